This design comes from an exercise in tuning for small area, a short achievable clock period and few clock cycles per item on the open sky130 flow, not from production work.
The RTL was checked by simulation tests, not by an equivalence proof against the original design.
The runs stand in the order in which they began. Some may have run side by side, so a run need not build on the results above it, and the first need not be the original design.
Not every run is shown, and edits may drop behaviour that the tests do not exercise.

### flow/config.mk
export PLATFORM = sky130hd
export DESIGN_NAME = integer_calculator_alu
export DESIGN_NICKNAME = integer_calculator_alu
export VERILOG_FILES = /design/flow/design.v
export SDC_FILE = /design/flow/constraint.sdc
export NUM_CORES = 4
export LEC_CHECK = 0
export CAP_MARGIN = 20
export CORE_MARGIN = 2
export CORE_UTILIZATION = 40
export SLEW_MARGIN = 20
### flow/constraint.sdc
create_clock -name core_clock -period 8.0 [get_ports {clk_i}]
set_input_delay 1.6000 -clock core_clock [delete_from_list [all_inputs] [get_ports {clk_i}]]
set_output_delay 1.6000 -clock core_clock [all_outputs]
set_load 0.01 [all_outputs]
### flow/design.v
package ica_pkg;
  localparam logic [3:0] OP_ADD  = 4'd0;
  localparam logic [3:0] OP_SUB  = 4'd1;
  localparam logic [3:0] OP_MUL  = 4'd2;
  localparam logic [3:0] OP_DIV  = 4'd3;
  localparam logic [3:0] OP_MOD  = 4'd4;
  localparam logic [3:0] OP_POW  = 4'd5;
  localparam logic [3:0] OP_FACT = 4'd6;
  localparam logic [3:0] OP_GCD  = 4'd7;
  localparam logic [3:0] OP_LCM  = 4'd8;
  localparam logic [2:0] ST_OK       = 3'd0;
  localparam logic [2:0] ST_UNKNOWN  = 3'd1;
  localparam logic [2:0] ST_DIVZERO  = 3'd2;
  localparam logic [2:0] ST_DOMAIN   = 3'd3;
  localparam logic [2:0] ST_OVERFLOW = 3'd4;
  typedef enum logic [2:0] {
    SEL_XY, SEL_ACCX, SEL_XX, SEL_ACCY, SEL_ABS, SEL_AX, SEL_QB
  } sel_e;
  typedef enum logic [2:0] {
    WB_NONE, WB_ACC, WB_SQ, WB_FACT, WB_GCD, WB_TWO
  } wb_e;
  typedef enum logic [2:0] {
    RES_ZERO, RES_ADD, RES_SUB, RES_PROD, RES_QUO, RES_REM, RES_ACC, RES_X
  } res_e;
  typedef struct packed {
    logic       load;
    logic       start;
    logic       div;
    sel_e       sel;
    wb_e        wb;
    logic       fin;
    res_e       res;
    logic [2:0] status;
  } cmd_t;
  typedef struct packed {
    logic a_neg;
    logic b_neg;
    logic a_zero;
    logic b_zero;
    logic b_ones;
    logic a_min;
    logic y_zero;
    logic y_lsb;
    logic acc_zero;
    logic y_gt_a;
    logic busy;
    logic prod_ovf;
  } sts_t;
endpackage
import ica_pkg::*;
module ica_dpath #(
  parameter int DATA_WIDTH = 32
) (
  input  logic          clk_i,
  input  logic          rst_ni,
  input  ica_pkg::cmd_t cmd_i,
  output ica_pkg::sts_t sts_o,
  input  logic [31:0]   operand_a_i,
  input  logic [31:0]   operand_b_i,
  output logic [31:0]   result_value_o,
  output logic [2:0]    status_o
);
  localparam int W    = DATA_WIDTH;
  localparam int CNTW = $clog2(W);
  logic [W-1:0] a_q, b_q, x_q, y_q, acc_q;
  logic [W-1:0] hi_q, lo_q, dv_q;
  logic [CNTW-1:0] cnt_q;
  logic busy_q, div_q;
  logic [W-1:0] res_q;
  logic [2:0]   st_q;
  logic [W-1:0] a_in, b_in, abs_a, abs_b, lo_init, dv_init, res_d;
  logic [W:0]   mul_sum, div_sh, div_diff;
  assign a_in  = W'($signed(operand_a_i));
  assign b_in  = W'($signed(operand_b_i));
  assign abs_a = a_q[W-1] ? (~a_q + W'(1)) : a_q;
  assign abs_b = b_q[W-1] ? (~b_q + W'(1)) : b_q;
  assign mul_sum  = {1'b0, hi_q} + (lo_q[0] ? {1'b0, dv_q} : '0);
  assign div_sh   = {hi_q, lo_q[W-1]};
  assign div_diff = div_sh - {1'b0, dv_q};
  always_comb begin
    unique case (cmd_i.sel)
      SEL_XY:   begin lo_init = x_q;   dv_init = y_q;   end
      SEL_ACCX: begin lo_init = acc_q; dv_init = x_q;   end
      SEL_XX:   begin lo_init = x_q;   dv_init = x_q;   end
      SEL_ACCY: begin lo_init = acc_q; dv_init = y_q;   end
      SEL_ABS:  begin lo_init = abs_a; dv_init = abs_b; end
      SEL_AX:   begin lo_init = a_q;   dv_init = x_q;   end
      SEL_QB:   begin lo_init = lo_q;  dv_init = b_q;   end
      default:  begin lo_init = x_q;   dv_init = y_q;   end
    endcase
  end
  always_ff @(posedge clk_i or negedge rst_ni) begin
    if (!rst_ni) begin
      busy_q <= 1'b0;
      cnt_q  <= '0;
      div_q  <= 1'b0;
    end else if (cmd_i.start) begin
      busy_q <= 1'b1;
      cnt_q  <= '0;
      div_q  <= cmd_i.div;
    end else if (busy_q) begin
      cnt_q <= cnt_q + CNTW'(1);
      if (cnt_q == CNTW'(W - 1)) busy_q <= 1'b0;
    end
  end
  always_ff @(posedge clk_i) begin
    if (cmd_i.start) begin
      hi_q <= '0;
      lo_q <= lo_init;
      dv_q <= dv_init;
    end else if (busy_q) begin
      if (div_q) begin
        hi_q <= div_diff[W] ? div_sh[W-1:0] : div_diff[W-1:0];
        lo_q <= {lo_q[W-2:0], ~div_diff[W]};
      end else begin
        hi_q <= mul_sum[W:1];
        lo_q <= {mul_sum[0], lo_q[W-1:1]};
      end
    end
  end
  always_ff @(posedge clk_i) begin
    if (cmd_i.load) begin
      a_q   <= a_in;
      b_q   <= b_in;
      x_q   <= a_in;
      y_q   <= b_in;
      acc_q <= W'(1);
    end else begin
      unique case (cmd_i.wb)
        WB_ACC:  acc_q <= lo_q;
        WB_SQ:   begin x_q <= lo_q; y_q <= y_q >> 1; end
        WB_FACT: begin acc_q <= lo_q; y_q <= y_q + W'(1); end
        WB_GCD:  begin x_q <= y_q; y_q <= hi_q; end
        WB_TWO:  y_q <= W'(2);
        default: ;
      endcase
    end
  end
  always_comb begin
    unique case (cmd_i.res)
      RES_ADD:  res_d = a_q + b_q;
      RES_SUB:  res_d = a_q - b_q;
      RES_PROD: res_d = lo_q;
      RES_QUO:  res_d = (a_q[W-1] ^ b_q[W-1]) ? (~lo_q + W'(1)) : lo_q;
      RES_REM:  res_d = a_q[W-1] ? (~hi_q + W'(1)) : hi_q;
      RES_ACC:  res_d = acc_q;
      RES_X:    res_d = x_q;
      default:  res_d = '0;
    endcase
  end
  always_ff @(posedge clk_i) begin
    if (cmd_i.fin) begin
      res_q <= res_d;
      st_q  <= cmd_i.status;
    end
  end
  assign result_value_o = 32'($signed(res_q));
  assign status_o       = st_q;
  assign sts_o.a_neg    = a_q[W-1];
  assign sts_o.b_neg    = b_q[W-1];
  assign sts_o.a_zero   = (a_q == '0);
  assign sts_o.b_zero   = (b_q == '0);
  assign sts_o.b_ones   = &b_q;
  assign sts_o.a_min    = (a_q == {1'b1, {(W-1){1'b0}}});
  assign sts_o.y_zero   = (y_q == '0);
  assign sts_o.y_lsb    = y_q[0];
  assign sts_o.acc_zero = (acc_q == '0);
  assign sts_o.y_gt_a   = (y_q > a_q);
  assign sts_o.busy     = busy_q;
  assign sts_o.prod_ovf = (hi_q != '0) || lo_q[W-1];
endmodule
import ica_pkg::*;
module ica_ctrl (
  input  logic          clk_i,
  input  logic          rst_ni,
  input  logic          in_valid_i,
  output logic          in_ready_o,
  input  logic [3:0]    req_type_i,
  output logic          out_valid_o,
  input  logic          out_ready_i,
  output ica_pkg::cmd_t cmd_o,
  input  ica_pkg::sts_t sts_i
);
  localparam logic [3:0] S_IDLE     = 4'd0;
  localparam logic [3:0] S_DEC      = 4'd1;
  localparam logic [3:0] S_MUL_W    = 4'd2;
  localparam logic [3:0] S_DIV_W    = 4'd3;
  localparam logic [3:0] S_POW_CHK  = 4'd4;
  localparam logic [3:0] S_POW_MA   = 4'd5;
  localparam logic [3:0] S_POW_SQ   = 4'd6;
  localparam logic [3:0] S_FACT_CHK = 4'd7;
  localparam logic [3:0] S_FACT_W   = 4'd8;
  localparam logic [3:0] S_GCD_CHK  = 4'd9;
  localparam logic [3:0] S_GCD_W    = 4'd10;
  localparam logic [3:0] S_LCM_DIV  = 4'd11;
  localparam logic [3:0] S_LCM_MUL  = 4'd12;
  localparam logic [3:0] S_DONE     = 4'd13;
  logic [3:0] state_q, state_d;
  logic [3:0] op_q;
  logic       accept;
  assign in_ready_o  = (state_q == S_IDLE);
  assign out_valid_o = (state_q == S_DONE);
  assign accept      = in_valid_i && in_ready_o;
  always_comb begin
    state_d    = state_q;
    cmd_o      = '0;
    cmd_o.sel  = SEL_XY;
    cmd_o.wb   = WB_NONE;
    cmd_o.res  = RES_ZERO;
    cmd_o.status = ST_OK;
    cmd_o.load = accept;
    unique case (state_q)
      S_IDLE: if (accept) state_d = S_DEC;
      S_DEC: begin
        state_d   = S_DONE;
        cmd_o.fin = 1'b1;
        unique case (op_q)
          OP_ADD: cmd_o.res = RES_ADD;
          OP_SUB: cmd_o.res = RES_SUB;
          OP_MUL: begin
            cmd_o.fin   = 1'b0;
            cmd_o.start = 1'b1;
            state_d     = S_MUL_W;
          end
          OP_DIV, OP_MOD: begin
            if (sts_i.b_zero) begin
              cmd_o.status = ST_DIVZERO;
            end else if (op_q == OP_DIV && sts_i.a_min && sts_i.b_ones) begin
              cmd_o.status = ST_OVERFLOW;
            end else begin
              cmd_o.fin   = 1'b0;
              cmd_o.start = 1'b1;
              cmd_o.div   = 1'b1;
              cmd_o.sel   = SEL_ABS;
              state_d     = S_DIV_W;
            end
          end
          OP_POW: begin
            if (sts_i.b_neg) cmd_o.status = ST_DOMAIN;
            else begin
              cmd_o.fin = 1'b0;
              state_d   = S_POW_CHK;
            end
          end
          OP_FACT: begin
            if (sts_i.a_neg) cmd_o.status = ST_DOMAIN;
            else begin
              cmd_o.fin = 1'b0;
              cmd_o.wb  = WB_TWO;
              state_d   = S_FACT_CHK;
            end
          end
          OP_GCD, OP_LCM: begin
            if (sts_i.a_neg || sts_i.b_neg || sts_i.a_zero || sts_i.b_zero) begin
              cmd_o.status = ST_DOMAIN;
            end else begin
              cmd_o.fin = 1'b0;
              state_d   = S_GCD_CHK;
            end
          end
          default: cmd_o.status = ST_UNKNOWN;
        endcase
      end
      S_MUL_W: if (!sts_i.busy) begin
        cmd_o.fin = 1'b1;
        cmd_o.res = RES_PROD;
        state_d   = S_DONE;
      end
      S_DIV_W: if (!sts_i.busy) begin
        cmd_o.fin = 1'b1;
        cmd_o.res = (op_q == OP_DIV) ? RES_QUO : RES_REM;
        state_d   = S_DONE;
      end
      S_POW_CHK: begin
        if (sts_i.y_zero) begin
          cmd_o.fin = 1'b1;
          cmd_o.res = RES_ACC;
          state_d   = S_DONE;
        end else begin
          cmd_o.start = 1'b1;
          cmd_o.sel   = sts_i.y_lsb ? SEL_ACCX : SEL_XX;
          state_d     = sts_i.y_lsb ? S_POW_MA : S_POW_SQ;
        end
      end
      S_POW_MA: if (!sts_i.busy) begin
        cmd_o.wb    = WB_ACC;
        cmd_o.start = 1'b1;
        cmd_o.sel   = SEL_XX;
        state_d     = S_POW_SQ;
      end
      S_POW_SQ: if (!sts_i.busy) begin
        cmd_o.wb = WB_SQ;
        state_d  = S_POW_CHK;
      end
      S_FACT_CHK: begin
        if (sts_i.y_gt_a || sts_i.acc_zero) begin
          cmd_o.fin = 1'b1;
          cmd_o.res = RES_ACC;
          state_d   = S_DONE;
        end else begin
          cmd_o.start = 1'b1;
          cmd_o.sel   = SEL_ACCY;
          state_d     = S_FACT_W;
        end
      end
      S_FACT_W: if (!sts_i.busy) begin
        cmd_o.wb = WB_FACT;
        state_d  = S_FACT_CHK;
      end
      S_GCD_CHK: begin
        if (!sts_i.y_zero) begin
          cmd_o.start = 1'b1;
          cmd_o.div   = 1'b1;
          cmd_o.sel   = SEL_XY;
          state_d     = S_GCD_W;
        end else if (op_q == OP_LCM) begin
          cmd_o.start = 1'b1;
          cmd_o.div   = 1'b1;
          cmd_o.sel   = SEL_AX;
          state_d     = S_LCM_DIV;
        end else begin
          cmd_o.fin = 1'b1;
          cmd_o.res = RES_X;
          state_d   = S_DONE;
        end
      end
      S_GCD_W: if (!sts_i.busy) begin
        cmd_o.wb = WB_GCD;
        state_d  = S_GCD_CHK;
      end
      S_LCM_DIV: if (!sts_i.busy) begin
        cmd_o.start = 1'b1;
        cmd_o.sel   = SEL_QB;
        state_d     = S_LCM_MUL;
      end
      S_LCM_MUL: if (!sts_i.busy) begin
        cmd_o.fin = 1'b1;
        if (sts_i.prod_ovf) cmd_o.status = ST_OVERFLOW;
        else cmd_o.res = RES_PROD;
        state_d = S_DONE;
      end
      S_DONE: if (out_ready_i) state_d = S_IDLE;
      default: state_d = S_IDLE;
    endcase
  end
  always_ff @(posedge clk_i or negedge rst_ni) begin
    if (!rst_ni) begin
      state_q <= S_IDLE;
    end else begin
      state_q <= state_d;
    end
  end
  always_ff @(posedge clk_i) begin
    if (accept) op_q <= req_type_i;
  end
endmodule
import ica_pkg::*;
module integer_calculator_alu #(
  parameter int DATA_WIDTH = 32
) (
  input  logic        clk_i,
  input  logic        rst_ni,
  input  logic        in_valid_i,
  output logic        in_ready_o,
  input  logic [3:0]  req_type_i,
  input  logic [31:0] operand_a_i,
  input  logic [31:0] operand_b_i,
  output logic        out_valid_o,
  input  logic        out_ready_i,
  output logic [31:0] result_value_o,
  output logic [2:0]  status_o
);
  ica_pkg::cmd_t cmd;
  ica_pkg::sts_t sts;
  ica_ctrl u_ctrl (
    .clk_i       (clk_i),
    .rst_ni      (rst_ni),
    .in_valid_i  (in_valid_i),
    .in_ready_o  (in_ready_o),
    .req_type_i  (req_type_i),
    .out_valid_o (out_valid_o),
    .out_ready_i (out_ready_i),
    .cmd_o       (cmd),
    .sts_i       (sts)
  );
  ica_dpath #(
    .DATA_WIDTH (DATA_WIDTH)
  ) u_dpath (
    .clk_i          (clk_i),
    .rst_ni         (rst_ni),
    .cmd_i          (cmd),
    .sts_o          (sts),
    .operand_a_i    (operand_a_i),
    .operand_b_i    (operand_b_i),
    .result_value_o (result_value_o),
    .status_o       (status_o)
  );
endmodule
### flow/run.sh
#!/bin/bash
# synth_recipe.tcl (not shown) runs the flow's synth.tcl, then flattens the netlist and writes it again
# the make line also repeats each setting of config.mk as NAME=value (left out here)
make -C /OpenROAD-flow-scripts/flow DESIGN_CONFIG=/design/flow/config.mk WORK_HOME=/design/flow/orfs CLKGATE_MAP_FILE= SYNTH_SCRIPT=/design/flow/synth_recipe.tcl finish
==> results.txt, run 1 <==
- Io pins: 109
- Seq/Total Area, Yosys: 0.336
- Placed Area: 27100 µm²
- CTS tree: built
- Number of synthesis warnings: 2
- Vias: 26200
- CP endpoint kind: register
- M1 GR Usage: 0.498
- Initial antenna violation count: 4
- Largest net degree at the start of global routing: 103
- Post-CTS setup buffers: 0
- Post-synth top area cell: edfxtp_1
- CP Class: register to register
- Data required, critical path: 8330 ps
- Number of flops mapped to enable cells by yosys: 231
- Final Hold Fails: 0
- Fin crit share: 0.776
- Layout area overhead: 12.9%
- M2 GR Usage: 0.513
- Min-delay worst type: register to register
- Synth top area share: 0.275
- Finish-stage setup viols: 0
- Least-Margin Pin Slew: 1230 ps
- Fmax: 161 MHz
- Dominant synthesized flop cell: edfxtp_1
- Grt total ovfl: 0
- Total of max-cap violations: 0
- Syn_area_per_cell: 8.06 µm²
- H-tree Lvls: 2
- Grt peak-use layer: met2
- Clock transition at path regs: 60 ps
- Yosys cell types: 90
- Drt via density: 6.54
- WL final: 115000 µm
- Slew Viols, Final: 0
- Clock Tree Buf Depth: 3
- Setup tns final: 0 ps
- Port Buffer Count: 108
- #FFs+latches synth: 306
- Starting Density: 0.403
- Clock Latency Late Sink: 610 ps
- DRT Pass-1 Iters: 7
- Root Driver: clkbuf_16
- Core area: 62700 µm²
- PostCTS Resize Cnt: 0
- FP Rows: 92
- Clock skew: 26.9 ps
- Filler Cell Count: 6148
- Total CTS buffers: 41
- RSZ-0062 raised after global routing: no
- Die W: 255 µm
- Fin area: 28500 µm²
- CTS sink cnt: 306
- Asr flop ratio synth: 0.0359
- Area contributors post-synth: edfxtp_1 27%, ha_1 6.8%, nand2_1 5.6%
- Final ANT Viol Nets: 0
- Most frequent cell after synthesis: nand2_1
- Iteration-0 DRC Markers: 3787
- Mapped Cells: 3134
- Hold buffers post-CTS: 0
- GR Util met3: 0.0792
- Global-route wire length before repair: 166000 µm
- GRT Total Usage: 0.348
- # nets final: 3336
- DP Wirelength: 86600 µm
- Crit start category: register
- Post-Syn Area: 25300 µm²
- Average wire per cell in the routed design: 28.6 µm
- RePlAce Congestion: 1.00
- Minimum clock period: 6210 ps
- Die Ht: 255 µm
- Crit-path max FO: 23
- Share of cells above drive strength 1: 0.0599
- Outcome: finished clean
- Slew margin rel.: 0.178
- Most common library cells after synthesis: 379 x nand2_1, 297 x nor2_1, 273 x a21oi_1, 231 x edfxtp_1, 216 x o21ai_0
- Crit path DAT: 6540 ps
- Die Area: 65200 µm²
- Number of global-route vias before repair: 24400
- # DRC: 0
- Worst hold margin: 502 ps
-- area by class of cell --
cell class                      count  area, µm²  area share
Clock inverter                     29        354      0.0124
Timing Repair Buffer              166       1530      0.0536
Antenna cell                        1       2.50   0.0000878
Multi-Input combinational cell   2485      15500       0.545
Tap cell                          846       1060      0.0371
Inverter                          123        465      0.0163
Clock buffer                       46       1060      0.0374
Sequential cell                   306       8490       0.298
-- worst max-delay path: stages, from the launching register on --
cell and delay, ps:
dfrtp_1 770, or4b_2 750, nor3_1 320, nand2_1 610, mux2i_1 500, fa_1 290
a21o_1 160, a211oi_1 100, or4b_2 710, o21ai_0 450, a21oi_1 260, a31oi_1 340
a311o_1 280, a21oi_1 80, or3_1 310
-- sequential cells by signal, indices dropped and copies added (netlist names) --
register / cells
u_dpath.res_q: 32
u_dpath.hi_q: 32
u_dpath.b_q: 32
u_dpath.busy_q: 1
u_dpath.dv_q: 32
u_dpath.acc_q: 32
u_dpath.div_q: 1
u_ctrl.state_q: 4
u_dpath.y_q: 32
u_dpath.cnt_q: 5
u_dpath.st_q: 3
u_ctrl.op_q: 4
u_dpath.lo_q: 32
u_dpath.x_q: 32
u_dpath.a_q: 32
-- placed cells by master, fill, tap and decap left out, drive strengths merged, types with 18 or more instances in the layout --
cell / instances
and2: 28
nand3: 70
nor2b: 20
a21oi: 274
xor2: 77
nor4: 45
dfxtp: 64
or3: 29
nor3: 95
a211oi: 58
nand2b: 26
mux2i: 33
ha: 138
o21a: 22
a21o: 30
clkdlybuf4s50: 108
a22oi: 35
xnor2: 85
nand4: 48
o31ai: 36
a221oi: 25
a31oi: 71
nor2: 297
a222oi: 18
and3: 47
buf: 58
o21ai: 218
nand2: 379
inv: 125
or4: 18
o211ai: 30
clkbuf: 46
o22ai: 36
edfxtp: 231
-- layer usage --
layer	vias to the layer above	wire, µm	part of all wire
met5	-	8	0.000070
met4	2	4210	0.037
met3	211	13100	0.11
met2	1594	48000	0.42
met1	12600	49200	0.43
li1	11700	-	-
-- cell families after synthesis --
logic type / count (synthesis) / share of synthesized area
simple gates: 1142 / 0.213
buf+inv: 343 / 0.0523
flops: 306 / 0.336
xor+xnor: 162 / 0.0562
fa+ha+maj: 141 / 0.0708
mux: 41 / 0.0166
compound gates: 999 / 0.255
-- through the flow --
stage          setup WS (ps)   util  std cells
6_report                1790  0.454       4002
3_5_place_dp            1860  0.432       3926
4_1_cts                 1850  0.454       4001
3_3_place_gp            1910  0.432       3926
2_1_floorplan           3250      -       3134
5_1_grt                 1340  0.454       4001
-- final timing paths --
path	start	end	slack (ps)	cells after the start
min in group asynchronous	rst_ni	u_ctrl.state_q[3]$_DFFE_PN0P_	1360	1
worst max-delay path	u_ctrl.state_q[0]$_DFFE_PN0P_	u_dpath.res_q[30]$_DFFE_PP_	1790	14
worst min register to register	u_dpath.acc_q[6]$_SDFFE_PP0P_	u_dpath.acc_q[6]$_SDFFE_PP0P_	500	2
worst min-delay path	u_dpath.acc_q[6]$_SDFFE_PP0P_	u_dpath.acc_q[6]$_SDFFE_PP0P_	500	2
max in group asynchronous	rst_ni	u_dpath.div_q$_DFFE_PN0P_	6250	1
worst max register to register	u_ctrl.state_q[0]$_DFFE_PN0P_	u_dpath.res_q[30]$_DFFE_PP_	1790	14
Testbench counts, summed over its fixed seeds: cycles 408,799, items 2,400.
Power of run 1 is not shown: the default activity estimate is doubtful for this run.
==> run 2, diff against run 1 <==
==> flow/design.v (replaced) <==
package ica_pkg;
  localparam logic [3:0] OP_ADD  = 4'd0;
  localparam logic [3:0] OP_SUB  = 4'd1;
  localparam logic [3:0] OP_MUL  = 4'd2;
  localparam logic [3:0] OP_DIV  = 4'd3;
  localparam logic [3:0] OP_MOD  = 4'd4;
  localparam logic [3:0] OP_POW  = 4'd5;
  localparam logic [3:0] OP_FACT = 4'd6;
  localparam logic [3:0] OP_GCD  = 4'd7;
  localparam logic [3:0] OP_LCM  = 4'd8;
  localparam logic [2:0] ST_OK       = 3'd0;
  localparam logic [2:0] ST_UNKNOWN  = 3'd1;
  localparam logic [2:0] ST_DIVZERO  = 3'd2;
  localparam logic [2:0] ST_DOMAIN   = 3'd3;
  localparam logic [2:0] ST_OVERFLOW = 3'd4;
endpackage
import ica_pkg::*;
module integer_calculator_alu #(
  parameter int DATA_WIDTH = 32
) (
  input  logic        clk_i,
  input  logic        rst_ni,
  input  logic        in_valid_i,
  output logic        in_ready_o,
  input  logic [3:0]  req_type_i,
  input  logic [31:0] operand_a_i,
  input  logic [31:0] operand_b_i,
  output logic        out_valid_o,
  input  logic        out_ready_i,
  output logic [31:0] result_value_o,
  output logic [2:0]  status_o
);
  localparam logic [3:0] S_IDLE  = 4'd0;
  localparam logic [3:0] S_SETUP = 4'd1;
  localparam logic [3:0] S_MUL   = 4'd2;
  localparam logic [3:0] S_NORM  = 4'd3;
  localparam logic [3:0] S_DIV   = 4'd4;
  localparam logic [3:0] S_GINIT = 4'd5;
  localparam logic [3:0] S_GCD   = 4'd6;
  localparam logic [3:0] S_POWST = 4'd7;
  localparam logic [3:0] S_PMUL  = 4'd8;
  localparam logic [3:0] S_PSQ   = 4'd9;
  localparam logic [3:0] S_LCHK  = 4'd10;
  localparam logic [3:0] S_LMUL  = 4'd11;
  localparam logic [3:0] S_FIN   = 4'd12;
  function automatic logic [5:0] clz32(input logic [31:0] x);
    logic [31:0] v;
    logic [5:0]  n;
    v = x;
    n = 6'd0;
    if (v == 32'd0) begin
      n = 6'd32;
    end else begin
      if (v[31:16] == 16'd0) begin n = n + 6'd16; v = v << 16; end
      if (v[31:24] == 8'd0)  begin n = n + 6'd8;  v = v << 8;  end
      if (v[31:28] == 4'd0)  begin n = n + 6'd4;  v = v << 4;  end
      if (v[31:30] == 2'd0)  begin n = n + 6'd2;  v = v << 2;  end
      if (v[31] == 1'b0)     begin n = n + 6'd1;               end
    end
    clz32 = n;
  endfunction
  function automatic logic [4:0] ctz32(input logic [31:0] x);
    logic [31:0] v;
    logic [4:0]  n;
    v = x;
    n = 5'd0;
    if (v[15:0] == 16'd0) begin n = n + 5'd16; v = v >> 16; end
    if (v[7:0] == 8'd0)   begin n = n + 5'd8;  v = v >> 8;  end
    if (v[3:0] == 4'd0)   begin n = n + 5'd4;  v = v >> 4;  end
    if (v[1:0] == 2'd0)   begin n = n + 5'd2;  v = v >> 2;  end
    if (v[0] == 1'b0)     begin n = n + 5'd1;               end
    ctz32 = n;
  endfunction
  function automatic logic [31:0] fact_rom(input logic [5:0] n);
    logic [31:0] f;
    unique case (n)
      6'd0: f = 32'h00000001;
      6'd1: f = 32'h00000001;
      6'd2: f = 32'h00000002;
      6'd3: f = 32'h00000006;
      6'd4: f = 32'h00000018;
      6'd5: f = 32'h00000078;
      6'd6: f = 32'h000002d0;
      6'd7: f = 32'h000013b0;
      6'd8: f = 32'h00009d80;
      6'd9: f = 32'h00058980;
      6'd10: f = 32'h00375f00;
      6'd11: f = 32'h02611500;
      6'd12: f = 32'h1c8cfc00;
      6'd13: f = 32'h7328cc00;
      6'd14: f = 32'h4c3b2800;
      6'd15: f = 32'h77775800;
      6'd16: f = 32'h77758000;
      6'd17: f = 32'heecd8000;
      6'd18: f = 32'hca730000;
      6'd19: f = 32'h06890000;
      6'd20: f = 32'h82b40000;
      6'd21: f = 32'hb8c40000;
      6'd22: f = 32'he0d80000;
      6'd23: f = 32'h33680000;
      6'd24: f = 32'hd1c00000;
      6'd25: f = 32'h7bc00000;
      6'd26: f = 32'h91800000;
      6'd27: f = 32'h58800000;
      6'd28: f = 32'hae000000;
      6'd29: f = 32'hb6000000;
      6'd30: f = 32'h54000000;
      6'd31: f = 32'h2c000000;
      6'd32: f = 32'h80000000;
      6'd33: f = 32'h80000000;
      default: f = 32'h00000000;
    endcase
    fact_rom = f;
  endfunction
  logic [3:0]  state_q, state_d;
  logic [3:0]  op_q, op_d;
  logic [31:0] a_q, a_d, b_q, b_d, c_q, c_d, p_q, p_d;
  logic [4:0]  cnt_q, cnt_d;
  logic        neg_q, neg_d;
  logic [31:0] res_q, res_d;
  logic [2:0]  st_q, st_d;
  logic        ov_q;
  logic        fin;        
  logic        stall;
  assign in_ready_o     = (state_q == S_IDLE);
  assign out_valid_o    = ov_q;
  assign result_value_o = res_q;
  assign status_o       = st_q;
  assign stall          = ov_q && !out_ready_i;
  logic [31:0] abs_a, abs_b;
  assign abs_a = a_q[31] ? (~a_q + 32'd1) : a_q;
  assign abs_b = b_q[31] ? (~b_q + 32'd1) : b_q;
  logic [32:0] s1;
  logic        ge1;
  logic [31:0] a1, d_ba;
  assign s1   = {1'b0, a_q} - {1'b0, b_q};
  assign ge1  = !s1[32];
  assign a1   = ge1 ? s1[31:0] : a_q;
  assign d_ba = b_q - a_q;
  logic [32:0] s2;
  logic        ge2;
  logic [31:0] a2;
  assign s2  = {1'b0, a1} - {2'b0, b_q[31:1]};
  assign ge2 = !s2[32];
  assign a2  = ge2 ? s2[31:0] : a1;
  logic [5:0] clz_a, clz_b;
  logic [5:0] sh_div;
  assign clz_a  = clz32(a_q);
  assign clz_b  = clz32(b_q);
  assign sh_div = clz_b - clz_a;
  logic [31:0] lsh_in, lsh_out;
  logic [4:0]  lsh_amt;
  assign lsh_in  = (state_q == S_GCD) ? a_q : b_q;
  assign lsh_amt = (state_q == S_GCD) ? cnt_q : sh_div[4:0];
  assign lsh_out = lsh_in << lsh_amt;
  logic [31:0] rsh_in, rsh_out, ctz_in;
  logic [4:0]  rsh_amt;
  always_comb begin
    unique case (state_q)
      S_SETUP: begin rsh_in = a_q;                   ctz_in = a_q;        end
      S_GINIT: begin rsh_in = b_q;                   ctz_in = b_q;        end
      default: begin rsh_in = ge1 ? s1[31:0] : d_ba; ctz_in = a_q ^ b_q;  end
    endcase
  end
  assign rsh_amt = ctz32(ctz_in);
  assign rsh_out = rsh_in >> rsh_amt;
  logic [31:0] m_src, a_sh, prod;
  logic [7:0]  m_dig;
  logic [3:0]  m_nz;
  logic [1:0]  dig;
  logic [1:0]  dig_nxt;
  logic        m_last;
  always_comb begin
    unique case (state_q)
      S_PMUL:  m_src = c_q;
      S_PSQ:   m_src = a_q;
      default: m_src = b_q;
    endcase
  end
  assign dig = cnt_q[1:0];
  always_comb begin
    unique case (dig)
      2'd0: begin m_dig = {m_src[7:1], 1'b0}; a_sh = a_q;         end
      2'd1: begin m_dig = m_src[15:8];        a_sh = a_q << 8;    end
      2'd2: begin m_dig = m_src[23:16];       a_sh = a_q << 16;   end
      default: begin m_dig = m_src[31:24];    a_sh = a_q << 24;   end
    endcase
  end
  assign m_nz = {|m_src[31:24], |m_src[23:16], |m_src[15:8], |m_src[7:1]};
  always_comb begin
    m_last  = 1'b1;
    dig_nxt = 2'd3;
    unique case (dig)
      2'd0: begin
        if (m_nz[1])      begin m_last = 1'b0; dig_nxt = 2'd1; end
        else if (m_nz[2]) begin m_last = 1'b0; dig_nxt = 2'd2; end
        else if (m_nz[3]) begin m_last = 1'b0; dig_nxt = 2'd3; end
      end
      2'd1: begin
        if (m_nz[2])      begin m_last = 1'b0; dig_nxt = 2'd2; end
        else if (m_nz[3]) begin m_last = 1'b0; dig_nxt = 2'd3; end
      end
      2'd2: begin
        if (m_nz[3])      begin m_last = 1'b0; dig_nxt = 2'd3; end
      end
      default: ;
    endcase
  end
  assign prod = p_q + a_sh * {24'd0, m_dig};
  logic [31:0] fin_v, fin_neg;
  always_comb begin
    unique case (op_q)
      OP_MUL:  fin_v = p_q;
      OP_MOD:  fin_v = a_q;
      default: fin_v = c_q;
    endcase
  end
  assign fin_neg = neg_q ? (~fin_v + 32'd1) : fin_v;
  logic [6:0] len_sum;
  assign len_sum = 7'd64 - {1'b0, clz_a} - {1'b0, clz_b};
  logic [31:0] q, r;
  logic        last;
  always_comb begin
    q       = 32'd0;
    r       = 32'd0;
    last    = 1'b0;
    state_d = state_q;
    op_d    = op_q;
    a_d     = a_q;
    b_d     = b_q;
    c_d     = c_q;
    p_d     = p_q;
    cnt_d   = cnt_q;
    neg_d   = neg_q;
    fin     = 1'b0;
    res_d   = 32'd0;
    st_d    = ST_OK;
    unique case (state_q)
      S_IDLE: begin
        if (in_valid_i) begin
          a_d     = operand_a_i;
          b_d     = operand_b_i;
          op_d    = req_type_i;
          state_d = S_SETUP;
        end
      end
      S_SETUP: begin
        unique case (op_q)
          OP_ADD: begin fin = 1'b1; res_d = a_q + b_q; end
          OP_SUB: begin fin = 1'b1; res_d = a_q - b_q; end
          OP_MUL: begin
            a_d     = abs_a;
            b_d     = abs_b;
            p_d     = b_q[0] ? abs_a : 32'd0;
            cnt_d   = 5'd0;
            neg_d   = a_q[31] ^ b_q[31];
            state_d = S_MUL;
          end
          OP_DIV, OP_MOD: begin
            if (b_q == 32'd0) begin
              fin  = 1'b1;
              st_d = ST_DIVZERO;
            end else if (op_q == OP_DIV && a_q == 32'h8000_0000 && b_q == 32'hffff_ffff) begin
              fin  = 1'b1;
              st_d = ST_OVERFLOW;
            end else begin
              a_d     = abs_a;
              b_d     = abs_b;
              neg_d   = (op_q == OP_DIV) ? (a_q[31] ^ b_q[31]) : a_q[31];
              state_d = S_NORM;
            end
          end
          OP_POW: begin
            if (b_q[31]) begin
              fin  = 1'b1;
              st_d = ST_DOMAIN;
            end else if (!a_q[0] && b_q[30:5] != 26'd0) begin
              fin = 1'b1;
            end else begin
              a_d     = abs_a;
              c_d     = 32'd1;
              neg_d   = a_q[31] & b_q[0];
              state_d = S_POWST;
            end
          end
          OP_FACT: begin
            fin = 1'b1;
            if (a_q[31]) st_d = ST_DOMAIN;
            else if (a_q[30:6] == 25'd0 && a_q[5:0] < 6'd34) res_d = fact_rom(a_q[5:0]);
          end
          OP_GCD, OP_LCM: begin
            if (a_q[31] || b_q[31] || a_q == 32'd0 || b_q == 32'd0) begin
              fin  = 1'b1;
              st_d = ST_DOMAIN;
            end else begin
              a_d     = rsh_out;
              cnt_d   = ctz32(a_q | b_q);
              c_d     = ge1 ? b_q : a_q;    
              p_d     = ge1 ? a_q : b_q;    
              state_d = S_GINIT;
            end
          end
          default: begin fin = 1'b1; st_d = ST_UNKNOWN; end
        endcase
      end
      S_MUL: begin
        if (m_last) begin
          if (neg_q) begin
            p_d     = prod;
            state_d = S_FIN;
          end else begin
            fin   = 1'b1;
            res_d = prod;
          end
        end else begin
          p_d   = prod;
          cnt_d = {3'd0, dig_nxt};
        end
      end
      S_NORM: begin
        c_d = 32'd0;
        if (clz_b < clz_a) begin
          state_d = S_FIN;
        end else begin
          b_d     = lsh_out;
          cnt_d   = sh_div[4:0];
          state_d = S_DIV;
        end
      end
      S_DIV: begin
        last = (cnt_q == 5'd0) || (cnt_q == 5'd1);
        if (cnt_q == 5'd0) begin
          q = {c_q[30:0], ge1};
          r = a1;
        end else begin
          q = {c_q[29:0], ge1, ge2};
          r = a2;
        end
        a_d   = r;
        c_d   = q;
        b_d   = b_q >> 2;
        cnt_d = cnt_q - 5'd2;
        if (last) begin
          if (op_q == OP_LCM) begin
            a_d     = p_q;    
            b_d     = q;      
            state_d = S_LCHK;
          end else if (neg_q) begin
            state_d = S_FIN;
          end else begin
            fin   = 1'b1;
            res_d = (op_q == OP_MOD) ? r : q;
          end
        end
      end
      S_GINIT: begin
        b_d     = rsh_out;
        state_d = S_GCD;
      end
      S_GCD: begin
        if (a_q == b_q) begin
          if (op_q == OP_GCD) begin
            fin   = 1'b1;
            res_d = lsh_out;
          end else begin
            a_d     = c_q;       
            b_d     = lsh_out;   
            state_d = S_NORM;
          end
        end else begin
          a_d = rsh_out;
          b_d = ge1 ? b_q : a_q;
        end
      end
      S_LCHK: begin
        if (len_sum > 7'd32) begin
          fin  = 1'b1;
          st_d = ST_OVERFLOW;
        end else begin
          p_d     = b_q[0] ? a_q : 32'd0;
          cnt_d   = 5'd0;
          state_d = S_LMUL;
        end
      end
      S_LMUL: begin
        if (m_last) begin
          fin = 1'b1;
          if (prod[31]) st_d = ST_OVERFLOW;
          else res_d = prod;
        end else begin
          p_d   = prod;
          cnt_d = {3'd0, dig_nxt};
        end
      end
      S_POWST: begin
        if (b_q == 32'd0) begin
          fin   = 1'b1;
          res_d = 32'd1;
        end else if (b_q[0]) begin
          c_d = a_q;
          b_d = {b_q[31:1], 1'b0};
          if (b_q[31:1] == 31'd0) begin
            state_d = S_FIN;
          end else begin
            p_d     = a_q[0] ? a_q : 32'd0;
            cnt_d   = 5'd0;
            state_d = S_PSQ;
          end
        end else begin
          p_d     = a_q[0] ? a_q : 32'd0;
          cnt_d   = 5'd0;
          state_d = S_PSQ;
        end
      end
      S_PSQ: begin
        if (m_last) begin
          a_d   = prod;
          b_d   = b_q >> 1;
          cnt_d = 5'd0;
          if (b_q[1]) begin
            if (c_q == 32'd1) begin
              c_d = prod;
              b_d = {1'b0, b_q[31:2], 1'b0};
              if (b_q[31:2] == 30'd0) begin
                state_d = S_FIN;
              end else begin
                p_d     = prod[0] ? prod : 32'd0;
                state_d = S_PSQ;
              end
            end else begin
              p_d     = c_q[0] ? prod : 32'd0;
              state_d = S_PMUL;
            end
          end else begin
            p_d     = prod[0] ? prod : 32'd0;
            state_d = S_PSQ;
          end
        end else begin
          p_d   = prod;
          cnt_d = {3'd0, dig_nxt};
        end
      end
      S_PMUL: begin
        if (m_last) begin
          c_d   = prod;
          b_d   = {b_q[31:1], 1'b0};
          cnt_d = 5'd0;
          if (b_q[31:1] == 31'd0) begin
            if (neg_q) begin
              state_d = S_FIN;
            end else begin
              fin   = 1'b1;
              res_d = prod;
            end
          end else begin
            p_d     = a_q[0] ? a_q : 32'd0;
            state_d = S_PSQ;
          end
        end else begin
          p_d   = prod;
          cnt_d = {3'd0, dig_nxt};
        end
      end
      S_FIN: begin
        fin   = 1'b1;
        res_d = fin_neg;
      end
      default: state_d = S_IDLE;
    endcase
    if (fin) state_d = S_IDLE;
  end
  always_ff @(posedge clk_i or negedge rst_ni) begin
    if (!rst_ni) begin
      state_q <= S_IDLE;
      ov_q    <= 1'b0;
    end else begin
      if (!(fin && stall)) state_q <= state_d;
      if (fin && !stall)   ov_q <= 1'b1;
      else if (out_ready_i) ov_q <= 1'b0;
    end
  end
  always_ff @(posedge clk_i) begin
    if (!(fin && stall)) begin
      op_q  <= op_d;
      a_q   <= a_d;
      b_q   <= b_d;
      c_q   <= c_d;
      p_q   <= p_d;
      cnt_q <= cnt_d;
      neg_q <= neg_d;
    end
    if (fin && !stall) begin
      res_q <= res_d;
      st_q  <= st_d;
    end
  end
endmodule
==> results.txt, run 2 <==
- Reg2reg setup slack: -170 ps
- Worst path most repeated cell: buf_4
- Average wire per cell in the routed design: 39.1 µm
- DP Wirelength: 248000 µm
- Mapped Cells: 5802
- Largest net degree at the start of global routing: 65
- Slowest cell on the critical path: or4_4
- Hold buffers post-CTS: 0
- HP Start: state_q[2]$_DFFE_PN0P_
- RePlAce Congestion: 1.14
- Reg2reg start: a_q[19]$_DFFE_PN_
- CP endpoint kind: register
- Worst R2R Path Depth: 37
- Most common library cells after synthesis: 684 x nor2_1, 619 x nand2_1, 615 x a21oi_1, 401 x o21ai_0, 388 x inv_1
- Grt total ovfl: 0
- Vias: 57400
- Number of flops mapped to enable cells by yosys: 173
- Syn_area_per_cell: 7.15 µm²
- Worst hold margin: 674 ps
- DRT Pass-1 Iters: 12
- Clock transition at path regs: 60 ps
- Global-route wire length before repair: 425000 µm
- Layout area overhead: 32.3%
- Die Ht: 326 µm
- Most frequent cell after synthesis: nor2_1
- Fmax: 122 MHz
- Die Area: 106000 µm²
- Total CTS buffers: 34
- Io pins: 109
- FP Rows: 118
- CP Class: register to register
- Post-Syn Area: 41500 µm²
- Clock Tree Buf Depth: 3
- Data required, critical path: 8530 ps
- Drt via density: 7.07
- Most common cell after layout, fill and taps aside: buf_4
- Fin crit share: 1.02
- Filler Cell Count: 9950
- #FFs+latches synth: 210
- Number of global-route vias before repair: 52400
- Hold Crit Endpoint: state_q[2]$_DFFE_PN0P_
- Least-Margin Pin Slew: 1430 ps
- Minimum clock period: 8170 ps
- Share of cells above drive strength 1: 0.236
- Starting Density: 0.402
- Die W: 326 µm
- Setup tns final: -2330 ps
- Pre-CTS setup slack: -679 ps
- RSZ-0062 raised after global routing: yes
- Area contributors post-synth: edfxtp_1 13%, fa_1 9.3%, a21oi_1 7.4%
- Seq/Total Area, Yosys: 0.144
- Yosys cell types: 111
- Slew margin rel.: 0.0467
- Initial antenna violation count: 31
- # nets final: 7171
- Core area: 103000 µm²
- Placed Area: 51500 µm²
- Delay of the slowest critical-path stage: 540 ps
- Final ANT Viol Nets: 0
- Violated checks: negative setup slack
- Total of max-cap violations: 0
- Hold path cells: 3
- Clock Latency Late Sink: 660 ps
- WL final: 317000 µm
- # DRC: 0
- Iteration-0 DRC Markers: 10800
- Outcome: finished with violations
- Crit-path max FO: 18
- Port Buffer Count: 108
- Post-synth top area cell: edfxtp_1
- Crit start category: register
- Dominant synthesized flop cell: edfxtp_1
- Finish-stage setup viols: 32
- Synth top area share: 0.125
- Asr flop ratio synth: 0.0238
- Number of synthesis warnings: 1
- Slew Viols, Final: 0
- Clock skew: 49.2 ps
- Root Driver: clkbuf_16
- Crit path DAT: 8700 ps
- Min-delay worst type: register to register
- Most frequent cells in the layout: 1071 x buf_4, 653 x nor2_1, 602 x nand2_1
- Final Hold Fails: 0
- Setup ws final: -174 ps
- GRT Total Usage: 0.570
- Fin area: 54900 µm²
- CTS tree: built
- H-tree Lvls: 2
- CTS sink cnt: 210
run 2: final cells by class:
class | instances | area (µm²) | share of cell area
well taps | 1380 | 1730 | 0.0314
diodes | 33 | 82.6 | 0.00150
clock buffers | 44 | 910 | 0.0166
multi-input cells | 4750 | 33900 | 0.618
inverters | 411 | 1560 | 0.0283
repair buffers | 1272 | 10600 | 0.193
flip-flops and latches | 210 | 5960 | 0.109
clock inverters | 16 | 158 | 0.00287
run 2: how the worst max path moves through the flow:
stage,cells past startpoint,start,end
finish,37,a_q[19]$_DFFE_PN_,register
global route,38,state_q[2]$_DFFE_PN0P_,res_q[11]$_DFFE_PP_
CTS,36,state_q[2]$_DFFE_PN0P_,res_q[11]$_DFFE_PP_
detailed placement,35,a_q[19]$_DFFE_PN_,register
global placement,35,a_q[19]$_DFFE_PN_,register
floorplan,39,state_q[2]$_DFFE_PN0P_,res_q[3]$_DFFE_PP_
run 2: routing by layer:
metal	part of all wire	wire, µm	global-route usage	vias up
met5	0.0024	761	0.0324	-
met4	0.11	34500	0.463	28
met3	0.17	54600	0.298	1667
met2	0.37	117000	0.743	5725
met1	0.35	110000	0.683	27200
li1	-	-	-	22800
run 2: cells by family (layout without fill, tap and decap cells):
family | count (synthesis) | after routing | share of synthesized area
muxes | 219 | 219 | 0.0547
and+or+nand+nor | 1914 | 1915 | 0.206
DFF | 210 | 210 | 0.144
buffers and inverters | 849 | 1743 | 0.0795
adders and majority gates | 420 | 420 | 0.161
other | 2 | 41 | 0.000181
xor gates and xnor gates | 202 | 202 | 0.0426
AOI/OAI and AO/OA | 1986 | 1986 | 0.312
run 2: worst max-delay path: cells and delay by family, from the launching register on:
| family | cells | cell delay, ps |
|---|---|---|
| AO/OA/AOI/OAI | 14 | 2820 |
| XOR/XNOR | 1 | 180 |
| adder cells (fa/ha/maj) | 4 | 900 |
| buffers and inverters | 10 | 1780 |
| flip-flops | 1 | 410 |
| AND/OR/NAND/NOR | 8 | 1900 |
run 2: repair_timing:
action | CTS | global route
gates cloned | 4 | 0
gates resized for setup | 113 | 249
endpoints found under the setup margin | 100 | 100
pin swaps | 43 | 139
setup buffers | 35 | 57
run 2: per-stage QoR:
stage               std cells   util
detailed placement       7932  0.499
finish                   8116  0.532
floorplan                5808      -
global placement         7931  0.499
CTS                      8030  0.517
global route             8091  0.531
Testbench counts for the RTL of run 2, summed over its fixed seeds: cycles 19,464, items 2,400.
Power of run 2 is left out: the tool's default activity adds up to more than one toggle a clock period on the data nets, which glitch-free logic cannot reach.
==> run 3, diff against run 2 <==
==> flow/design.v (replaced) <==
package ica_pkg;
  localparam logic [3:0] OP_ADD  = 4'd0;
  localparam logic [3:0] OP_SUB  = 4'd1;
  localparam logic [3:0] OP_MUL  = 4'd2;
  localparam logic [3:0] OP_DIV  = 4'd3;
  localparam logic [3:0] OP_MOD  = 4'd4;
  localparam logic [3:0] OP_POW  = 4'd5;
  localparam logic [3:0] OP_FACT = 4'd6;
  localparam logic [3:0] OP_GCD  = 4'd7;
  localparam logic [3:0] OP_LCM  = 4'd8;
  localparam logic [2:0] ST_OK       = 3'd0;
  localparam logic [2:0] ST_UNKNOWN  = 3'd1;
  localparam logic [2:0] ST_DIVZERO  = 3'd2;
  localparam logic [2:0] ST_DOMAIN   = 3'd3;
  localparam logic [2:0] ST_OVERFLOW = 3'd4;
endpackage
import ica_pkg::*;
module integer_calculator_alu #(
  parameter int DATA_WIDTH = 32
) (
  input  logic        clk_i,
  input  logic        rst_ni,
  input  logic        in_valid_i,
  output logic        in_ready_o,
  input  logic [3:0]  req_type_i,
  input  logic [31:0] operand_a_i,
  input  logic [31:0] operand_b_i,
  output logic        out_valid_o,
  input  logic        out_ready_i,
  output logic [31:0] result_value_o,
  output logic [2:0]  status_o
);
  localparam int S_IDLE  = 0;
  localparam int S_SETUP = 1;
  localparam int S_MUL   = 2;
  localparam int S_NORM  = 3;
  localparam int S_DIV   = 4;
  localparam int S_GINIT = 5;
  localparam int S_GCD   = 6;
  localparam int S_POWST = 7;
  localparam int S_PMUL  = 8;
  localparam int S_PSQ   = 9;
  localparam int S_OVF   = 10;
  localparam int S_LMUL  = 11;
  localparam int S_FIN   = 12;
  localparam int S_DONE  = 13;
  localparam int S_NORM0 = 14;
  localparam int NS      = 15;
  function automatic logic [5:0] clz32(input logic [31:0] x);
    logic [3:0] nib;
    logic [7:0] nz;
    logic [1:0] l [8];
    logic [2:0] j;
    for (int n = 0; n < 8; n++) begin
      nib   = x[31-4*n -: 4];
      nz[n] = |nib;
      l[n]  = nib[3] ? 2'd0 : nib[2] ? 2'd1 : nib[1] ? 2'd2 : 2'd3;
    end
    j = 3'd7;
    for (int n = 7; n >= 0; n--) if (nz[n]) j = 3'(n);
    clz32 = (nz == 8'd0) ? 6'd32 : {1'b0, j, l[j]};
  endfunction
  function automatic logic [4:0] ctz32(input logic [31:0] x);
    logic [3:0] nib;
    logic [7:0] nz;
    logic [1:0] l [8];
    logic [2:0] j;
    for (int n = 0; n < 8; n++) begin
      nib   = x[4*n +: 4];
      nz[n] = |nib;
      l[n]  = nib[0] ? 2'd0 : nib[1] ? 2'd1 : nib[2] ? 2'd2 : 2'd3;
    end
    j = 3'd7;
    for (int n = 7; n >= 0; n--) if (nz[n]) j = 3'(n);
    ctz32 = {j, l[j]};
  endfunction
  function automatic logic [31:0] ks_add(input logic [31:0] x, input logic [31:0] y);
    logic [31:0] g, p, gn, pn, h;
    g = x & y;
    p = x ^ y;
    h = p;
    for (int d = 1; d < 32; d = d * 2) begin
      gn = g;
      pn = p;
      for (int i = d; i < 32; i++) begin
        gn[i] = g[i] | (p[i] & g[i-d]);
        pn[i] = p[i] & p[i-d];
      end
      g = gn;
      p = pn;
    end
    ks_add = h ^ {g[30:0], 1'b0};
  endfunction
  function automatic logic [31:0] fact_rom(input logic [5:0] n);
    logic [31:0] f;
    unique case (n)
      6'd0: f = 32'h00000001;
      6'd1: f = 32'h00000001;
      6'd2: f = 32'h00000002;
      6'd3: f = 32'h00000006;
      6'd4: f = 32'h00000018;
      6'd5: f = 32'h00000078;
      6'd6: f = 32'h000002d0;
      6'd7: f = 32'h000013b0;
      6'd8: f = 32'h00009d80;
      6'd9: f = 32'h00058980;
      6'd10: f = 32'h00375f00;
      6'd11: f = 32'h02611500;
      6'd12: f = 32'h1c8cfc00;
      6'd13: f = 32'h7328cc00;
      6'd14: f = 32'h4c3b2800;
      6'd15: f = 32'h77775800;
      6'd16: f = 32'h77758000;
      6'd17: f = 32'heecd8000;
      6'd18: f = 32'hca730000;
      6'd19: f = 32'h06890000;
      6'd20: f = 32'h82b40000;
      6'd21: f = 32'hb8c40000;
      6'd22: f = 32'he0d80000;
      6'd23: f = 32'h33680000;
      6'd24: f = 32'hd1c00000;
      6'd25: f = 32'h7bc00000;
      6'd26: f = 32'h91800000;
      6'd27: f = 32'h58800000;
      6'd28: f = 32'hae000000;
      6'd29: f = 32'hb6000000;
      6'd30: f = 32'h54000000;
      6'd31: f = 32'h2c000000;
      6'd32: f = 32'h80000000;
      6'd33: f = 32'h80000000;
      default: f = 32'h00000000;
    endcase
    fact_rom = f;
  endfunction
  logic [NS-1:0] state_q, state_d;
  logic [3:0]    nxt;
  logic          go;
  logic [3:0]  op_q, op_d;
  logic [31:0] a_q, a_d, b_q, b_d, c_q, c_d, p_q, p_d, pc_q, pc_d;
  logic        rsv_q, rsv_d;    
  logic [4:0]  cnt_q, cnt_d;
  logic        neg_q, neg_d;
  logic        sml_q, sml_d;    
  logic [31:0] res_d;
  logic [2:0]  st_q, st_d;
  logic        fin;        
  assign in_ready_o     = state_q[S_IDLE] || (state_q[S_DONE] && out_ready_i);
  assign out_valid_o    = state_q[S_DONE];
  assign result_value_o = p_q;
  assign status_o       = st_q;
  logic [31:0] fin_v, fin_neg;
  assign fin_v = (op_q == OP_MOD) ? a_q : c_q;
  logic [31:0] abs_a, abs_b;
  assign abs_a   = a_q[31] ? (~a_q + 32'd1) : a_q;
  assign abs_b   = b_q[31] ? (~b_q + 32'd1) : b_q;
  logic [32:0] s1;
  logic        ge1;
  logic [31:0] d_ba;
  assign s1   = {1'b0, a_q} - {1'b0, b_q};
  assign ge1  = !s1[32];
  assign d_ba = b_q - a_q;
  logic [32:0] s2, s3;
  logic        ge2;
  logic [31:0] a1, a2;
  assign s2  = {1'b0, a_q} - {2'b0, b_q[31:1]};
  assign s3  = {1'b0, a_q} - {1'b0, b_q} - {2'b0, b_q[31:1]};
  assign a1  = ge1 ? s1[31:0] : a_q;
  assign ge2 = ge1 ? !s3[32] : !s2[32];
  assign a2  = ge1 ? (s3[32] ? s1[31:0] : s3[31:0])
                   : (s2[32] ? a_q : s2[31:0]);
  logic [5:0] clz_a, clz_b;
  logic [5:0] sh_div;
  assign clz_a  = clz32(state_q[S_SETUP] ? abs_a : a_q);
  assign clz_b  = clz32(state_q[S_SETUP] ? abs_b : b_q);
  assign sh_div = clz_b - clz_a;
  logic [31:0] lsh_in, lsh_out;
  logic [4:0]  lsh_amt;
  assign lsh_in  = (state_q[S_GCD]) ? a_q : b_q;
  assign lsh_amt = cnt_q;
  assign lsh_out = lsh_in << lsh_amt;
  logic [31:0] rsh_in, rsh_out, ctz_in;
  logic [4:0]  rsh_amt;
  always_comb begin
    case (1'b1)
      state_q[S_SETUP]: begin rsh_in = a_q;                   ctz_in = a_q;        end
      state_q[S_GINIT]: begin rsh_in = b_q;                   ctz_in = b_q;        end
      default: begin rsh_in = ge1 ? s1[31:0] : d_ba; ctz_in = a_q ^ b_q;  end
    endcase
  end
  assign rsh_amt = ctz32(ctz_in);
  assign rsh_out = rsh_in >> rsh_amt;
  logic [31:0] m_src, m_eff, a_sh, prod;
  logic [8:0]  m_grp;
  logic [3:0]  m_nz;
  logic [1:0]  dig;
  logic [1:0]  dig_nxt;
  logic        m_last;
  logic [31:0] pp [4];
  logic [3:0]  pp_neg;
  always_comb begin
    case (1'b1)
      state_q[S_PMUL]:  m_src = c_q;
      state_q[S_PSQ]:   m_src = a_q;
      default: m_src = b_q;
    endcase
  end
  assign m_eff = {m_src[31:1], 1'b0};
  assign dig   = cnt_q[1:0];
  always_comb begin
    unique case (dig)
      2'd0:    begin m_grp = {m_eff[7:0], 1'b0}; a_sh = a_q;       end
      2'd1:    begin m_grp = m_eff[15:7];        a_sh = a_q << 8;  end
      2'd2:    begin m_grp = m_eff[23:15];       a_sh = a_q << 16; end
      default: begin m_grp = m_eff[31:23];       a_sh = a_q << 24; end
    endcase
  end
  always_comb begin
    for (int i = 0; i < 4; i++) begin
      logic [2:0]  t;
      logic        one, two;
      logic [31:0] y;
      t         = m_grp[2*i +: 3];
      pp_neg[i] = t[2] & ~(t[1] & t[0]);
      one       = t[1] ^ t[0];
      two       = (t[2] & ~t[1] & ~t[0]) | (~t[2] & t[1] & t[0]);
      y         = one ? a_sh : (two ? {a_sh[30:0], 1'b0} : 32'd0);
      pp[i]     = (pp_neg[i] ? ~y : y) << (2 * i);
    end
  end
  assign m_nz[0] = |m_eff[7:1];
  assign m_nz[1] = !((&m_eff[15:7])  || !(|m_eff[15:7]));
  assign m_nz[2] = !((&m_eff[23:15]) || !(|m_eff[23:15]));
  assign m_nz[3] = !((&m_eff[31:23]) || !(|m_eff[31:23]));
  always_comb begin
    m_last  = 1'b1;
    dig_nxt = 2'd3;
    unique case (dig)
      2'd0: begin
        if (m_nz[1])      begin m_last = 1'b0; dig_nxt = 2'd1; end
        else if (m_nz[2]) begin m_last = 1'b0; dig_nxt = 2'd2; end
        else if (m_nz[3]) begin m_last = 1'b0; dig_nxt = 2'd3; end
      end
      2'd1: begin
        if (m_nz[2])      begin m_last = 1'b0; dig_nxt = 2'd2; end
        else if (m_nz[3]) begin m_last = 1'b0; dig_nxt = 2'd3; end
      end
      2'd2: begin
        if (m_nz[3])      begin m_last = 1'b0; dig_nxt = 2'd3; end
      end
      default: ;
    endcase
  end
  logic [31:0] p_base;
  assign p_base = (dig == 2'd0) ? (m_src[0] ? a_q : 32'd0) : p_q;
  logic [31:0] corr, pc_base;
  logic [31:0] cs_s1, cs_c1, cs_s2, cs_c2, cs_s3, cs_c3, cs_s4, cs_c4, cs_s5, cs_c5;
  assign corr    = {24'd0, 1'b0, pp_neg[3], 1'b0, pp_neg[2], 1'b0, pp_neg[1], 1'b0, pp_neg[0]};
  assign pc_base = (dig == 2'd0) ? 32'd0 : pc_q;
  assign cs_s1 = p_base ^ pc_base ^ pp[0];
  assign cs_c1 = ((p_base & pc_base) | (p_base & pp[0]) | (pc_base & pp[0])) << 1;
  assign cs_s2 = pp[1] ^ pp[2] ^ pp[3];
  assign cs_c2 = ((pp[1] & pp[2]) | (pp[1] & pp[3]) | (pp[2] & pp[3])) << 1;
  assign cs_s3 = cs_s1 ^ cs_c1 ^ cs_s2;
  assign cs_c3 = ((cs_s1 & cs_c1) | (cs_s1 & cs_s2) | (cs_c1 & cs_s2)) << 1;
  assign cs_s4 = cs_c2 ^ corr ^ cs_s3;
  assign cs_c4 = ((cs_c2 & corr) | (cs_c2 & cs_s3) | (corr & cs_s3)) << 1;
  assign cs_s5 = cs_s4 ^ cs_c4 ^ cs_c3;
  assign cs_c5 = ((cs_s4 & cs_c4) | (cs_s4 & cs_c3) | (cs_c4 & cs_c3)) << 1;
  assign prod  = ks_add(p_q, pc_q);
  assign fin_neg = neg_q ? (~fin_v + 32'd1) : fin_v;
  logic        imm;
  logic [31:0] imm_v;
  logic [2:0]  imm_st;
  logic [31:0] in_sum;
  logic        in_sub;
  logic        ia_neg, ib_neg, ia_zero, ib_zero;
  assign ia_neg  = operand_a_i[31];
  assign ib_neg  = operand_b_i[31];
  assign ia_zero = (operand_a_i == 32'd0);
  assign ib_zero = (operand_b_i == 32'd0);
  assign in_sub  = (req_type_i == OP_SUB);
  assign in_sum  = operand_a_i + (operand_b_i ^ {32{in_sub}}) + {31'd0, in_sub};
  always_comb begin
    imm    = 1'b1;
    imm_v  = 32'd0;
    imm_st = ST_OK;
    unique case (req_type_i)
      OP_ADD, OP_SUB: imm_v = in_sum;
      OP_MUL: imm = 1'b0;
      OP_DIV: begin
        if (ib_zero) imm_st = ST_DIVZERO;
        else if (operand_a_i == 32'h8000_0000 && operand_b_i == 32'hffff_ffff) imm_st = ST_OVERFLOW;
        else imm = 1'b0;
      end
      OP_MOD: begin
        if (ib_zero) imm_st = ST_DIVZERO;
        else imm = 1'b0;
      end
      OP_POW: begin
        if (ib_neg) imm_st = ST_DOMAIN;
        else if (operand_a_i[0] || operand_b_i[30:5] == 26'd0) imm = 1'b0;
      end
      OP_FACT: begin
        if (ia_neg) imm_st = ST_DOMAIN;
        else if (operand_a_i[30:6] == 25'd0 && operand_a_i[5:0] < 6'd34) imm_v = fact_rom(operand_a_i[5:0]);
      end
      OP_GCD, OP_LCM: begin
        if (ia_neg || ib_neg || ia_zero || ib_zero) imm_st = ST_DOMAIN;
        else imm = 1'b0;
      end
      default: imm_st = ST_UNKNOWN;
    endcase
  end
  logic [6:0] len_sum;
  assign len_sum = 7'd64 - {1'b0, clz_a} - {1'b0, clz_b};
  logic [31:0] q, r;
  logic        last;
  logic        mul_st;
  assign mul_st = state_q[S_MUL] | state_q[S_PSQ] | state_q[S_PMUL] | state_q[S_LMUL];
  always_comb begin
    last = (cnt_q == 5'd0) || (cnt_q == 5'd1);
    if (cnt_q == 5'd0) begin
      q = {c_q[30:0], ge1};
      r = a1;
    end else begin
      q = {c_q[29:0], ge1, ge2};
      r = a2;
    end
  end
  always_comb begin
    nxt     = S_IDLE;
    go      = 1'b0;
    op_d    = op_q;
    a_d     = a_q;
    b_d     = b_q;
    c_d     = c_q;
    p_d     = p_q;
    cnt_d   = cnt_q;
    neg_d   = neg_q;
    sml_d   = sml_q;
    fin     = 1'b0;
    res_d   = 32'd0;
    st_d    = ST_OK;
    case (1'b1)
      state_q[S_IDLE], state_q[S_DONE]: begin
        if (in_ready_o && in_valid_i) begin
          a_d  = operand_a_i;
          b_d  = operand_b_i;
          op_d = req_type_i;
          if (imm) begin
            fin   = 1'b1;
            res_d = imm_v;
            st_d  = imm_st;
          end else begin
            nxt = S_SETUP;
            go  = 1'b1;
          end
        end else if (state_q[S_DONE] && out_ready_i) begin
          nxt = S_IDLE;
          go  = 1'b1;
        end
      end
      state_q[S_SETUP]: begin
        cnt_d = 5'd0;
        unique case (op_q)
          OP_MUL: begin
            neg_d = 1'b0;
            nxt   = S_MUL;
            go    = 1'b1;
          end
          OP_DIV, OP_MOD: begin
            a_d   = abs_a;
            b_d   = abs_b;
            neg_d = (op_q == OP_DIV) ? (a_q[31] ^ b_q[31]) : a_q[31];
            cnt_d = sh_div[4:0];
            sml_d = (clz_b < clz_a);
            nxt   = S_NORM;
            go    = 1'b1;
          end
          OP_POW: begin
            c_d   = 32'd1;
            neg_d = 1'b0;
            nxt   = S_POWST;
            go    = 1'b1;
          end
          default: begin    
            a_d   = rsh_out;
            cnt_d = rsh_amt;            
            c_d   = ge1 ? b_q : a_q;    
            p_d   = ge1 ? a_q : b_q;    
            nxt   = S_GINIT;
            go    = 1'b1;
          end
        endcase
      end
      state_q[S_MUL]: begin
        if (rsv_q) begin
          if (neg_q) begin
            nxt = S_FIN;
            go  = 1'b1;
          end else begin
            fin = 1'b1;
          end
        end
      end
      state_q[S_NORM0]: begin
        cnt_d = sh_div[4:0];
        sml_d = (clz_b < clz_a);
        nxt   = S_NORM;
        go    = 1'b1;
      end
      state_q[S_NORM]: begin
        c_d = 32'd0;
        if (sml_q) begin
          nxt = S_FIN;
          go  = 1'b1;
        end else begin
          b_d   = lsh_out;
          nxt   = S_DIV;
          go    = 1'b1;
        end
      end
      state_q[S_DIV]: begin
        b_d   = b_q >> 2;
        cnt_d = cnt_q - 5'd2;
        if (last) begin
          if (op_q == OP_LCM) begin
            cnt_d = 5'd0;
            nxt   = S_LMUL;
            go    = 1'b1;
          end else if (neg_q) begin
            nxt = S_FIN;
            go  = 1'b1;
          end else begin
            fin   = 1'b1;
            res_d = (op_q == OP_MOD) ? r : q;
          end
        end
      end
      state_q[S_GINIT]: begin
        b_d = rsh_out;
        if (rsh_amt < cnt_q) cnt_d = rsh_amt;
        nxt = S_GCD;
        go  = 1'b1;
      end
      state_q[S_GCD]: begin
        if (a_q == b_q) begin
          if (op_q == OP_GCD) begin
            fin   = 1'b1;
            res_d = lsh_out;
          end else begin
            a_d = c_q;       
            b_d = lsh_out;   
            nxt = S_NORM0;
            go  = 1'b1;
          end
        end else begin
          a_d = rsh_out;
          b_d = ge1 ? b_q : a_q;
        end
      end
      state_q[S_LMUL]: begin
        if (!rsv_q && dig == 2'd0) neg_d = (len_sum > 7'd32);
        if (rsv_q) begin
          nxt = S_OVF;
          go  = 1'b1;
        end
      end
      state_q[S_OVF]: begin
        fin = 1'b1;
        if (neg_q || p_q[31]) st_d = ST_OVERFLOW;
        else res_d = p_q;
      end
      state_q[S_POWST]: begin
        if (b_q == 32'd0) begin
          fin   = 1'b1;
          res_d = 32'd1;
        end else if (b_q[0]) begin
          c_d = a_q;
          b_d = {b_q[31:1], 1'b0};
          nxt = (b_q[31:1] == 31'd0) ? S_FIN : S_PSQ;
          go  = 1'b1;
        end else begin
          nxt = S_PSQ;
          go  = 1'b1;
        end
      end
      state_q[S_PSQ]: begin
        if (rsv_q) begin
          b_d   = b_q >> 1;
          cnt_d = 5'd0;
          if (b_q[1] && c_q == 32'd1) begin
            b_d = {1'b0, b_q[31:2], 1'b0};
            nxt = (b_q[31:2] == 30'd0) ? S_FIN : S_PSQ;
            go  = 1'b1;
          end else if (b_q[1]) begin
            nxt = S_PMUL;
            go  = 1'b1;
          end
        end
      end
      state_q[S_PMUL]: begin
        if (rsv_q) begin
          b_d   = {b_q[31:1], 1'b0};
          cnt_d = 5'd0;
          if (b_q[31:1] == 31'd0) begin
            if (neg_q) begin
              nxt = S_FIN;
              go  = 1'b1;
            end else begin
              fin = 1'b1;
            end
          end else begin
            nxt = S_PSQ;
            go  = 1'b1;
          end
        end
      end
      state_q[S_FIN]: begin
        fin   = 1'b1;
        res_d = fin_neg;
      end
      default: begin nxt = S_IDLE; go = 1'b1; end
    endcase
    if (fin) begin
      p_d = res_d;
      nxt = S_DONE;
      go  = 1'b1;
    end
    if (state_q[S_DIV]) begin
      a_d = (last && op_q == OP_LCM) ? p_q : r;
      c_d = q;
      if (last && op_q == OP_LCM) b_d = q;
    end
    pc_d  = pc_q;
    rsv_d = 1'b0;
    if (mul_st) begin
      if (rsv_q) begin
        p_d = prod;
      end else begin
        p_d   = cs_s5;
        pc_d  = cs_c5;
        cnt_d = {3'd0, dig_nxt};
        rsv_d = m_last;
      end
    end
    if (state_q[S_PSQ] && rsv_q) begin
      a_d = prod;
      if (b_q[1] && c_q == 32'd1) c_d = prod;
    end
    if (state_q[S_PMUL] && rsv_q) c_d = prod;
    state_d = go ? (NS'(1) << nxt) : state_q;
  end
  always_ff @(posedge clk_i or negedge rst_ni) begin
    if (!rst_ni) begin
      state_q <= NS'(1) << S_IDLE;
    end else begin
      state_q <= state_d;
    end
  end
  always_ff @(posedge clk_i) begin
    op_q  <= op_d;
    a_q   <= a_d;
    b_q   <= b_d;
    c_q   <= c_d;
    p_q   <= p_d;
    pc_q  <= pc_d;
    rsv_q <= rsv_d;
    cnt_q <= cnt_d;
    neg_q <= neg_d;
    sml_q <= sml_d;
    if (fin) st_q <= st_d;
  end
endmodule
--- a/flow/config.mk
+++ b/flow/config.mk
@@ -9,3 +9,5 @@
 export CORE_MARGIN = 2
 export CORE_UTILIZATION = 40
+export PLACE_DENSITY = 0.45
+export SETUP_SLACK_MARGIN = 1.5
 export SLEW_MARGIN = 20
==> results.txt, run 3 <==
- Starting Density: 0.402
- Outcome: finished with violations
- Initial antenna violation count: 72
- DP Wirelength: 284000 µm
- Final ANT Viol Nets: 0
- Hold Crit Endpoint: state_q[0]$_DFFE_PN1P_
- Total CTS buffers: 17
- Die Area: 119000 µm²
- Global-route wire length before repair: 495000 µm
- # DRC: 0
- FP Rows: 125
- Drt via density: 7.72
- RePlAce Congestion: 1.18
- Port Buffer Count: 108
- Least-Margin Pin Slew: 1710 ps
- Finish-stage setup viols: 0
- Fin area: 53800 µm²
- Largest net degree at the start of global routing: 75
- R2R Path End: p_q[25]$_DFFE_PP_
- Setup ws final: 1190 ps
- Worst hold margin: 538 ps
- Mapped Cells: 6689
- Most frequent cells in the layout: 759 x nand2_1, 599 x a21oi_1, 580 x nor2_1
- GRT Total Usage: 0.600
- Crit path DAT: 7140 ps
- Most frequent cell after synthesis: nand2_1
- Most common cell after layout, fill and taps aside: nand2_1
- Crit start category: register
- Post-Syn Area: 46500 µm²
- H-tree Lvls: 4
- Data required, critical path: 8320 ps
- Die Ht: 345 µm
- CP endpoint kind: register
- Slew margin rel.: -0.141
- Most common library cells after synthesis: 767 x nand2_1, 633 x a21oi_1, 607 x nor2_1, 489 x o21ai_0, 441 x clkbuf_1
- Synth top area share: 0.0694
- Clock skew: 37.8 ps
- Worst R2R Path Depth: 18
- Area contributors post-synth: ha_1 6.9%, a21oi_1 6.8%, edfxtp_1 6.6%
- Final Hold Fails: 0
- Number of global-route vias before repair: 57200
- RSZ-0062 raised after global routing: yes
- Hold path cells: 2
- Number of flops mapped to enable cells by yosys: 103
- DRT Pass-1 Iters: 15
- Vias: 64800
- Crit-path max FO: 12
- Io pins: 109
- CTS sink cnt: 188
- Number of synthesis warnings: 5
- HP Start: state_q[0]$_DFFE_PN1P_
- Iteration-0 DRC Markers: 13600
- Core area: 116000 µm²
- Die W: 345 µm
- # nets final: 7249
- Dominant synthesized flop cell: edfxtp_1
- Clock transition at path regs: 100 ps
- Yosys cell types: 115
- Syn_area_per_cell: 6.96 µm²
- Seq/Total Area, Yosys: 0.105
- Average wire per cell in the routed design: 44.6 µm
- Asr flop ratio synth: 0.0798
- Share of cells above drive strength 1: 0.147
- Setup tns final: 0 ps
- Clock Latency Late Sink: 600 ps
- Grt total ovfl: 0
- Layout area overhead: 15.6%
- Clock Tree Buf Depth: 2
- Reg2reg setup slack: 1190 ps
- Slew Viols, Final: 4
- Placed Area: 51100 µm²
- #FFs+latches synth: 188
- Post-synth top area cell: ha_1
- Fin crit share: 0.851
- WL final: 375000 µm
- Reg2reg start: a_q[28]$_DFFE_PP_
- CP Class: register to register
- Min-delay worst type: register to register
- CTS tree: built
- Violated checks: max-capacitance violations, max-slew violations
- Fmax: 147 MHz
- Minimum clock period: 6810 ps
- Root Driver: clkbuf_16
- Total of max-cap violations: 1
- Pre-CTS setup slack: 517 ps
==> run 3: cell types whose count changed in the layout (fill, tap and decap cells not counted), sizes merged, moves of 53 or more <==
| cell | delta |
|---|---|
| a21o | +53 |
| a22oi | +92 |
| buf | -617 |
| edfxtp | -70 |
| fa | -73 |
| inv | -137 |
| nand2 | +149 |
| nor2 | -81 |
| o21ai | +94 |
| o221ai | -68 |
| xnor2 | +100 |
| xor2 | +88 |
==> run 3: worst max-delay path, cell delays in order, from the launching register on <==
cell        delay (ps)
edfxtp_1           800
clkinvlp_4         380
ha_2               550
nand4_1            310
buf_4              280
nor4_1             650
nand3_2            430
o21ai_1            510
a31oi_1            370
nor2b_1            370
a31o_2             180
nor2_2              40
inv_1              200
buf_4              320
nand2_1            230
buf_4              280
a211o_1            250
a21oi_1            240
a221oi_1           110
==> run 3: repair_timing <==
item,in CTS,in global routing
setup buffers,17,59
gates cloned,2,2
endpoints found under the setup margin,78,89
resized for setup,92,168
pin swaps,9,28
hold buffers,0,0
==> run 3: through the flow <==
stage           util  cells
6_report       0.465   8404
5_1_grt        0.464   8356
4_1_cts        0.452   8271
3_5_place_dp   0.442   8220
3_3_place_gp   0.441   8218
2_1_floorplan      -   6689
==> run 3: final cells by class <==
| cell class | count | area (µm²) |
|---|---|---|
| Antenna cell | 67 | 168 |
| Fill cell | 12100 | 61900 |
| Timing Repair inverter | 1 | 5.00 |
| Inverter | 273 | 1090 |
| Clock inverter | 13 | 139 |
| Sequential cell | 188 | 4920 |
| Multi-Input combinational cell | 5661 | 39600 |
| Tap cell | 1524 | 1910 |
| Clock buffer | 19 | 475 |
| Timing Repair Buffer | 658 | 5500 |
==> run 3: logic make-up after synthesis <==
group           synth area share
simple gates               0.222
mux                       0.0709
compound gates             0.338
buf+inv                   0.0706
flops                      0.105
fa+ha+maj                  0.121
xor+xnor                  0.0734
==> run 3: routing by layer <==
| layer | part of all wire | GRT usage | routed length [µm] |
|---|---|---|---|
| met1 | 0.33 | 0.664 | 124000 |
| met2 | 0.36 | 0.776 | 136000 |
| met3 | 0.18 | 0.361 | 66900 |
| met4 | 0.12 | 0.557 | 46300 |
| met5 | 0.0033 | 0.0820 | 1220 |
==> run 3: how the worst max path moves through the flow <==
stage / startpoint / endpoint / slack (ps) / cells past startpoint
after floorplan: cnt_q[0]$_DFF_P_ / p_q[31]$_DFFE_PP_ / 1530 / 28
after global placement: req_type_i[0] / p_q[28]$_DFFE_PP_ / 510 / 19
after detailed placement: req_type_i[0] / p_q[28]$_DFFE_PP_ / 520 / 19
after CTS: b_q[7]$_DFF_P_ / neg_q$_DFFE_PP_ / 1380 / 24
after global routing: a_q[6]$_DFFE_PP_ / a_q[10]$_DFFE_PP_ / 1280 / 20
final: a_q[28]$_DFFE_PP_ / p_q[25]$_DFFE_PP_ / 1190 / 18
Testbench counts for the RTL of run 3, summed over its fixed seeds: cycles 20,791, items 2,400.
Power of run 3 is not shown: the default activity estimate is doubtful for this run.
==> run 4, diff against run 3 <==
--- a/flow/design.v
+++ b/flow/design.v
@@ -38,5 +38,4 @@
   localparam int S_GINIT = 5;
   localparam int S_GCD   = 6;
-  localparam int S_POWST = 7;
   localparam int S_PMUL  = 8;
   localparam int S_PSQ   = 9;
@@ -299,4 +298,5 @@
       OP_POW: begin
         if (ib_neg) imm_st = ST_DOMAIN;
+        else if (operand_b_i[30:1] == 30'd0) imm_v = operand_b_i[0] ? operand_a_i : 32'd1;
         else if (operand_a_i[0] || operand_b_i[30:5] == 26'd0) imm = 1'b0;
       end
@@ -352,4 +352,16 @@
             res_d = imm_v;
             st_d  = imm_st;
+          end else if (req_type_i == OP_MUL) begin
+            cnt_d = 5'd0;
+            neg_d = 1'b0;
+            nxt   = S_MUL;
+            go    = 1'b1;
+          end else if (req_type_i == OP_POW) begin
+            b_d   = {operand_b_i[31:1], 1'b0};
+            c_d   = operand_b_i[0] ? operand_a_i : 32'd1;
+            cnt_d = 5'd0;
+            neg_d = 1'b0;
+            nxt   = S_PSQ;
+            go    = 1'b1;
           end else begin
             nxt = S_SETUP;
@@ -364,9 +376,4 @@
         cnt_d = 5'd0;
         unique case (op_q)
-          OP_MUL: begin
-            neg_d = 1'b0;
-            nxt   = S_MUL;
-            go    = 1'b1;
-          end
           OP_DIV, OP_MOD: begin
             a_d   = abs_a;
@@ -378,10 +385,4 @@
             go    = 1'b1;
           end
-          OP_POW: begin
-            c_d   = 32'd1;
-            neg_d = 1'b0;
-            nxt   = S_POWST;
-            go    = 1'b1;
-          end
           default: begin    
             a_d   = rsh_out;
@@ -413,6 +414,6 @@
         c_d = 32'd0;
         if (sml_q) begin
-          nxt = S_FIN;
-          go  = 1'b1;
+          fin   = 1'b1;
+          res_d = (op_q == OP_MOD) ? fin_neg : 32'd0;
         end else begin
           b_d   = lsh_out;
@@ -449,4 +450,10 @@
             fin   = 1'b1;
             res_d = lsh_out;
+          end else if (a_q == 32'd1 && cnt_q == 5'd0) begin
+            a_d   = p_q;     
+            b_d   = c_q;     
+            cnt_d = 5'd0;
+            nxt   = S_LMUL;
+            go    = 1'b1;
           end else begin
             a_d = c_q;       
@@ -472,18 +479,4 @@
         else res_d = p_q;
       end
-      state_q[S_POWST]: begin
-        if (b_q == 32'd0) begin
-          fin   = 1'b1;
-          res_d = 32'd1;
-        end else if (b_q[0]) begin
-          c_d = a_q;
-          b_d = {b_q[31:1], 1'b0};
-          nxt = (b_q[31:1] == 31'd0) ? S_FIN : S_PSQ;
-          go  = 1'b1;
-        end else begin
-          nxt = S_PSQ;
-          go  = 1'b1;
-        end
-      end
       state_q[S_PSQ]: begin
         if (rsv_q) begin
--- a/flow/config.mk
+++ b/flow/config.mk
@@ -10,4 +10,4 @@
 export CORE_UTILIZATION = 40
 export PLACE_DENSITY = 0.45
-export SETUP_SLACK_MARGIN = 1.5
+export SETUP_SLACK_MARGIN = 2.0
 export SLEW_MARGIN = 20
==> results.txt, run 4 <==
- Total CTS buffers: 17
- FF+latch area: 4910 µm²
- CP Class: register to register
- CTS sink cnt: 187
- Total of max-cap violations: 0
- Iteration-0 DRC Markers: 16800
- Yosys cell types: 105
- Seq/Total Area, Yosys: 0.100
- RePlAce Congestion: 1.17
- Final Hold Fails: 0
- Vias: 72700
- DRT Pass-1 Iters: 19
- Outcome: finished clean
- Fmax: 152 MHz
- Area contributors post-synth: a21oi_1 7.9%, nand2_1 6.9%, ha_1 6.7%
- Filler Cell Count: 12100
- Grt total ovfl: 0
- RSZ-0062 raised after global routing: yes
- Die Ht: 352 µm
- Minimum clock period: 6570 ps
- Post-Syn Area: 48500 µm²
- Most frequent cell after synthesis: nand2_1
- Slowest cell on the critical path: nor2_1
- # DRC: 0
- Final ANT Viol Nets: 0
- Die W: 352 µm
- # nets final: 7809
- Syn_area_per_cell: 6.76 µm²
- Clock Tree Buf Depth: 2
- Finish-stage setup viols: 0
- Least-Margin Pin Slew: 1390 ps
- Layout area overhead: 21.3%
- Worst hold margin: 544 ps
- Slew margin rel.: 0.0684
- Most frequent cells in the layout: 879 x nand2_1, 703 x a21oi_1, 612 x nor2_1
- Initial antenna violation count: 68
- Crit path DAT: 6800 ps
- GRT Total Usage: 0.643
- Synth top area share: 0.0788
- FP Rows: 127
- Crit-path max FO: 6
- Min-delay worst type: register to register
- Average wire per cell in the routed design: 46.8 µm
- DP Wirelength: 311000 µm
- Largest net degree at the start of global routing: 83
- Number of global-route vias before repair: 64300
- Share of cells above drive strength 1: 0.183
- Fin area: 58800 µm²
- Placed Area: 53200 µm²
- Clock Latency Late Sink: 580 ps
- Multi-input logic area: 43100 µm²
- CTS tree: built
- Slew Viols, Final: 0
- Asr flop ratio synth: 0.0749
- Dominant synthesized flop cell: edfxtp_1
- Crit start category: register
- Root Driver: clkbuf_16
- Drt via density: 8.03
- Starting Density: 0.404
- H-tree Lvls: 4
- Most common cell after layout, fill and taps aside: nand2_1
- Core area: 120000 µm²
- Clock transition at path regs: 100 ps
- Mapped Cells: 7175
- Clock skew: 31.7 ps
- Data required, critical path: 8230 ps
- Die Area: 124000 µm²
- Number of synthesis warnings: 5
- Delay of the slowest critical-path stage: 810 ps
- Global-route wire length before repair: 557000 µm
- WL final: 424000 µm
- Port Buffer Count: 108
- Io pins: 109
- Hold buffers post-CTS: 0
- Post-synth top area cell: a21oi_1
- Number of flops mapped to enable cells by yosys: 103
- CP endpoint kind: register
- Most common library cells after synthesis: 896 x nand2_1, 763 x a21oi_1, 661 x nor2_1, 568 x o21ai_0, 512 x clkbuf_1
- Setup tns final: 0 ps
- Fin crit share: 0.821
- #FFs+latches synth: 187
- Ordered cell list for the critical path: inv_2, buf_4, buf_4, buf_4, ha_1, inv_1, fa_1, a21o_1, a21oi_1, o211ai_1, and4_1, o2111a_1, o21ai_0, a21o_1, nor2_1, nand2_1, nor2_1, o21ai_0, o211ai_1, o211ai_1
-- run 4: what timing repair did --
item | 4_1_cts | 5_1_grt
resized for setup | 331 | 343
setup endpoints to repair | 158 | 145
setup buffers | 92 | 105
pin swaps | 55 | 152
cloned | 4 | 4
-- run 4: per-stage QoR --
step	utilization	instances	worst slack [ps]
after global routing	0.489	9005	1510
after global placement	0.443	8740	424
final	0.490	9055	1430
after detailed placement	0.443	8740	473
after CTS	0.466	8868	1850
after floorplan	-	7175	1970
-- run 4: cells by family (layout without fill, tap and decap cells) --
| logic type | after synthesis | count (layout) | share of synthesized area |
|---|---|---|---|
| other cells | 0 | 72 | 0 |
| xor+xnor | 410 | 410 | 0.0741 |
| compound gates | 2638 | 2638 | 0.349 |
| flops | 187 | 187 | 0.100 |
| fa+ha+maj | 379 | 379 | 0.116 |
| buf+inv | 878 | 1073 | 0.0698 |
| simple gates | 2444 | 2445 | 0.231 |
| mux | 239 | 239 | 0.0598 |
-- run 4: cell type report --
type	count	share of cell area
Antenna cell	72	0.00306
Clock buffer	17	0.00723
Multi-Input combinational cell	6111	0.732
Timing Repair Buffer	786	0.119
Sequential cell	187	0.0834
Tap cell	1612	0.0343
Inverter	255	0.0172
Clock inverter	15	0.00325
-- run 4: critical path, delay by kind of cell, from the launching register on --
family                   cells  cell delay (ps)
AO/OA/AOI/OAI                9             2460
AND/OR/NAND/NOR              4             2230
buffers and inverters        5              650
adder cells (fa/ha/maj)      2              470
flip-flops                   1              380
-- run 4: final timing paths --
| kind | start | endpoint | slack [ps] | cells past startpoint |
|---|---|---|---|---|
| setup / recovery | a_q[0]$_DFFE_PP_ | a_q[14]$_DFFE_PP_ | 1430 | 20 |
| hold / removal | state_q[0]$_DFFE_PN1P_ | state_q[0]$_DFFE_PN1P_ | 540 | 2 |
| setup reg to reg | a_q[0]$_DFFE_PP_ | a_q[14]$_DFFE_PP_ | 1430 | 20 |
| hold reg to reg | state_q[0]$_DFFE_PN1P_ | state_q[0]$_DFFE_PN1P_ | 540 | 2 |
| max in group asynchronous | rst_ni | state_q[6]$_DFFE_PN0P_ | 5810 | 1 |
| min in group asynchronous | rst_ni | state_q[1]$_DFFE_PN0P_ | 1520 | 1 |
-- run 4: metal layers --
layer	wire length (µm)	part of all wire	track usage
met4	58400	0.14	0.644
met2	153000	0.36	0.835
met5	2230	0.0053	0.0981
met3	76900	0.18	0.435
met1	133000	0.31	0.662
Testbench counts for the RTL of run 4, summed over its fixed seeds: cycles 18,759, items 2,400.
Power of run 4 is left out: the tool's default activity adds up to more than one toggle a clock period on the data nets, which glitch-free logic cannot reach.
==> run 5, diff against run 4 <==
--- a/flow/design.v
+++ b/flow/design.v
@@ -538,4 +538,9 @@
       end
     end
+    if (state_q[S_PSQ] && !rsv_q && dig == 2'd0 && a_q[15:0] == 16'h0001) begin
+      p_d   = {a_q[30:1], 2'b01};
+      pc_d  = 32'd0;
+      rsv_d = 1'b1;
+    end
     if (state_q[S_PSQ] && rsv_q) begin
       a_d = prod;
--- a/flow/config.mk
+++ b/flow/config.mk
@@ -6,8 +6,8 @@
 export NUM_CORES = 4
 export LEC_CHECK = 0
-export CAP_MARGIN = 20
+export CAP_MARGIN = 40
 export CORE_MARGIN = 2
 export CORE_UTILIZATION = 40
 export PLACE_DENSITY = 0.45
-export SETUP_SLACK_MARGIN = 2.0
-export SLEW_MARGIN = 20
+export SETUP_SLACK_MARGIN = 1.5
+export SLEW_MARGIN = 40
==> results.txt, run 5 <==
- Clock Tree Buf Depth: 2
- Fmax: 141 MHz
- Least-Margin Pin Slew: 1120 ps
- GRT Total Usage: 0.660
- CTS sink cnt: 187
- Slew margin rel.: 0.245
- Share of cells above drive strength 1: 0.149
- Die Ht: 352 µm
- Clock Latency Late Sink: 630 ps
- Minimum clock period: 7110 ps
- DRT Pass-1 Iters: 17
- Multiplexer share of the synthesized area: 0.0770
- Syn_area_per_cell: 6.78 µm²
- Synth top area share: 0.0746
- Total CTS buffers: 17
- Slew Viols, Final: 0
- Largest net degree at the start of global routing: 83
- CTS tree: built
- Port Buffer Count: 108
- CP Class: register to register
- Crit-path max FO: 19
- Most common cell after layout, fill and taps aside: nand2_1
- Outcome: finished clean
- Dominant synthesized flop cell: dfxtp_1
- Clock skew: 45.0 ps
- Layout area overhead: 16.7%
- Setup tns final: 0 ps
- Final ANT Viol Nets: 0
- Crit path DAT: 7320 ps
- Multi-input logic area: 42400 µm²
- Asr flop ratio synth: 0.0749
- Post-synth top area cell: a21oi_1
- FF+latch area: 4580 µm²
- Root Driver: clkbuf_16
- Number of global-route vias before repair: 64300
- Die W: 352 µm
- XOR/XNOR share of the synthesized area: 0.0747
- Global-route wire length before repair: 568000 µm
- Most common library cells after synthesis: 884 x nand2_1, 723 x a21oi_1, 704 x nor2_1, 553 x o21ai_0, 491 x clkbuf_1
- Filler Cell Count: 12200
- Compound-Gate Fraction of Synth Area: 0.341
- Vias: 73600
- Largest family of logic cells by synthesized area: compound AO/OA/AOI/OAI gates
- WL final: 432000 µm
- FP Rows: 127
- Io pins: 109
- Mapped Cells: 7156
- Clock transition at path regs: 120 ps
- Post-Syn Area: 48500 µm²
- Most frequent cells in the layout: 877 x nand2_1, 693 x a21oi_1, 666 x nor2_1
- DP Wirelength: 319000 µm
- Finish-stage setup viols: 0
- CP endpoint kind: register
- Number of synthesis warnings: 5
- Most frequent cell after synthesis: nand2_1
- Number of flops mapped to enable cells by yosys: 71
- Adder-Cell Fraction of Synth Area: 0.116
- Average wire per cell in the routed design: 48.1 µm
- Hold buffers post-CTS: 0
- # nets final: 7684
- Iteration-0 DRC Markers: 17200
- Core area: 120000 µm²
- Data required, critical path: 8200 ps
- Fin crit share: 0.889
- Seq/Total Area, Yosys: 0.0933
- Starting Density: 0.404
- Yosys cell types: 113
- H-tree Lvls: 4
- Initial antenna violation count: 78
- Die Area: 124000 µm²
- Area contributors post-synth: a21oi_1 7.5%, nand2_1 6.8%, ha_1 6.7%
- RePlAce Congestion: 1.23
- Grt total ovfl: 0
- #FFs+latches synth: 187
- Total of max-cap violations: 0
- Drt via density: 8.20
- # DRC: 0
- Simple-gate portion of the synthesized area: 0.228
- Min-delay worst type: register to register
- Final Hold Fails: 0
- Crit start category: register
- RSZ-0062 raised after global routing: yes
## run 5: metal layers
metal | up-vias | global-route usage | routed length [µm]
met5 | - | 0.198 | 3180
met4 | 78 | 0.627 | 57600
met1 | 34500 | 0.684 | 139000
met3 | 3541 | 0.484 | 81100
li1 | 26700 | - | -
met2 | 8838 | 0.827 | 152000
## run 5: logic make-up after synthesis
kind of cell | Yosys count
flip-flops | 187
AND/OR/NAND/NOR | 2433
multiplexers | 316
XOR/XNOR | 414
adder cells (fa/ha/maj) | 379
AO/OA/AOI/OAI | 2551
buffers and inverters | 876
## run 5: worst paths after layout
check	from	to	slack, ps	cells past startpoint
max	b_q[26]$_DFF_P_	a_q[20]$_DFFE_PP_	890	20
min	pc_q[4]$_SDFFE_PP0P_	pc_q[4]$_SDFFE_PP0P_	490	2
max reg2reg	b_q[26]$_DFF_P_	a_q[20]$_DFFE_PP_	890	20
min reg2reg	pc_q[4]$_SDFFE_PP0P_	pc_q[4]$_SDFFE_PP0P_	490	2
max in group asynchronous	rst_ni	state_q[8]$_DFFE_PN0P_	6700	1
min in group asynchronous	rst_ni	state_q[6]$_DFFE_PN0P_	930	1
## run 5: area by class of cell
class | count | area share
multi-input combinational | 6095 | 0.749
timing repair buffer | 685 | 0.102
sequential | 187 | 0.0808
tap | 1612 | 0.0356
inverter | 247 | 0.0169
clock buffer | 17 | 0.00751
antenna | 125 | 0.00552
clock inverter | 15 | 0.00347
## run 5: what timing repair did
action | 4_1_cts | 5_1_grt
endpoints found under the hold margin | 0 | 0
setup buffers | 33 | 52
pin swaps | 19 | 35
setup endpoints to repair | 72 | 70
cloned | 0 | 2
resized for setup | 143 | 188
## run 5: stage by stage
stage | instances | util | hold slack, ps | setup WS (ps) | cell area, µm²
3_3_place_gp | 8725 | 0.441 | 459 | 68.4 | 53000
6_report | 8983 | 0.471 | 487 | 885 | 56600
4_1_cts | 8794 | 0.456 | 481 | 1410 | 54800
3_5_place_dp | 8729 | 0.443 | 469 | 185 | 53300
2_1_floorplan | 7156 | - | 449 | 1510 | 48500
5_1_grt | 8901 | 0.470 | 502 | 1040 | 56400
## run 5: worst max-delay path, cell delays in order (launching register included)
cell and delay, ps:
dfxtp_1 710, buf_4 450, clkinvlp_4 180, buf_12 180, ha_1 230, a21oi_1 260
o21ai_0 260, inv_1 100, nand2_1 370, o21ai_4 470, buf_4 400, nand3_1 120
o22ai_1 550, o21ai_0 190, o21ai_1 170, mux2i_1 160, mux2i_2 430, o21ai_0 150
buf_4 210, a21oi_1 460, o221ai_1 590
Testbench counts for the RTL of run 5, summed over its fixed seeds: cycles 18,589, items 2,400.
Power of run 5 is left out for the same reason.
==> run 6, diff against run 5 <==
--- a/flow/config.mk
+++ b/flow/config.mk
@@ -10,4 +10,4 @@
 export CORE_UTILIZATION = 40
 export PLACE_DENSITY = 0.45
-export SETUP_SLACK_MARGIN = 1.5
+export SETUP_SLACK_MARGIN = 2.0
 export SLEW_MARGIN = 40
==> results.txt, run 6 <==
- Total CTS buffers: 17
- CP endpoint kind: register
- Final ANT Viol Nets: 0
- Starting Density: 0.404
- CP top delay family: compound AO/OA/AOI/OAI gates
- Global-route wire length before repair: 554000 µm
- Layout area overhead: 24.6%
- Outcome: finished clean
- Fin crit share: 0.813
- Number of flops mapped to enable cells by yosys: 71
- Ordered cell list for the critical path: clkinvlp_4, ha_4, buf_4, o21ai_0, nand2b_2, o21a_4, o311a_4, ha_4, and4_4, nand4_1, nor2_4, nand4_1, a21oi_2, o221ai_2, buf_4, a211oi_2, nor3_2, a211oi_1, buf_4, o41ai_2, buf_4, a211o_1, o211ai_1, a32o_1
- Clock Latency Late Sink: 610 ps
- Drt via density: 7.97
- Initial antenna violation count: 68
- RSZ-0062 raised after global routing: yes
- Share of cells above drive strength 1: 0.206
- Die Ht: 352 µm
- Post-Route M1 WL: 134000 µm
- Met3 Wirelength: 75400 µm
- DP Wirelength: 305000 µm
- Asr flop ratio synth: 0.0749
- CP Class: register to register
- Minimum clock period: 6500 ps
- Average wire per cell in the routed design: 45.9 µm
- Post-Syn Area: 48500 µm²
- Dominant synthesized flop cell: dfxtp_1
- Io pins: 109
- Die Area: 124000 µm²
- Crit path DAT: 6970 ps
- Hold buffers post-CTS: 0
- Worst R2R Path Depth: 24
- HP Start: pc_q[14]$_SDFFE_PP0P_
- Reg2reg setup slack: 1500 ps
- Met2 Wirelength: 152000 µm
- Area contributors post-synth: a21oi_1 7.5%, nand2_1 6.8%, ha_1 6.7%
- Clock Tree Buf Depth: 2
- Core area: 120000 µm²
- GRT Total Usage: 0.638
- Post-synth top area cell: a21oi_1
- Reg2reg start: a_q[10]$_DFFE_PP_
- Total of max-cap violations: 0
- Vias: 72900
- R2R Path End: p_q[31]$_DFFE_PP_
- Clock skew: 31.5 ps
- Slowest cell on the critical path: edfxtp_1
- Yosys cell types: 113
- Crit-path max FO: 10
- Buf/Inv on CP: 5
- Largest net degree at the start of global routing: 81
- Most frequent cells in the layout: 861 x nand2_1, 655 x buf_4, 653 x nor2_1
- Syn_area_per_cell: 6.78 µm²
- WL final: 420000 µm
- Setup tns final: 0 ps
- Fmax: 154 MHz
- H-tree Lvls: 4
- CTS sink cnt: 187
- Number of global-route vias before repair: 64200
- Most common library cells after synthesis: 884 x nand2_1, 723 x a21oi_1, 704 x nor2_1, 553 x o21ai_0, 491 x clkbuf_1
- Min-delay worst type: register to register
- RePlAce Congestion: 1.18
- # DRC: 0
- Root Driver: clkbuf_16
- Die W: 352 µm
- Synth top area share: 0.0746
- CTS tree: built
- Number of synthesis warnings: 5
- Worst path most repeated cell: buf_4
- Grt total ovfl: 0
- Iteration-0 DRC Markers: 15400
- # nets final: 7874
- Slew Viols, Final: 0
- Clock transition at path regs: 100 ps
- Data required, critical path: 8470 ps
- Mapped Cells: 7156
- Delay of the slowest critical-path stage: 480 ps
- Least-Margin Pin Slew: 1190 ps
- DRT Pass-1 Iters: 28
- Crit start category: register
- Most common cell after layout, fill and taps aside: nand2_1
- Hold Crit Endpoint: pc_q[14]$_SDFFE_PP0P_
- Hold path cells: 2
- FP Rows: 127
- Port Buffer Count: 108
- Slew margin rel.: 0.202
- Final Hold Fails: 0
- #FFs+latches synth: 187
- Setup ws final: 1500 ps
- Most frequent cell after synthesis: nand2_1
- Finish-stage setup viols: 0
- Max layer used: met5
- Seq/Total Area, Yosys: 0.0933
- Pre-CTS setup slack: 533 ps
-- run 6: per-stage QoR --
| step | cells | hold WS (ps) | utilization | area (µm²) |
|---|---|---|---|---|
| after floorplan | 7156 | 449 | - | 48600 |
| after global placement | 8722 | 465 | 0.442 | 53100 |
| after detailed placement | 8728 | 468 | 0.443 | 53300 |
| after CTS | 8951 | 482 | 0.482 | 57800 |
| after global routing | 9079 | 511 | 0.502 | 60300 |
| final | 9141 | 483 | 0.503 | 60500 |
-- run 6: what timing repair did --
action	4_1_cts	5_1_grt
setup endpoints to repair	103	131
setup buffers	182	90
cloned	9	3
pin swaps	133	150
gates resized for setup	499	334
-- run 6: cell families after synthesis --
kind of cell,share of synthesized area
flops,0.0933
xor+xnor,0.0747
compound gates,0.341
buf+inv,0.0704
mux,0.0770
fa+ha+maj,0.116
simple gates,0.228
-- run 6: worst max-delay path by stage --
stage / startpoint / endpoint / cells past startpoint
2_1_floorplan: state_q[8]$_DFFE_PN0P_ / p_q[31]$_DFFE_PP_ / 28
3_3_place_gp: a_q[9]$_DFFE_PP_ / neg_q$_SDFFCE_PN0P_ / 25
3_5_place_dp: a_q[3]$_DFFE_PP_ / p_q[12]$_DFFE_PP_ / 26
4_1_cts: state_q[9]$_DFFE_PN0P_ / p_q[31]$_DFFE_PP_ / 25
5_1_grt: state_q[9]$_DFFE_PN0P_ / p_q[31]$_DFFE_PP_ / 28
6_report: a_q[10]$_DFFE_PP_ / p_q[31]$_DFFE_PP_ / 24
-- run 6: layout make-up --
type / count / area, µm²
fillers: 12000 / 59700
inverters: 247 / 983
clock buffers: 20 / 458
repair buffers: 876 / 7840
clock inverters: 12 / 104
multi-input cells: 6094 / 44200
flip-flops and latches: 187 / 4570
well taps: 1612 / 2020
diodes: 93 / 233
-- run 6: worst min-delay path: stages, from the launching register on --
cell and delay, ps:
dfxtp_1 330, nand2_1 60, a21oi_1 50
-- run 6: metal layers --
layer	vias to the layer above	GRT usage
met4	83	0.594
met5	-	0.156
li1	27000	-
met3	3217	0.412
met1	34100	0.674
met2	8464	0.834
Power of run 6 is left out for the same reason.
==> run 7, diff against run 6 <==
--- a/flow/config.mk
+++ b/flow/config.mk
@@ -9,4 +9,5 @@
 export CORE_MARGIN = 2
 export CORE_UTILIZATION = 40
+export GPL_TIMING_DRIVEN = 0
 export PLACE_DENSITY = 0.45
 export SETUP_SLACK_MARGIN = 2.0
==> results.txt, run 7 <==
- Multiplexer share of the synthesized area: 0.0770
- FP Rows: 127
- Outcome: did not finish
- Port Buffer Count: 108
- Clock Tree Buf Depth: 2
- Largest net degree at the start of global routing: 32
- Pre-CTS setup slack: -2230 ps
- Asr flop ratio synth: 0.0749
- CTS sink cnt: 187
- Hold buffers post-CTS: 0
- RePlAce Congestion: 1.35
- Die Ht: 352 µm
- Largest family of logic cells by synthesized area: compound AO/OA/AOI/OAI gates
- Yosys cell types: 113
- DP Wirelength: 363000 µm
- Mapped Cells: 7156
- Root Driver: clkbuf_16
- Starting Density: 0.404
- Grt total ovfl: 1
- Compound-Gate Fraction of Synth Area: 0.341
- Seq/Total Area, Yosys: 0.0933
- Io pins: 109
- Area contributors post-synth: a21oi_1 7.5%, nand2_1 6.8%, ha_1 6.7%
- Dominant synthesized flop cell: dfxtp_1
- Total CTS buffers: 17
- Most frequent cell after synthesis: nand2_1
- XOR/XNOR share of the synthesized area: 0.0747
- Most common library cells after synthesis: 884 x nand2_1, 723 x a21oi_1, 704 x nor2_1, 553 x o21ai_0, 491 x clkbuf_1
- #FFs+latches synth: 187
- Post-Syn Area: 48500 µm²
- Post-synth top area cell: a21oi_1
- Die W: 352 µm
- Syn_area_per_cell: 6.78 µm²
- Stage reached: global routing
- Simple-gate portion of the synthesized area: 0.228
- Synth top area share: 0.0746
- Number of flops mapped to enable cells by yosys: 71
- Number of synthesis warnings: 5
- H-tree Lvls: 4
- GRT Total Usage: 0.778
- Adder-Cell Fraction of Synth Area: 0.116
- Placed Area: 53100 µm²
- Stop err: [ERROR GRT-0232] Routing congestion too high. Check the congestion heatmap in the GUI.
[run 7: timing repair]
item / in CTS
pin swaps: 82
gates resized for setup: 874
endpoints found under the setup margin: 242
cloned: 0
setup buffers: 199
[run 7: how the worst max path moves through the flow]
| stage | startpoint | endpoint | slack (ps) | depth (start not counted) |
|---|---|---|---|---|
| 2_1_floorplan | state_q[8]$_DFFE_PN0P_ | p_q[31]$_DFFE_PP_ | 2000 | 28 |
| 3_3_place_gp | a_q[13]$_DFFE_PP_ | p_q[26]$_DFFE_PP_ | -4030 | 26 |
| 3_5_place_dp | a_q[10]$_DFFE_PP_ | p_q[22]$_DFFE_PP_ | -2230 | 28 |
| 4_1_cts | a_q[0]$_DFFE_PP_ | p_q[22]$_DFFE_PP_ | 1520 | 28 |
[run 7: per-layer routing]
metal,overflow,track usage
met5,1,0.512
met4,0,0.747
met3,0,0.682
met2,0,0.883
met1,0,0.785
[run 7: cells by family after synthesis]
| kind of cell | count (synthesis) |
|---|---|
| fa+ha+maj | 379 |
| flops | 187 |
| mux | 316 |
| simple gates | 2433 |
| buf+inv | 876 |
| compound gates | 2551 |
| xor+xnor | 414 |
[run 7: through the flow]
| stage | instances | TNS, ps | utilization |
|---|---|---|---|
| after floorplan | 7156 | 0 | - |
| after global placement | 8876 | -347920 | 0.430 |
| after detailed placement | 8925 | -142470 | 0.442 |
| after CTS | 9156 | 0 | 0.491 |

separate check: timing with driven ports:
The results above use ideal ports. As a check the final layouts listed here were re-extracted and re-timed, cells and wires unchanged.
Step 1 (the two cells are an assumption about what drives the block):
set clk [get_ports {clk_i}]
set_driving_cell -lib_cell sky130_fd_sc_hd__clkbuf_16 $clk
set_driving_cell -lib_cell sky130_fd_sc_hd__buf_2 [delete_from_list [all_inputs] $clk]
Step 2 moves the port delays by t, midway between the first and last clock arrival at a register: inputs arrive t later, outputs are due t later. That takes back most of the time a late clock gives input paths.
a / b / c = ideal ports / drivers / drivers and shift; a / b = the first two.
| run | shift t [ns] | setup WS [ns] | worst setup path at the end | clock arrival spread, ns | worst slew at a driven data input, ns |
|---|---|---|---|---|---|
| run 1 | 0.658 | 1.793 / 1.793 / 1.793 | register to register | 0.028 / 0.028 | 0.09 |
| run 2 | 0.717 | -0.174 / -0.174 / -0.174 | register to register | 0.049 / 0.050 | 0.08 |
| run 3 | 0.667 | 1.188 / 1.188 / 0.956 | input to register | 0.038 / 0.038 | 0.04 |
| run 4 | 0.644 | 1.431 / 1.431 / 1.405 | input to register | 0.031 / 0.032 | 0.07 |
| run 5 | 0.702 | 0.885 / 0.885 / 0.704 | input to register | 0.045 / 0.045 | 0.47 |
| run 6 | 0.675 | 1.500 / 1.500 / 1.134 | input to register | 0.032 / 0.031 | 0.37 |
For run 6, which loses most, drivers alone change the setup slack by 0.000 ns; drivers and shift together by -0.366 ns.
